What follows belongs to an exercise in optimizing a design on an open flow for small area; a production flow would make more cautious choices. Only simulation tests tie the RTL to the original design; equivalence was not proved. The runs stand in the order in which they began. Some may have run side by side, so a run need not build on the results above it, and the first need not be the original design. Some runs may be left out. An edit can pass the tests and still lose a function that they never use. Power and IR drop assume default switching activity. The clock port is modelled as an ideal driver; clocking choices that lean on that would not hold on a real chip.

**design/flow/design.v**
```verilog
package eq_coeff_pkg;
  localparam int NUM_BANDS       = 8;
  localparam int COEFFS_PER_BAND = 5;
  localparam int COEFF_W         = 16;
  localparam int ADDR_W          = 6;
  localparam int DEPTH           = NUM_BANDS * COEFFS_PER_BAND;
  typedef logic [COEFF_W-1:0] coeff_t;
  typedef logic [ADDR_W-1:0]  addr_t;
  localparam coeff_t UNITY = 16'h4000;
  typedef enum logic [2:0] {
    IDX_B0 = 3'd0,
    IDX_B1 = 3'd1,
    IDX_B2 = 3'd2,
    IDX_A1 = 3'd3,
    IDX_A2 = 3'd4
  } coeff_idx_e;
endpackage
module coeff_slot #(
  parameter eq_coeff_pkg::coeff_t INIT = '0
) (
  input  logic   clk,
  input  logic   rst,
  input  logic   clk_enable,
  input  logic   wr_en,
  input  eq_coeff_pkg::coeff_t wr_data,
  input  logic   swap,
  output eq_coeff_pkg::coeff_t active
);
  eq_coeff_pkg::coeff_t shadow;
  always_ff @(posedge clk) begin
    if (!rst) begin
      shadow <= INIT;
      active <= INIT;
    end else if (clk_enable) begin
      if (wr_en) shadow <= wr_data;
      if (swap)  active <= shadow;
    end
  end
endmodule
module coeff_bank (
  input  logic         clk,
  input  logic         rst,
  input  logic         clk_enable,
  input  logic         i_wr_en,
  input  logic [5:0]   i_wr_addr,
  input  logic [15:0]  i_wr_data,
  input  logic         i_coeffs_en,
  input  logic [5:0]   i_rd_addr,
  output logic [15:0]  o_rd_data,
  output logic         o_swap_done,
  output logic         o_dirty,
  output logic [5:0]   o_wr_count,
  output logic         o_addr_err
);
  localparam eq_coeff_pkg::addr_t DEPTH_A   = eq_coeff_pkg::addr_t'(eq_coeff_pkg::DEPTH);
  localparam eq_coeff_pkg::addr_t COUNT_MAX = '1;
  eq_coeff_pkg::coeff_t active [eq_coeff_pkg::DEPTH];
  eq_coeff_pkg::coeff_t rd_mux;
  logic   wr_valid;
  logic   rd_valid;
  logic   wr_ok;
  assign wr_valid = i_wr_addr < DEPTH_A;
  assign rd_valid = i_rd_addr < DEPTH_A;
  assign wr_ok    = i_wr_en && wr_valid;
  for (genvar k = 0; k < eq_coeff_pkg::DEPTH; k++) begin : g_slot
    localparam eq_coeff_pkg::coeff_t INIT = ((k % eq_coeff_pkg::COEFFS_PER_BAND) == int'(eq_coeff_pkg::IDX_B0)) ? eq_coeff_pkg::UNITY : '0;
    coeff_slot #(.INIT(INIT)) u_slot (
      .clk        (clk),
      .rst        (rst),
      .clk_enable (clk_enable),
      .wr_en      (wr_ok && (i_wr_addr == eq_coeff_pkg::addr_t'(k))),
      .wr_data    (i_wr_data),
      .swap       (i_coeffs_en),
      .active     (active[k])
    );
  end
  always_comb begin
    rd_mux = '0;
    if (rd_valid) rd_mux = active[i_rd_addr];
  end
  always_ff @(posedge clk) begin
    if (!rst) begin
      o_rd_data   <= '0;
      o_swap_done <= 1'b0;
      o_dirty     <= 1'b0;
      o_wr_count  <= '0;
      o_addr_err  <= 1'b0;
    end else if (clk_enable) begin
      o_rd_data   <= rd_mux;
      o_swap_done <= i_coeffs_en;
      if ((i_wr_en && !wr_valid) || !rd_valid) o_addr_err <= 1'b1;
      if (i_coeffs_en) begin
        o_dirty    <= wr_ok;
        o_wr_count <= wr_ok ? eq_coeff_pkg::addr_t'(1) : '0;
      end else if (wr_ok) begin
        o_dirty <= 1'b1;
        if (o_wr_count != COUNT_MAX) o_wr_count <= o_wr_count + eq_coeff_pkg::addr_t'(1);
      end
    end
  end
endmodule
```
**design/flow/run.sh**
```bash
#!/bin/bash
# synth_recipe.tcl (not shown) runs the flow's synth.tcl, then flattens the netlist and writes it again
# the make line also repeats each setting of config.mk as NAME=value (left out here)
make -C /OpenROAD-flow-scripts/flow DESIGN_CONFIG=/design/flow/config.mk WORK_HOME=/design/flow/orfs CLKGATE_MAP_FILE= SYNTH_SCRIPT=/design/flow/synth_recipe.tcl finish
```
**design/flow/config.mk**
```make
export PLATFORM = sky130hd
export DESIGN_NAME = coeff_bank
export DESIGN_NICKNAME = coeff_bank
export VERILOG_FILES = /design/flow/design.v
export SDC_FILE = /design/flow/constraint.sdc
export NUM_CORES = 4
export LEC_CHECK = 0
export CAP_MARGIN = 20
export CORE_MARGIN = 2
export CORE_UTILIZATION = 50
export PLACE_DENSITY = 0.65
export SLEW_MARGIN = 20
```
**design/flow/constraint.sdc**
```tcl
create_clock -name core_clock -period 4.0 [get_ports {clk}]
set_input_delay 0.8000 -clock core_clock [delete_from_list [all_inputs] [get_ports {clk}]]
set_output_delay 0.8000 -clock core_clock [all_outputs]
set_load 0.01 [all_outputs]
```
==> results of run 1 <==
[registers in the layout, summed over array words and instances, names as in the netlist]
name / flops
g_slot.u_slot.active: 640
g_slot.u_slot.shadow: 640
o_rd_data: 16
o_wr_count: 6
o_addr_err: 1
o_dirty: 1
o_swap_done: 1
[final timing paths]
check	start	end	cells after the start	slack (ns)
hold / removal	i_wr_data[7]	g_slot[10].u_slot.shadow[7]$_SDFFE_PN0P_	3	0.42
setup reg to reg	g_slot[24].u_slot.active[4]$_SDFFE_PN0P_	o_rd_data[4]$_SDFFE_PN0P_	7	1.45
hold reg to reg	g_slot[5].u_slot.shadow[11]$_SDFFE_PN0P_	g_slot[5].u_slot.active[11]$_SDFFE_PN0P_	2	0.46
setup / recovery	i_rd_addr[4]	o_rd_data[6]$_SDFFE_PN0P_	9	0.57
[routing by layer]
metal	GRT usage (%)	share of wire [%]
met5	0	0.10
met4	26.3	6.6
met3	10.5	11
met2	64.5	42
met1	60.3	41
[power by group]
group	leakage, uW	switching (uW)	internal (uW)
Combinational	0.00721	1070	402
Clock	0.00224	5470	7460
Sequential	0.0105	35.0	13000
[layout by cell type (no fill, tap or decap), drive strengths merged, types with 36 or more instances in the layout]
cell type / n
dfxtp: 1305
nor2: 89
buf: 331
mux2i: 92
nand4: 40
nor2b: 81
a22o: 48
clkbuf: 201
clkdlybuf4s50: 36
a21boi: 1205
a221oi: 53
nand2: 2432
nand3: 122
a22oi: 128
a21oi: 41
[Yosys cell counts, drive strengths merged, types with 4 or more instances]
master / number
nand2: 2432
buf: 86
mux2i: 92
or4: 5
nor2: 89
o2bb2ai: 6
nand2b: 13
o21ai: 21
or2: 6
and3: 7
a21boi: 1205
a22o: 48
nand4: 40
a32oi: 4
or4b: 6
and4: 9
a221oi: 53
a31oi: 7
nand3: 122
nor4: 12
inv: 9
dfxtp: 1305
a21oi: 41
o311a: 14
nor3b: 8
nor2b: 81
clkbuf: 450
and2: 12
o22ai: 7
mux2: 17
nor3: 28
a22oi: 128
[critical path, delay by kind of cell]
family | cells | cell delay (ns)
buffers and inverters | 3 | 0.95
AND/OR/NAND/NOR | 3 | 0.93
AO/OA/AOI/OAI | 3 | 1.37
[stage by stage]
step                total power, uW  worst slack, ns  setup TNS (ns)  hold slack [ns]
floorplan                     14100             1.35               0            0.435
global placement              14800          -0.0544         -0.0849            0.441
detailed placement            14800          -0.0848         -0.0848            0.446
CTS                           27400            0.706               0            0.374
global route                  28000            0.625               0            0.392
finish                        27500            0.570               0            0.416
[kinds of logic (layout without fill, tap and decap cells)]
kind of cell,after synthesis,in the layout
DFF,1305,1305
adders and majority gates,1,1
other,0,7
AOI/OAI and AO/OA,1563,1563
xor gates and xnor gates,1,1
muxes,109,109
and+or+nand+nor,2883,2883
buffers and inverters,545,619
[final cells by class]
type,instances,area [um2],area share [%]
Antenna cell,7,17.5,0.0289
Clock buffer,201,4110,6.77
Clock inverter,42,414,0.683
Inverter,9,33.8,0.0557
Multi-Input combinational cell,4557,24700,40.7
Sequential cell,1305,26100,43.1
Tap cell,1391,1740,2.87
Timing Repair Buffer,367,3500,5.77
==> notes.md, run 1 <==
- Mux share of post-synthesis cell area: 2.10%
- Initial antenna violation count: 32
- Slew margin rel.: 17.6%
- Final Hold Fails: 0
- CTS root buf: clkbuf_16
- CP Capture Type: register
- PwrDens: 453 nW/um2
- Area Growth Syn to Fin: 14.6%
- Largest family of logic cells by synthesized area: compound AO/OA/AOI/OAI gates
- Cell variety after synth: 74
- CP required: 4.65 ns
- Post-CTS resize count: 0
- Final Cycle Share: 85.7%
- Crit Path Category: in2reg
- Worst path max stage delay: 0.69 ns
- Inserted Clock Buffers: 137
- CP arrival: 4.08 ns
- Synth top area share: 49.4%
- Share of cells above drive strength 1: 9.21%
- Util after Layout: 57.7%
- Post-Syn Area per Cell: 8.26 um2
- XOR/XNOR Fraction of Synth Area: 0.0166%
- Rows: 119
- Largest net degree at the start of global routing: 154
- Setup crit start kind: input pin
- PortBufs: 57
- Die Y: 329 um
- Starting Density: 50.3%
- Via density per instance: 6.16
- Vias in the first global route: 43,100
- Worst skew pair latency: 0.76 ns
- I/O pins: 58
- Postcts setup bufs: 0
- Synthesis Warnings: 4
- Main synth FF type: dfxtp_1
- HP Class: in2reg
- Post-Syn Nets: 6,441
- Final setup fails: 0
- Simple-Gate Fraction of Synth Area: 22.1%
- Via count: 48,500
- Hpwl dp: 172 mm
- Leakage: 0.0200 uW
- Wire per inst: 31.3 um
- Final instance area: 60,600 um2
- CTS clk-pin slew, worst paths: 0.06 ns
- Async S/R FF share, synth: 0%
- Flip-flop and latch count after synthesis: 1,305
- Total GRT Usage: 44.5%
- Slew Viols, Final: 0
- Die area: 108,000 um2
- Register area share after synthesis: 49.4%
- Worst path slowest cell: a221oi_1
- Final std cells w/o fill: 7,879
- Area contributors post-synth: dfxtp_1 49%, nand2_1 17%, a21boi_0 17%
- Cells along the critical path: clkdlybuf4s50_1, buf_12, or4b_1, nor2_1, buf_4, a22o_1, a221oi_1, nand4_1, o311a_1
- Clk_skew: 0.0225 ns
- Number of synthesized flops with an enable pin: 0
- Max_cap viols: 0
- Fillers: 9,541
- Hold_buf cts: 0
- Synth Cell Area: 52,900 um2
- Nets: 6,411
- First-pass DRT Iterations: 8
- Core area: 105,000 um2
- Cell taking the most area after synthesis: dfxtp_1
- Final wirelength: 247 mm
- Grt ovf: 0
- Worst-case clock buffer depth: 3
- First-pass GRT wire length: 338 mm
- # H-tree levels: 4
- RSZ-0062 raised after global routing: no
- Placed Area: 56,100 um2
- Worst Path Max Fanout: 30
- Routed Antenna Nets: 0
- Cells after Synth: 6,407
- CTS Sinks: 1,305
- Peak clock frequency supported by timing: 292 MHz
- DRT iter0 DRCs: 6,474
- Tightest Pin Transition: 1.23 ns
- DRC Markers: 0
- TritonCTS clock tree: done
- Post-placement cell count: 7,628
- Compound-Gate Fraction of Synth Area: 22.3%
- Die width: 329 um
- Status: no timing/DRC/antenna violations
- Adder-Cell Fraction of Synth Area: 0.0236%
- Min cycle time layout: 3.43 ns
- Placer Congestion: 1.07
- Worst vdd ir: 0.382 mV
==> inputs of run 2 (changes only) <==
--- a/design/flow/design.v
+++ b/design/flow/design.v
@@ -17,11 +17,7 @@
 endpackage
-module coeff_slot #(
-  parameter eq_coeff_pkg::coeff_t INIT = '0
-) (
+module coeff_slot (
   input  logic   clk,
-  input  logic   rst,
-  input  logic   clk_enable,
-  input  logic   wr_en,
-  input  eq_coeff_pkg::coeff_t wr_data,
-  input  logic   swap,
+  input  logic   shadow_en,               
+  input  eq_coeff_pkg::coeff_t shadow_d,
+  input  logic   swap_en,                 
   output eq_coeff_pkg::coeff_t active
@@ -30,9 +26,4 @@
   always_ff @(posedge clk) begin
-    if (!rst) begin
-      shadow <= INIT;
-      active <= INIT;
-    end else if (clk_enable) begin
-      if (wr_en) shadow <= wr_data;
-      if (swap)  active <= shadow;
-    end
+    if (shadow_en) shadow <= shadow_d;
+    if (swap_en)   active <= shadow;
   end
@@ -58,2 +49,4 @@
   eq_coeff_pkg::coeff_t rd_mux;
+  eq_coeff_pkg::coeff_t d_zero;    
+  eq_coeff_pkg::coeff_t d_unity;   
   logic   wr_valid;
@@ -61,2 +54,4 @@
   logic   wr_ok;
+  logic   swap_en;
+  logic   active_init;
   assign wr_valid = i_wr_addr < DEPTH_A;
@@ -64,12 +59,13 @@
   assign wr_ok    = i_wr_en && wr_valid;
+  assign swap_en  = rst && clk_enable && i_coeffs_en;
+  assign d_zero  = rst ? i_wr_data : '0;
+  assign d_unity = rst ? i_wr_data : eq_coeff_pkg::UNITY;
   for (genvar k = 0; k < eq_coeff_pkg::DEPTH; k++) begin : g_slot
-    localparam eq_coeff_pkg::coeff_t INIT = ((k % eq_coeff_pkg::COEFFS_PER_BAND) == int'(eq_coeff_pkg::IDX_B0)) ? eq_coeff_pkg::UNITY : '0;
-    coeff_slot #(.INIT(INIT)) u_slot (
-      .clk        (clk),
-      .rst        (rst),
-      .clk_enable (clk_enable),
-      .wr_en      (wr_ok && (i_wr_addr == eq_coeff_pkg::addr_t'(k))),
-      .wr_data    (i_wr_data),
-      .swap       (i_coeffs_en),
-      .active     (active[k])
+    localparam bit IS_B0 = (k % eq_coeff_pkg::COEFFS_PER_BAND) == int'(eq_coeff_pkg::IDX_B0);
+    coeff_slot u_slot (
+      .clk       (clk),
+      .shadow_en (!rst || (clk_enable && wr_ok && (i_wr_addr == eq_coeff_pkg::addr_t'(k)))),
+      .shadow_d  (IS_B0 ? d_unity : d_zero),
+      .swap_en   (swap_en),
+      .active    (active[k])
     );
@@ -78,3 +74,10 @@
     rd_mux = '0;
-    if (rd_valid) rd_mux = active[i_rd_addr];
+    if (rd_valid) begin
+      if (active_init) begin
+        if ((i_rd_addr % eq_coeff_pkg::COEFFS_PER_BAND) == int'(eq_coeff_pkg::IDX_B0))
+          rd_mux = eq_coeff_pkg::UNITY;
+      end else begin
+        rd_mux = active[i_rd_addr];
+      end
+    end
   end
@@ -82,2 +85,3 @@
     if (!rst) begin
+      active_init <= 1'b1;
       o_rd_data   <= '0;
@@ -88,2 +92,3 @@
     end else if (clk_enable) begin
+      if (i_coeffs_en) active_init <= 1'b0;
       o_rd_data   <= rd_mux;
==> run 2 against run 1 <==
The layout now fails its checks (negative setup slack). Core utilization grew 2.7 points. Synthesized cell count down 66%. Die area down 16%. Largest cell class unchanged.
==> notes.md, run 2 <==
- GRT met3 Usage: 7.11%
- Clk_skew: 0.0265 ns
- Slew Viols, Final: 0
- Inserted Clock Buffers: 119
- CTS Sinks: 1,306
- CP Capture Type: register
- Pre-CTS setup slack: -0.667 ns
- Simple-Gate Fraction of Synth Area: 3.60%
- First-pass GRT wire length: 177 mm
- Setup crit start kind: input pin
- Area Growth Syn to Fin: 19.8%
- Largest net degree at the start of global routing: 111
- Post-Syn Nets: 2,206
- CP required: 4.60 ns
- Hold_buf cts: 0
- Register area share after synthesis: 87.5%
- Met1 GRT Util: 39.6%
- XOR/XNOR Fraction of Synth Area: 0.135%
- Mux share of post-synthesis cell area: 0.138%
- Number of synthesized flops with an enable pin: 1,280
- Die width: 302 um
- Die area: 91,500 um2
- CTS clk-pin slew, worst paths: 0.06 ns
- Final setup fails: 1
- Most common cell after layout, fill and taps aside: edfxtp_1
- HP Class: reg2reg
- Slew margin rel.: 20.6%
- Util after Layout: 60.4%
- RSZ-0062 raised after global routing: no
- Tightest Pin Transition: 1.19 ns
- Crit Path Category: in2reg
- CP arrival: 4.61 ns
- Worst skew pair latency: 0.70 ns
- Final Hold Fails: 0
- Post-layout worst setup margin: -0.0100 ns
- I/O pins: 58
- Initial antenna violation count: 5
- PortBufs: 57
- Worst Path Max Fanout: 10
- Vias in the first global route: 23,000
- DRT iter0 DRCs: 4,529
- Adder-Cell Fraction of Synth Area: 0.219%
- Async S/R FF share, synth: 0%
- Cell variety after synth: 71
- Main synth FF type: edfxtp_1
- First-pass DRT Iterations: 6
- Core area: 88,400 um2
- Largest family of logic cells by synthesized area: compound AO/OA/AOI/OAI gates
- Via density per instance: 6.23
- Min cycle time layout: 4.01 ns
- SO Faults: negative setup slack
- Met2 Usage GRT: 43.6%
- Wire per inst: 33.5 um
- Most frequent cell after synthesis: edfxtp_1
- Peak clock frequency supported by timing: 249 MHz
- Synthesis Warnings: 3
- Flip-flop and latch count after synthesis: 1,306
- Diodes inserted: 0
- Status: failed layout checks
- Worst-case clock buffer depth: 3
- Total GRT Usage: 28.4%
- Post-Syn Area per Cell: 20.6 um2
- Starting Density: 50.4%
- Routed Antenna Nets: 0
- Rows: 109
- DRC Markers: 0
- Grt ovf: 0
- Area contributors post-synth: edfxtp_1 86%, a221oi_1 2.2%, a22o_1 2.0%
- Nets: 2,640
- Commonest cells in the netlist: 1,280 x edfxtp_1, 111 x a221oi_1, 100 x a22o_1
- Placer Congestion: 0.963
- # H-tree levels: 3
- Via count: 24,100
- Hpwl dp: 83.6 mm
- Synth top area share: 86.3%
- Final wirelength: 129 mm
- CTS root buf: clkbuf_16
- Max_cap viols: 0
- Cell taking the most area after synthesis: edfxtp_1
- PwrDens: 527 nW/um2
- Largest registers: g_slot.u_slot.active: 640 flops, g_slot.u_slot.shadow: 640 flops, o_rd_data: 16 flops
- Commonest cells after routing, fill and taps aside: 1,280 x edfxtp_1, 278 x buf_4, 120 x clkbuf_16
- Share of cells above drive strength 1: 21.8%
- Compound-Gate Fraction of Synth Area: 7.58%
- Cells after Synth: 2,166
- Die Y: 302 um
- Leakage: 0.0177 uW
- Final Cycle Share: 100%
- TritonCTS clock tree: done
- Most Crowded Layer GR: met2
- TNS Setup: -0.0100 ns
- Worst vdd ir: 0.376 mV
- Synth Cell Area: 44,500 um2
[run 2: changes by cell type after synthesis, sizes merged, moves of 52 or more]
cell / delta
nand2: -2365
edfxtp: +1280
dfxtp: -1279
a21boi: -1198
clkbuf: -388
mux2i: -87
nand3: -85
buf: -77
nor2b: -67
a221oi: +59
a22o: +52
[run 2: cells by family (layout without fill, tap and decap cells)]
| group | Yosys count | count (layout) |
|---|---|---|
| buf+inv | 93 | 624 |
| fa+ha+maj | 8 | 8 |
| flops | 1306 | 1306 |
| compound gates | 436 | 436 |
| simple gates | 311 | 311 |
| mux | 6 | 6 |
| xor+xnor | 6 | 6 |
[run 2: worst max-delay path, stage by stage]
cell and delay (ns):
clkdlybuf4s50_1 0.49, buf_4 0.19, buf_4 0.19, or2_0 0.18, buf_4 0.20, o31a_1 0.38, buf_12 0.18, nand2_1 0.07
a221oi_1 0.36, nand4_1 0.32, buf_12 0.24, nor4_1 0.55, buf_4 0.22, o22ai_1 0.08, and2_1 0.16
[run 2: final timing paths]
path,end,slack [ns],depth (start not counted),from
worst max register to register,o_rd_data[13]$_SDFFE_PN0P_,1.39,8,g_slot[30].u_slot.active[13]$_DFFE_PP_
worst min-delay path,g_slot[32].u_slot.active[10]$_DFFE_PP_,0.40,0,g_slot[32].u_slot.shadow[10]$_DFFE_PP_
worst max-delay path,o_rd_data[13]$_SDFFE_PN0P_,-0.01,15,i_rd_addr[2]
worst min register to register,g_slot[32].u_slot.active[10]$_DFFE_PP_,0.40,0,g_slot[32].u_slot.shadow[10]$_DFFE_PP_
[run 2: metal layers]
metal,vias to the layer above,wire (um)
met5,-,136
met4,8,5260
met3,288,16700
met2,1671,58900
met1,12300,48300
li1,9829,-
[run 2: cell type report]
cell class	instances	area [um2]
Clock buffer	157	3170
Clock inverter	61	512
Fill cell	6135	35000
Inverter	22	85.1
Multi-Input combinational cell	767	5520
Sequential cell	1306	39000
Tap cell	1165	1460
Timing Repair Buffer	384	3650
[run 2: through the flow]
stage	area (um2)	hold slack (ns)	power [uW]	std cells
global placement	49600	0.400	17600	3643
CTS	53300	0.402	28200	3862
global route	53300	0.410	28800	3862
finish	53300	0.396	28100	3862
floorplan	44600	0.400	16800	2166
detailed placement	49700	0.405	17600	3644
[run 2: timing repair]
action | in CTS | in global routing
gates resized for setup | 0 | 3
endpoints found under the hold margin | 0 | 0
setup buffers | 0 | 0
setup endpoints to repair | 0 | 1
[run 2: power breakdown]
group | internal, uW | switching, uW
sequential | 15800 | 169
clock | 5900 | 4830
combinational | 407 | 954
==> inputs of run 3 (changes only) <==
--- a/design/flow/config.mk
+++ b/design/flow/config.mk
@@ -11,2 +11,3 @@
 export PLACE_DENSITY = 0.65
+export SETUP_SLACK_MARGIN = 0.25
 export SLEW_MARGIN = 20
==> run 3 against run 2 <==
Now clean on timing, DRC and antenna. Hold slack improved by 0.0021 ns. Clock power about the same. Synthesized cell count stayed put. Critical path type unchanged. Largest power group unchanged.
==> notes.md, run 3 <==
- Status: no timing/DRC/antenna violations
- Mux share of post-synthesis cell area: 0.138%
- Clk_skew: 0.0323 ns
- Overall Power: 28,100 uW
- Worst vdd ir: 0.376 mV
- Largest net degree at the start of global routing: 111
- Largest family of logic cells by synthesized area: compound AO/OA/AOI/OAI gates
- Cell variety after synth: 71
- Hold_buf cts: 0
- P_int: 22,200 uW
- Nets: 2,642
- HP Class: reg2reg
- Worst R2R Setup Slack: 1.64 ns
- Leakage: 0.0178 uW
- Worst Setup EP: o_rd_data[14]$_SDFFE_PN0P_
- Die area: 91,500 um2
- Post-Syn Area per Cell: 20.6 um2
- Crit Path Category: in2reg
- CP arrival: 4.42 ns
- Initial antenna violation count: 5
- Sw frac: 21.2%
- First-pass GRT wire length: 177 mm
- # H-tree levels: 3
- Post-Syn Nets: 2,206
- XOR/XNOR Fraction of Synth Area: 0.135%
- Final wirelength: 129 mm
- Psw: 5970 uW
- Final setup fails: 0
- Reg power frac: 56.9%
- Worst r2r dst: o_rd_data[13]$_SDFFE_PN0P_
- Cells after Synth: 2,166
- PwrDens: 527 nW/um2
- PortBufs: 57
- Register area share after synthesis: 87.5%
- Core area: 88,400 um2
- Most Crowded Layer GR: met2
- Setup crit start: i_rd_addr[4]
- RSZ-0062 raised after global routing: yes
- Slew margin rel.: 19.6%
- Share of cells above drive strength 1: 22.2%
- Max_cap viols: 0
- Min cycle time layout: 3.78 ns
- Die width: 302 um
- Pre-CTS setup slack: -0.667 ns
- Compound-Gate Fraction of Synth Area: 7.58%
- Met1 GRT Util: 39.6%
- DRC Markers: 0
- Fillers: 6,126
- Slew Viols, Final: 0
- GRT met3 Usage: 7.11%
- Area contributors post-synth: edfxtp_1 86%, a221oi_1 2.2%, a22o_1 2.0%
- Rows: 109
- Synthesis Warnings: 3
- Worst-case clock buffer depth: 3
- Cell taking the most area after synthesis: edfxtp_1
- CTS root buf: clkbuf_16
- Peak clock frequency supported by timing: 264 MHz
- Inserted Clock Buffers: 119
- Total GRT Usage: 28.4%
- Commonest cells after routing, fill and taps aside: 1,280 x edfxtp_1, 280 x buf_4, 120 x clkbuf_16
- Flip-flop and latch count after synthesis: 1,306
- TritonCTS clock tree: done
- Post-layout worst setup margin: 0.217 ns
- CP Capture Type: register
- Via density per instance: 6.25
- Final Cycle Share: 94.6%
- Most common cell after layout, fill and taps aside: edfxtp_1
- Final Hold Fails: 0
- Worst skew pair latency: 0.70 ns
- Placer Congestion: 0.963
- Via count: 24,200
- CP required: 4.63 ns
- Vias in the first global route: 23,100
- Main synth FF type: edfxtp_1
- Async S/R FF share, synth: 0%
- R2R Path Start: g_slot[30].u_slot.active[13]$_DFFE_PP_
- Synth top area share: 86.3%
- Largest registers: g_slot.u_slot.active: 640 flops, g_slot.u_slot.shadow: 640 flops, o_rd_data: 16 flops
- Grt ovf: 0
- Adder-Cell Fraction of Synth Area: 0.219%
- Starting Density: 50.4%
- Setup crit start kind: input pin
- Comb pwr share: 4.9%
- CTS Sinks: 1,306
- Hpwl dp: 83.6 mm
- I/O pins: 58
- CTS clk-pin slew, worst paths: 0.06 ns
- Simple-Gate Fraction of Synth Area: 3.60%
- First-pass DRT Iterations: 6
- Clock Power Share: 38.2%
- Most frequent cell after synthesis: edfxtp_1
- Area Growth Syn to Fin: 20.0%
- Die Y: 302 um
- Synth Cell Area: 44,500 um2
- Routed Antenna Nets: 0
- DRT iter0 DRCs: 4,209
- Tightest Pin Transition: 1.20 ns
- Worst Path Max Fanout: 4
- Wire per inst: 33.4 um
- Commonest cells in the netlist: 1,280 x edfxtp_1, 111 x a221oi_1, 100 x a22o_1
- Worst Reg-to-Reg Cells: 8
- Number of synthesized flops with an enable pin: 1,280
- Met2 Usage GRT: 43.6%
-- run 3: cell types whose count changed in the layout (fill, tap and decap cells not counted), sizes merged --
cell	previous run	this run
diode	0	2
dlymetal6s2s	1	0
buf	328	330
dlygate4sd2	0	1
-- run 3: per-layer routing --
metal	up-vias	share of wire (%)
met2	1731	46
li1	9836	-
met1	12300	37
met5	-	0.11
met4	8	4.0
met3	266	13
-- run 3: power groups by stage --
stage	Combinational (uW)	Clock (uW)	Sequential, uW
global route	1410	11400	16100
CTS	1330	10800	16000
detailed placement	1330	0	16300
global placement	1320	0	16200
finish	1370	10700	16000
floorplan	510	0	16300
-- run 3: kinds of logic (layout without fill, tap and decap cells) --
kind of cell	Yosys count	count (layout)
compound gates	436	436
xor+xnor	6	6
fa+ha+maj	8	8
flops	1306	1306
buf+inv	93	626
mux	6	6
simple gates	311	311
other cells	0	2
-- run 3: layout make-up --
class | instances | area (um2) | share of cell area, %
Sequential cell | 1306 | 39000 | 72.9
Multi-Input combinational cell | 767 | 5570 | 10.4
Timing Repair Buffer | 386 | 3660 | 6.85
Clock buffer | 157 | 3170 | 5.94
Tap cell | 1165 | 1460 | 2.73
Clock inverter | 61 | 512 | 0.958
Inverter | 22 | 85.1 | 0.159
Antenna cell | 2 | 5.00 | 0.00937
-- run 3: worst max-delay path, stage by stage --
cell             delay [ns]
clkdlybuf4s50_1        0.50
inv_2                  0.07
ha_4                   0.16
inv_2                  0.06
ha_4                   0.20
o21a_1                 0.21
a211oi_4               0.27
xor2_2                 0.11
ha_2                   0.20
maj3_2                 0.32
a21boi_4               0.21
and2_4                 0.18
nand2_1                0.06
nand2_1                0.07
ha_1                   0.22
nor2b_1                0.13
o211ai_1               0.08
or4b_1                 0.49
o211ai_2               0.08
-- run 3: through the flow --
stage               cells  instance area, um2  TNS [ns]  hold WS [ns]  util (%)
finish               3866               53400         0         0.398      60.4
global route         3864               53400         0         0.410      60.4
CTS                  3862               53300         0         0.402      60.4
detailed placement   3644               49700     -4.47         0.405      56.2
global placement     3643               49600     -4.46         0.400      56.2
floorplan            2166               44600  -1310.99         0.400         -
-- run 3: worst min path at each step --
stage	end	slack [ns]	cells after the start	startpoint
global route	g_slot[7].u_slot.active[10]$_DFFE_PP_	0.41	0	g_slot[7].u_slot.shadow[10]$_DFFE_PP_
finish	g_slot[37].u_slot.active[15]$_DFFE_PP_	0.40	0	g_slot[37].u_slot.shadow[15]$_DFFE_PP_
detailed placement	g_slot[0].u_slot.active[14]$_DFFE_PP_	0.40	0	g_slot[0].u_slot.shadow[14]$_DFFE_PP_
floorplan	g_slot[0].u_slot.active[0]$_DFFE_PP_	0.40	0	g_slot[0].u_slot.shadow[0]$_DFFE_PP_
CTS	g_slot[37].u_slot.active[15]$_DFFE_PP_	0.40	0	g_slot[37].u_slot.shadow[15]$_DFFE_PP_
global placement	g_slot[10].u_slot.active[8]$_DFFE_PP_	0.40	0	g_slot[10].u_slot.shadow[8]$_DFFE_PP_
-- run 3: timing repair --
action,4_1_cts,5_1_grt
cloned,0,0
setup buffers,0,2
endpoints found under the setup margin,2,6
gates resized for setup,2,10
pin swaps,0,5
==> inputs of run 4 (changes only) <==
--- a/design/flow/design.v
+++ b/design/flow/design.v
@@ -72,11 +72,33 @@
   end
+  eq_coeff_pkg::coeff_t rd_tab [64];
+  logic rd_b0;
   always_comb begin
-    rd_mux = '0;
-    if (rd_valid) begin
-      if (active_init) begin
-        if ((i_rd_addr % eq_coeff_pkg::COEFFS_PER_BAND) == int'(eq_coeff_pkg::IDX_B0))
-          rd_mux = eq_coeff_pkg::UNITY;
-      end else begin
-        rd_mux = active[i_rd_addr];
-      end
+    rd_b0 = 1'b0;
+    for (int k = 0; k < 64; k++) begin
+      rd_tab[k] = (k < eq_coeff_pkg::DEPTH) ? active[k] : '0;
+      if (k < eq_coeff_pkg::DEPTH && (k % eq_coeff_pkg::COEFFS_PER_BAND) == 0 && i_rd_addr == 6'(k)) rd_b0 = 1'b1;
+    end
+    rd_mux = active_init ? (rd_b0 ? eq_coeff_pkg::UNITY : '0) : rd_tab[i_rd_addr];
+  end
+  logic                 st_en;
+  logic                 nx_active_init;
+  eq_coeff_pkg::coeff_t nx_rd_data;
+  logic                 nx_swap_done;
+  logic                 nx_dirty;
+  eq_coeff_pkg::addr_t  nx_wr_count;
+  logic                 nx_addr_err;
+  assign st_en = clk_enable || !rst;
+  always_comb begin
+    nx_active_init = active_init && !i_coeffs_en;
+    nx_rd_data     = rd_mux;
+    nx_swap_done   = i_coeffs_en;
+    nx_addr_err    = o_addr_err || (i_wr_en && !wr_valid) || !rd_valid;
+    nx_dirty       = o_dirty;
+    nx_wr_count    = o_wr_count;
+    if (i_coeffs_en) begin
+      nx_dirty    = wr_ok;
+      nx_wr_count = wr_ok ? eq_coeff_pkg::addr_t'(1) : '0;
+    end else if (wr_ok) begin
+      nx_dirty = 1'b1;
+      if (o_wr_count != COUNT_MAX) nx_wr_count = o_wr_count + eq_coeff_pkg::addr_t'(1);
     end
@@ -84,21 +106,9 @@
   always_ff @(posedge clk) begin
-    if (!rst) begin
-      active_init <= 1'b1;
-      o_rd_data   <= '0;
-      o_swap_done <= 1'b0;
-      o_dirty     <= 1'b0;
-      o_wr_count  <= '0;
-      o_addr_err  <= 1'b0;
-    end else if (clk_enable) begin
-      if (i_coeffs_en) active_init <= 1'b0;
-      o_rd_data   <= rd_mux;
-      o_swap_done <= i_coeffs_en;
-      if ((i_wr_en && !wr_valid) || !rd_valid) o_addr_err <= 1'b1;
-      if (i_coeffs_en) begin
-        o_dirty    <= wr_ok;
-        o_wr_count <= wr_ok ? eq_coeff_pkg::addr_t'(1) : '0;
-      end else if (wr_ok) begin
-        o_dirty <= 1'b1;
-        if (o_wr_count != COUNT_MAX) o_wr_count <= o_wr_count + eq_coeff_pkg::addr_t'(1);
-      end
+    if (st_en) begin
+      active_init <= !rst || nx_active_init;
+      o_rd_data   <= rst ? nx_rd_data : '0;
+      o_swap_done <= rst && nx_swap_done;
+      o_dirty     <= rst && nx_dirty;
+      o_wr_count  <= rst ? nx_wr_count : '0;
+      o_addr_err  <= rst && nx_addr_err;
     end
==> design/flow/flow/run.sh (new file) <==
#!/bin/bash
set -o pipefail
export BUFFER_PORTS_ARGS="-buffer_cell sky130_fd_sc_hd__buf_2"
export CTS_ARGS="-sink_clustering_enable -repair_clock_nets -dont_use_dummy_load -buf_list sky130_fd_sc_hd__clkbuf_16 -sink_clustering_size 25 -sink_clustering_max_diameter 60"
bash standard.sh > standard.log 2>&1
==> design/flow/standard.sh (new file) <==
#!/bin/bash
# synth_recipe.tcl (not shown) runs the flow's synth.tcl, then flattens the netlist and writes it again
# the make line also repeats each setting of config.mk as NAME=value (left out here)
make -C /OpenROAD-flow-scripts/flow DESIGN_CONFIG=/design/flow/config.mk WORK_HOME=/design/flow/orfs CLKGATE_MAP_FILE= SYNTH_SCRIPT=/design/flow/synth_recipe.tcl "${@:-finish}"
==> design/flow/config.mk (replaced) <==
export PLATFORM = sky130hd
export DESIGN_NAME = coeff_bank
export DESIGN_NICKNAME = coeff_bank
export VERILOG_FILES = /design/flow/design.v
export SDC_FILE = /design/flow/constraint.sdc
export NUM_CORES = 4
export LEC_CHECK = 0
export CAP_MARGIN = 0
export CORE_MARGIN = 2
export CORE_UTILIZATION = 70
export PLACE_DENSITY = 0.8
export SETUP_SLACK_MARGIN = 0.15
export SLEW_MARGIN = 0
removed: design/flow/run.sh
==> run 4 against run 3 <==
Largest cell class unchanged. First-iteration DRC count rose by 10%. Synthesized cell count fell by 5.5%. Via count fell by 6.6%. Clock skew rose by 0.029 ns. Die area fell by 29%. Core utilization rose by 17 points. Final cell count fell by 20%.
==> notes.md, run 4 <==
- Routed Antenna Nets: 0
- Nets: 2,274
- Simple-Gate Fraction of Synth Area: 3.18%
- First-pass DRT Iterations: 8
- Placer Congestion: 0.961
- Main synth FF type: edfxtp_1
- Largest registers: g_slot.u_slot.active: 640 flops, g_slot.u_slot.shadow: 640 flops, o_rd_data: 16 flops
- Overall Power: 23,900 uW
- DRC Markers: 0
- Synthesis Warnings: 5
- Most common cell after layout, fill and taps aside: edfxtp_1
- Max_cap viols: 0
- Final wirelength: 121 mm
- Flip-flop and latch count after synthesis: 1,306
- Synth top area share: 89.3%
- Met1 GRT Util: 51.9%
- Initial antenna violation count: 5
- Worst-case clock buffer depth: 3
- Cells after Synth: 2,046
- Post-Syn Nets: 2,080
- Via count: 22,600
- Worst Path Max Fanout: 16
- Min cycle time layout: 3.24 ns
- Worst vdd ir: 0.482 mV
- Final std cells w/o fill: 3,076
- Peak clock frequency supported by timing: 309 MHz
- Largest family of logic cells by synthesized area: compound AO/OA/AOI/OAI gates
- HP Class: reg2reg
- Fillers: 2,933
- Met2 Usage GRT: 58.1%
- CTS Sinks: 1,306
- Hold slack: 0.373 ns
- Die Y: 255 um
- Slew Viols, Final: 0
- Hold_buf cts: 0
- TNS Setup: 0 ns
- Clk_skew: 0.0615 ns
- PwrDens: 496 nW/um2
- # H-tree levels: 3
- Util after Layout: 77.7%
- XOR/XNOR Fraction of Synth Area: 0.0997%
- Leakage: 0.0156 uW
- Wire per inst: 39.4 um
- Tightest Pin Transition: 1.35 ns
- Die area: 64,800 um2
- Cell variety after synth: 45
- GRT met3 Usage: 11.3%
- Cell taking the most area after synthesis: edfxtp_1
- Inserted Clock Buffers: 66
- TritonCTS clock tree: done
- Post-Syn Area per Cell: 21.5 um2
- CP arrival: 3.56 ns
- CP required: 4.32 ns
- Crit Path Category: in2reg
- Number of synthesized flops with an enable pin: 1,306
- Hpwl dp: 70.1 mm
- PortBufs: 57
- Die width: 255 um
- RSZ-0062 raised after global routing: no
- Commonest cells in the netlist: 1,306 x edfxtp_1, 237 x a22oi_1, 101 x nand2_1
- CP Capture Type: register
- Grt ovf: 0
- Most Crowded Layer GR: met2
- DRT iter0 DRCs: 4,629
- CTS root buf: clkbuf_16
- Mux share of post-synthesis cell area: 0.0484%
- Total GRT Usage: 38.6%
- Core area: 61,800 um2
- Slew margin rel.: 9.74%
- Largest net degree at the start of global routing: 74
- CTS clk-pin slew, worst paths: 0.10 ns
- Commonest cells after routing, fill and taps aside: 1,306 x edfxtp_1, 237 x a22oi_1, 114 x buf_4
- First-pass GRT wire length: 165 mm
- Final setup fails: 0
- Status: no timing/DRC/antenna violations
- Most frequent cell after synthesis: edfxtp_1
- Rows: 91
- Worst skew pair latency: 0.64 ns
- Area Growth Syn to Fin: 9.39%
- Vias in the first global route: 21,700
- Min-Delay Startpoint: g_slot[26].u_slot.shadow[13]$_DFFE_PP_
- Area contributors post-synth: edfxtp_1 89%, a22oi_1 4.0%, nand2_1 0.86%
- I/O pins: 58
- Setup crit start kind: input pin
- Adder-Cell Fraction of Synth Area: 0.0285%
- Via density per instance: 7.34
- Final Cycle Share: 81.0%
- R2R Path Start: g_slot[5].u_slot.active[6]$_DFFE_PP_
- Post-placement cell count: 3,009
- Share of cells above drive strength 1: 15.3%
- Compound-Gate Fraction of Synth Area: 6.67%
- Post-CTS resize count: 0
- Synth Cell Area: 43,900 um2
- Register area share after synthesis: 89.3%
- Starting Density: 71.1%
- Postcts setup bufs: 0
- Async S/R FF share, synth: 0%
- Setup crit start: i_rd_addr[0]
- Final Hold Fails: 0
==> run 4: worst max-delay path, cell delays in order <==
cell	delay (ns)
buf_2	0.20
or2_1	0.64
nor2_2	0.45
a22oi_1	0.33
nand2_1	0.12
a2111oi_0	0.84
a31oi_1	0.17
==> run 4: final timing paths <==
| path | slack [ns] | to | depth (start not counted) |
|---|---|---|---|
| worst max-delay path | 0.76 | o_rd_data[6]$_SDFFCE_PP0P_ | 7 |
| worst min-delay path | 0.37 | g_slot[26].u_slot.active[13]$_DFFE_PP_ | 0 |
| worst min register to register | 0.37 | g_slot[26].u_slot.active[13]$_DFFE_PP_ | 0 |
| worst max register to register | 1.80 | o_rd_data[6]$_SDFFCE_PP0P_ | 4 |
==> run 4: metal layers <==
metal | vias up | part of all wire, %
li1 | 8717 | -
met1 | 11000 | 31
met2 | 2346 | 45
met3 | 501 | 17
met4 | 2 | 6.9
met5 | - | 0.0066
==> run 4: area by class of cell <==
class / count / area, um2 / share of cell area (%)
Antenna cell: 1 / 2.50 / 0.00521
Inverter: 5 / 18.8 / 0.0391
Sequential cell: 1306 / 39200 / 81.6
Timing Repair Buffer: 188 / 1480 / 3.08
Tap cell: 837 / 1050 / 2.18
Multi-Input combinational cell: 673 / 4640 / 9.65
Clock buffer: 66 / 1650 / 3.44
==> run 4: cells by family (layout without fill, tap and decap cells) <==
| group | Yosys count | count (layout) |
|---|---|---|
| adders and majority gates | 1 | 1 |
| other | 0 | 1 |
| DFF | 1306 | 1306 |
| and+or+nand+nor | 261 | 261 |
| AOI/OAI and AO/OA | 404 | 404 |
| muxes | 2 | 2 |
| buffers and inverters | 67 | 259 |
| xor gates and xnor gates | 5 | 5 |
==> run 4: metrics by stage <==
| stage | setup WS, ns | instance area, um2 |
|---|---|---|
| global placement | 0.541 | 46400 |
| finish | 0.759 | 48100 |
| global route | 0.674 | 48100 |
| CTS | 0.756 | 48100 |
| floorplan | -2.03 | 44000 |
| detailed placement | 0.338 | 46400 |
==> run 4: where the power goes <==
part           switching (uW)  internal [uW]
Combinational             763            179
Clock                    3870           2960
Sequential                210          15900
==> inputs of run 5 (changes only) <==
==> design/flow/flow/run.sh (replaced) <==
#!/bin/bash
set -o pipefail
export BUFFER_PORTS_ARGS="-buffer_cell sky130_fd_sc_hd__buf_2"
export CTS_ARGS="-sink_clustering_enable -repair_clock_nets -dont_use_dummy_load -buf_list sky130_fd_sc_hd__clkbuf_16 -sink_clustering_size 30 -sink_clustering_max_diameter 70"
bash standard.sh > standard.log 2>&1
--- a/design/flow/config.mk
+++ b/design/flow/config.mk
@@ -11,3 +11,3 @@
 export PLACE_DENSITY = 0.8
-export SETUP_SLACK_MARGIN = 0.15
+export SETUP_SLACK_MARGIN = 0.05
 export SLEW_MARGIN = 0
==> run 5 against run 4 <==
Global-route usage decreased by 0.76 points. Sequential share of layout area increased by 0.59 points. Critical endpoint is now o_rd_data[1]$_SDFFCE_PP0P_. Clock skew decreased by 0.016 ns. Highest routed layer unchanged. Critical path type unchanged. Hold slack improved by 0.0040 ns. Final area decreased by 0.72%. Clock-buffer cell count decreased by 14. Clock power decreased by 12%. Still clean. Sequential cell count unchanged. Area after synthesis unchanged. Synthesized cell count unchanged. Die area unchanged. Combinational power decreased by 0.5%.
==> notes.md, run 5 <==
- Status: no timing/DRC/antenna violations
- Area Growth Syn to Fin: 8.60%
- Worst path max stage delay: 0.72 ns
- Reg area: 39,200 um2
- Pre-CTS setup slack: 0.338 ns
- Main synth FF type: edfxtp_1
- Multi-input logic area: 4640 um2
- Grt ovf: 0
- Slew Viols, Final: 0
- Wire per inst: 39.0 um
- Inserted Clock Buffers: 52
- Final wirelength: 120 mm
- Post-Syn Area per Cell: 21.5 um2
- HP Class: reg2reg
- Placer Congestion: 0.961
- Via density per instance: 7.27
- Die area: 64,800 um2
- CP arrival: 3.50 ns
- DRC Markers: 0
- WP buf/inv: 2
- Routed Antenna Nets: 0
- CP required: 4.41 ns
- CTS Sinks: 1,306
- Register area share after synthesis: 89.3%
- Flip-flop and latch count after synthesis: 1,306
- Final Cycle Share: 77.3%
- Commonest cells in the netlist: 1,306 x edfxtp_1, 237 x a22oi_1, 101 x nand2_1
- CTS root buf: clkbuf_16
- Slew margin rel.: 9.90%
- Total GRT Usage: 37.8%
- Final std cells w/o fill: 3,064
- DRT iter0 DRCs: 4,495
- CP delay by family, top: simple AND/OR/NAND/NOR gates
- PortBufs: 57
- Largest registers: g_slot.u_slot.active: 640 flops, g_slot.u_slot.shadow: 640 flops, o_rd_data: 16 flops
- Synth Cell Area: 43,900 um2
- Post-layout worst setup margin: 0.906 ns
- Leakage: 0.0154 uW
- Final Hold Fails: 0
- CP Capture Type: register
- Hpwl dp: 70.1 mm
- CTS clk-pin slew, worst paths: 0.11 ns
- Initial antenna violation count: 5
- Crit Path Category: in2reg
- Synthesis Warnings: 5
- Nets: 2,260
- Worst skew pair latency: 0.63 ns
- Vias in the first global route: 21,200
- Cells after Synth: 2,046
- Starting Density: 71.1%
- Largest net degree at the start of global routing: 74
- Final setup fails: 0
- Peak clock frequency supported by timing: 323 MHz
- First-pass GRT wire length: 162 mm
- Synth top area share: 89.3%
- Core area: 61,800 um2
- Post-placement cell count: 3,009
- I/O pins: 58
- Clk_skew: 0.0457 ns
- Tightest Pin Transition: 1.35 ns
- # H-tree levels: 2
- Setup crit start kind: input pin
- Min cycle time layout: 3.09 ns
- Post-Syn Nets: 2,080
- Post-CTS resize count: 0
- Cell variety after synth: 45
- Share of cells above drive strength 1: 14.7%
- Fillers: 3,016
- Postcts setup bufs: 0
- Async S/R FF share, synth: 0%
- Number of synthesized flops with an enable pin: 1,306
- Worst Path Max Fanout: 16
- Cells along the critical path: buf_2, or2_1, nor2_2, a22oi_1, nand2_1, a2111oi_0, buf_4, a31oi_1
- PwrDens: 483 nW/um2
- Most frequent cell after synthesis: edfxtp_1
- Worst-case clock buffer depth: 3
- Rows: 91
- RSZ-0062 raised after global routing: no
- Die width: 255 um
- TritonCTS clock tree: done
- Area contributors post-synth: edfxtp_1 89%, a22oi_1 4.0%, nand2_1 0.86%
- Commonest cells after routing, fill and taps aside: 1,306 x edfxtp_1, 237 x a22oi_1, 114 x buf_4
- First-pass DRT Iterations: 6
- Via count: 22,300
- Worst path slowest cell: a2111oi_0
- Max_cap viols: 0
- Die Y: 255 um
- Cell taking the most area after synthesis: edfxtp_1
- Worst vdd ir: 0.483 mV
- Hold_buf cts: 0
- Most common cell after layout, fill and taps aside: edfxtp_1
==> run 5: worst register-to-register path: stages, from the launching register on <==
cell       delay [ns]
edfxtp_1         0.38
mux2_2           0.28
nand4b_1         0.11
o22ai_1          0.11
a2111oi_0        0.59
a31o_1           0.25
o211ai_1         0.08
==> run 5: path summary, 6_finish.rpt <==
check	startpoint	slack (ns)	end	cells after the start
setup / recovery	i_rd_addr[0]	0.91	o_rd_data[1]$_SDFFCE_PP0P_	8
hold / removal	g_slot[38].u_slot.shadow[0]$_DFFE_PP_	0.38	g_slot[38].u_slot.active[0]$_DFFE_PP_	0
setup reg to reg	g_slot[10].u_slot.active[14]$_DFFE_PP_	1.94	o_rd_data[14]$_SDFFCE_PN0P_	6
hold reg to reg	g_slot[38].u_slot.shadow[0]$_DFFE_PP_	0.38	g_slot[38].u_slot.active[0]$_DFFE_PP_	0
==> run 5: cell type report <==
class / count / area share [%]
inverters: 5 / 0.0393
well taps: 837 / 2.19
clock buffers: 52 / 2.73
multi-input cells: 673 / 9.72
diodes: 3 / 0.0157
flip-flops and latches: 1306 / 82.2
repair buffers: 188 / 3.10
==> run 5: stage by stage <==
step | hold WS (ns) | power (uW) | utilization [%] | cell area (um2) | TNS, ns
detailed placement | 0.405 | 17300 | 75.1 | 46400 | 0
floorplan | 0.400 | 16700 | - | 44000 | -1301.66
global placement | 0.400 | 17200 | 75.1 | 46400 | 0
global route | 0.383 | 23500 | 77.2 | 47700 | 0
CTS | 0.383 | 23000 | 77.2 | 47700 | 0
finish | 0.377 | 23100 | 77.2 | 47700 | 0
==> run 5: layer usage <==
metal	share of wire [%]	global-route usage [%]	wire length (um)
met5	0.010	0	12
met4	6.4	18.5	7670
met3	17	10.9	20600
met2	45	56.9	53700
met1	31	52.2	37500
==> run 5: cells by family (layout without fill, tap and decap cells) <==
family                   Yosys count  count (layout)  share of synthesized area (%)
AO/OA/AOI/OAI                    404             404                           6.67
XOR/XNOR                           5               5                         0.0997
adder cells (fa/ha/maj)            1               1                         0.0285
buffers and inverters             67             245                          0.709
flip-flops                      1306            1306                           89.3
multiplexers                       2               2                         0.0484
other                              0               3                              0
AND/OR/NAND/NOR                  261             261                           3.18
==> run 5: power by group <==
| part | internal [uW] | total [uW] | switching (uW) | leakage [uW] |
|---|---|---|---|---|
| clock | 2340 | 6040 | 3710 | 0.000641 |
| sequential | 15900 | 16100 | 205 | 0.0123 |
| combinational | 179 | 937 | 758 | 0.00242 |
| total | 18400 | 23100 | 4670 | 0.0154 |
==> inputs of run 6 (changes only) <==
--- a/design/flow/design.v
+++ b/design/flow/design.v
@@ -29,2 +29,10 @@
   end
+endmodule
+module coeff_rd_aoi3 (
+  input  logic s0, d0,
+  input  logic s1, d1,
+  input  logic s2, d2,
+  output logic y_n
+);
+  assign y_n = !((s0 && d0) || (s1 && d1) || (s2 && d2));
 endmodule
@@ -72,12 +80,28 @@
   end
-  eq_coeff_pkg::coeff_t rd_tab [64];
+  localparam int N_AOI3 = eq_coeff_pkg::DEPTH / 3;   
+  localparam int N_AOI  = N_AOI3 + 1;                
+  logic [eq_coeff_pkg::DEPTH-1:0] rd_sel;
   logic rd_b0;
+  logic [N_AOI-1:0] rd_aoi_n [eq_coeff_pkg::COEFF_W];
+  eq_coeff_pkg::coeff_t rd_or;
   always_comb begin
     rd_b0 = 1'b0;
-    for (int k = 0; k < 64; k++) begin
-      rd_tab[k] = (k < eq_coeff_pkg::DEPTH) ? active[k] : '0;
-      if (k < eq_coeff_pkg::DEPTH && (k % eq_coeff_pkg::COEFFS_PER_BAND) == 0 && i_rd_addr == 6'(k)) rd_b0 = 1'b1;
+    for (int k = 0; k < eq_coeff_pkg::DEPTH; k++) begin
+      rd_sel[k] = !active_init && (i_rd_addr == eq_coeff_pkg::addr_t'(k));
+      if ((k % eq_coeff_pkg::COEFFS_PER_BAND) == 0 && i_rd_addr == eq_coeff_pkg::addr_t'(k)) rd_b0 = 1'b1;
     end
-    rd_mux = active_init ? (rd_b0 ? eq_coeff_pkg::UNITY : '0) : rd_tab[i_rd_addr];
   end
+  for (genvar b = 0; b < eq_coeff_pkg::COEFF_W; b++) begin : g_rd_bit
+    for (genvar g = 0; g < N_AOI3; g++) begin : g_aoi3
+      coeff_rd_aoi3 u_aoi (
+        .s0 (rd_sel[3*g]),   .d0 (active[3*g][b]),
+        .s1 (rd_sel[3*g+1]), .d1 (active[3*g+1][b]),
+        .s2 (rd_sel[3*g+2]), .d2 (active[3*g+2][b]),
+        .y_n(rd_aoi_n[b][g])
+      );
+    end
+    assign rd_aoi_n[b][N_AOI3] = !(rd_sel[eq_coeff_pkg::DEPTH-1] && active[eq_coeff_pkg::DEPTH-1][b]);
+    assign rd_or[b] = !(&rd_aoi_n[b]);
+  end
+  assign rd_mux = active_init ? (rd_b0 ? eq_coeff_pkg::UNITY : '0) : rd_or;
   logic                 st_en;
--- a/design/flow/config.mk
+++ b/design/flow/config.mk
@@ -13 +13,2 @@
 export SLEW_MARGIN = 0
+export SYNTH_HIERARCHICAL = 1
==> run 6 against run 5 <==
Fmax decreased by 9.8%. Still clean. Critical path type is now reg2reg. Largest cell class unchanged. Final area down 2.3%. Clock-buffer cell count stayed put.
==> notes.md, run 6 <==
- Initial antenna violation count: 14
- Hpwl dp: 60.0 mm
- Commonest cells in the netlist: 1,306 x edfxtp_1, 208 x a222oi_1, 45 x nor2_1
- Cell taking the most area after synthesis: edfxtp_1
- Met2 Usage GRT: 47.0%
- Final wirelength: 97.1 mm
- CTS Sinks: 1,306
- Wire per inst: 34.3 um
- Rows: 90
- Status: no timing/DRC/antenna violations
- Post-Syn Area per Cell: 23.4 um2
- Met1 GRT Util: 45.2%
- RSZ-0062 raised after global routing: no
- Via count: 20,500
- Placer Congestion: 0.977
- Routed Antenna Nets: 0
- DRT iter0 DRCs: 4,781
- Async S/R FF share, synth: 0%
- Clk_skew: 0.0530 ns
- Most Crowded Layer GR: met2
- Cell variety after synth: 41
- CP required: 4.50 ns
- First-pass DRT Iterations: 10
- Util after Layout: 76.9%
- Min cycle time layout: 3.43 ns
- Worst-case clock buffer depth: 3
- # H-tree levels: 2
- Synth Cell Area: 43,100 um2
- Slew margin rel.: 9.57%
- Area contributors post-synth: edfxtp_1 91%, a222oi_1 4.8%, o21ai_0 0.50%
- Share of cells above drive strength 1: 13.4%
- Post-placement cell count: 2,776
- Post-Syn Nets: 1,873
- Fillers: 2,999
- Die area: 63,600 um2
- Tightest Pin Transition: 1.35 ns
- Flip-flop and latch count after synthesis: 1,306
- Final Hold Fails: 0
- Post-CTS resize count: 0
- Synth top area share: 91.0%
- Starting Density: 71.1%
- Via density per instance: 7.26
- CTS clk-pin slew, worst paths: 0.11 ns
- TritonCTS clock tree: done
- Commonest cells after routing, fill and taps aside: 1,306 x edfxtp_1, 208 x a222oi_1, 110 x buf_4
- Hold_buf cts: 0
- Largest net degree at the start of global routing: 94
- PortBufs: 57
- Number of synthesized flops with an enable pin: 1,306
- Most frequent cell after synthesis: edfxtp_1
- HP Class: reg2reg
- Max_cap viols: 0
- Main synth FF type: edfxtp_1
- Leakage: 0.0149 uW
- Worst vdd ir: 0.456 mV
- Vias in the first global route: 19,600
- Slew Viols, Final: 0
- GRT met3 Usage: 9.18%
- Grt ovf: 0
- I/O pins: 58
- Total GRT Usage: 31.1%
- Cells after Synth: 1,839
- Most common cell after layout, fill and taps aside: edfxtp_1
- Nets: 2,082
- Final std cells w/o fill: 2,832
- Largest registers: g_slot.u_slot.active: 640 flops, g_slot.u_slot.shadow: 640 flops, o_rd_data: 16 flops
- Worst skew pair latency: 0.65 ns
- PwrDens: 489 nW/um2
- DRC Markers: 0
- CP arrival: 3.93 ns
- Register area share after synthesis: 91.0%
- Peak clock frequency supported by timing: 292 MHz
- Postcts setup bufs: 0
- CP Capture Type: register
- Final setup fails: 0
- Synthesis Warnings: 11
- Area Growth Syn to Fin: 8.10%
- Die Y: 252 um
- TNS Setup: 0 ns
- Final Cycle Share: 85.7%
- Crit Path Category: reg2reg
- Core area: 60,600 um2
- Worst Path Max Fanout: 16
- First-pass GRT wire length: 137 mm
- CTS root buf: clkbuf_16
- Inserted Clock Buffers: 52
- Die width: 252 um
- Setup crit start kind: register
==> run 6: cell count changes after synthesis, sizes merged, moves of 13 or more <==
cell    change
a221oi     -27
a222oi    +208
a22o       -37
a22oi     -237
a31oi      -13
buf        -30
clkbuf     -14
nand2      -48
nand3      +17
nand4      +17
o21ai      -16
==> run 6: per-module statistics from Yosys (local to each module, per instance) <==
module         flops+latches  cells inside  copies in the design
coeff_bank                26           351                     1
coeff_slot                32            32                    40
coeff_rd_aoi3              0             1                   208
==> run 6: kinds of logic (layout without fill, tap and decap cells) <==
logic type / count (synthesis) / in the layout / share of synthesized area [%]
buffers and inverters: 20 / 227 / 0.244
other: 0 / 4 / 0
AOI/OAI and AO/OA: 277 / 277 / 5.79
DFF: 1306 / 1306 / 91.0
and+or+nand+nor: 230 / 230 / 2.86
adders and majority gates: 1 / 1 / 0.0290
xor gates and xnor gates: 5 / 5 / 0.102
==> run 6: per-stage QoR <==
step           cell area, um2  worst slack, ns  power, uW  hold slack (ns)
2_1_floorplan           43100            -2.04      16700            0.400
3_3_place_gp            45300            0.402      17000            0.400
6_report                46600            0.570      22800            0.368
3_5_place_dp            45300            0.316      17100            0.405
5_1_grt                 46600            0.404      23300            0.374
4_1_cts                 46600            0.657      22800            0.369
==> run 6: final timing paths <==
| path | endpoint | start | cells after the start | slack, ns |
|---|---|---|---|---|
| setup reg to reg | o_rd_data[14]$_SDFFCE_PN0P_ | active_init$_DFFE_PP_ | 8 | 0.57 |
| setup / recovery | o_rd_data[14]$_SDFFCE_PN0P_ | active_init$_DFFE_PP_ | 8 | 0.57 |
| hold reg to reg | g_slot[19].u_slot.active[6]$_DFFE_PP_ | g_slot[19].u_slot.shadow[6]$_DFFE_PP_ | 0 | 0.37 |
| hold / removal | g_slot[19].u_slot.active[6]$_DFFE_PP_ | g_slot[19].u_slot.shadow[6]$_DFFE_PP_ | 0 | 0.37 |
==> run 6: layer usage <==
| metal | vias up | share of wire (%) |
|---|---|---|
| li1 | 8320 | - |
| met1 | 10200 | 35 |
| met2 | 1787 | 46 |
| met3 | 192 | 16 |
| met4 | 12 | 3.5 |
| met5 | - | 0.082 |
==> run 6: critical path, stage by stage (launching register included) <==
cell,delay (ns)
edfxtp_1,0.54
nor2_1,0.26
nand2_1,0.29
nor2_1,1.09
a222oi_1,0.37
and4_1,0.33
nand3_1,0.11
a2111o_1,0.14
o311a_1,0.16
==> run 6: area by class of cell <==
class	instances	area [um2]	share of cell area, %
clock buffer	52	1300	2.79
inverter	2	7.51	0.0161
timing repair buffer	173	1230	2.64
sequential	1306	39200	84.2
antenna	4	10.0	0.0215
multi-input combinational	513	3850	8.26
tap	782	978	2.10
==> run 6: report_power, final <==
group	internal (uW)	leakage, uW	switching [uW]
Combinational	134	0.00189	605
Sequential	15900	0.0123	212
Clock	2340	0.000641	3600
==> inputs of run 7 (changes only) <==
==> design/flow/flow/run.sh (replaced) <==
#!/bin/bash
set -o pipefail
export BUFFER_PORTS_ARGS="-buffer_cell sky130_fd_sc_hd__buf_1"
export CTS_ARGS="-sink_clustering_enable -repair_clock_nets -dont_use_dummy_load -buf_list sky130_fd_sc_hd__clkbuf_16 -sink_clustering_size 32 -sink_clustering_max_diameter 75"
bash standard.sh > standard.log 2>&1
==> run 7 against run 6 <==
Largest cell class unchanged. Sequential share of layout area increased by 0.24 points. Core utilization fell by 0.22 points. Highest routed layer unchanged. Sequential cell count did not move. Critical path type unchanged.
==> notes.md, run 7 <==
- Status: no timing/DRC/antenna violations
- Min-Delay Startpoint: g_slot[29].u_slot.shadow[9]$_DFFE_PP_
- Fillers: 2,981
- Most frequent cell after synthesis: edfxtp_1
- Wire per inst: 34.1 um
- Final Hold Fails: 0
- Tightest Pin Transition: 1.30 ns
- R2R Path Start: active_init$_DFFE_PP_
- CP dominant cell by count: nor2_1
- TritonCTS clock tree: done
- Main synth FF type: edfxtp_1
- Core area: 60,600 um2
- DRT iter0 DRCs: 4,546
- Starting Density: 71.1%
- Final Cycle Share: 83.2%
- Worst R2R Setup Slack: 0.67 ns
- Final wirelength: 96.3 mm
- Post-placement cell count: 2,774
- CTS root buf: clkbuf_16
- Synthesis Warnings: 11
- Peak clock frequency supported by timing: 301 MHz
- Reg area: 39,200 um2
- Vias in the first global route: 19,600
- Clk_skew: 0.0542 ns
- Die width: 252 um
- I/O pins: 58
- Area Growth Syn to Fin: 7.79%
- Number of synthesized flops with an enable pin: 1,306
- Async S/R FF share, synth: 0%
- Setup crit start: active_init$_DFFE_PP_
- CP delay by family, top: simple AND/OR/NAND/NOR gates
- Hold slack: 0.369 ns
- Initial antenna violation count: 11
- Rows: 90
- Worst vdd ir: 0.597 mV
- CTS clk-pin slew, worst paths: 0.12 ns
- Inserted Clock Buffers: 48
- Die Y: 252 um
- Cells after Synth: 1,839
- Min cycle time layout: 3.33 ns
- Leakage: 0.0147 uW
- First-pass GRT wire length: 137 mm
- Final setup fails: 0
- CP arrival: 3.76 ns
- Die area: 63,600 um2
- CP required: 4.43 ns
- Commonest cells in the netlist: 1,306 x edfxtp_1, 208 x a222oi_1, 45 x nor2_1
- Max_cap viols: 0
- Largest registers: g_slot.u_slot.active: 640 flops, g_slot.u_slot.shadow: 640 flops, o_rd_data: 16 flops
- Slew Viols, Final: 0
- Worst path max stage delay: 1.04 ns
- DRC Markers: 0
- Routed Antenna Nets: 0
- Commonest cells after routing, fill and taps aside: 1,306 x edfxtp_1, 208 x a222oi_1, 104 x buf_4
- Share of cells above drive strength 1: 10.4%
- HP Class: reg2reg
- PortBufs: 57
- Largest net degree at the start of global routing: 130
- Cells along the critical path: nor2_1, nand2_1, nor2_1, buf_4, a222oi_1, nand4_1, nor4_1, a21oi_1
- First-pass DRT Iterations: 10
- Worst Path Max Fanout: 12
- Nets: 2,076
- Cell variety after synth: 41
- # H-tree levels: 2
- Setup crit start kind: register
- RSZ-0062 raised after global routing: no
- Most common cell after layout, fill and taps aside: edfxtp_1
- Post-Syn Nets: 1,873
- Via density per instance: 7.29
- PwrDens: 485 nW/um2
- Crit Path Category: reg2reg
- Synth Cell Area: 43,100 um2
- Worst skew pair latency: 0.65 ns
- Worst-case clock buffer depth: 3
- Via count: 20,600
- Cell taking the most area after synthesis: edfxtp_1
- Grt ovf: 0
- Hpwl dp: 59.9 mm
- CP Capture Type: register
- Multi-input logic area: 3850 um2
- Register area share after synthesis: 91.0%
- CTS Sinks: 1,306
- Flip-flop and latch count after synthesis: 1,306
- Placer Congestion: 1.02
- Final std cells w/o fill: 2,826
- Hold_buf cts: 0
- Slew margin rel.: 13.3%
- Post-CTS resize count: 0
- Post-Syn Area per Cell: 23.4 um2
- Synth top area share: 91.0%
- WP buf/inv: 1
- Area contributors post-synth: edfxtp_1 91%, a222oi_1 4.8%, o21ai_0 0.50%
- Worst path slowest cell: nor2_1
- Total GRT Usage: 31.0%
- Postcts setup bufs: 0
-- run 7: where the power goes --
| part | leakage (uW) | total (uW) | internal, uW | switching [uW] |
|---|---|---|---|---|
| combinational | 0.00173 | 731 | 129 | 602 |
| sequential | 0.0123 | 16100 | 15900 | 210 |
| clock | 0.000592 | 5710 | 2170 | 3540 |
-- run 7: worst paths after layout --
check / end / cells after the start
hold reg to reg: g_slot[29].u_slot.active[9]$_DFFE_PP_ / 0
setup / recovery: o_rd_data[12]$_SDFFCE_PP0P_ / 8
hold / removal: g_slot[29].u_slot.active[9]$_DFFE_PP_ / 0
setup reg to reg: o_rd_data[12]$_SDFFCE_PP0P_ / 8
-- run 7: final cells by class --
cell class / instances / share of cell area (%)
inverter: 2 / 0.0162
clock buffer: 48 / 2.59
tap: 782 / 2.11
timing repair buffer: 171 / 2.57
multi-input combinational: 513 / 8.29
antenna: 4 / 0.0215
sequential: 1306 / 84.4
-- run 7: per-module statistics from Yosys (local to each module, per instance) --
module / times used / cells / flip-flops and latches
coeff_bank: 1 / 351 / 26
coeff_rd_aoi3: 208 / 1 / 0
coeff_slot: 40 / 32 / 32
-- run 7: worst reg2reg max path: stages, from the launching register on --
cell      delay, ns
edfxtp_1       0.50
nor2_1         0.31
nand2_1        0.28
nor2_1         1.04
buf_4          0.30
a222oi_1       0.12
nand4_1        0.20
nor4_1         0.10
a21oi_1        0.26
-- run 7: cells by family after synthesis --
| logic type | after synthesis | share of synthesized area (%) |
|---|---|---|
| adders and majority gates | 1 | 0.0290 |
| xor gates and xnor gates | 5 | 0.102 |
| buffers and inverters | 20 | 0.244 |
| and+or+nand+nor | 230 | 2.86 |
| AOI/OAI and AO/OA | 277 | 5.79 |
| DFF | 1306 | 91.0 |
-- run 7: metal layers --
metal	vias up	routed length [um]	part of all wire, %	track usage, %
li1	8310	-	-	-
met1	10200	33200	35	45.2
met2	1808	43900	46	46.9
met3	245	15000	16	8.04
met4	16	4050	4.2	11.4
met5	-	113	0.12	0
-- run 7: stage by stage --
| stage | utilization (%) | setup slack [ns] | total power [uW] | instance area (um2) | setup TNS, ns |
|---|---|---|---|---|---|
| 6_report | 76.7 | 0.674 | 22500 | 46500 | 0 |
| 5_1_grt | 76.7 | 0.621 | 23000 | 46500 | 0 |
| 4_1_cts | 76.7 | 0.782 | 22600 | 46500 | 0 |
| 3_5_place_dp | 74.7 | 0.130 | 17100 | 45300 | 0 |
| 3_3_place_gp | 74.7 | 0.307 | 17000 | 45300 | 0 |
| 2_1_floorplan | - | -2.04 | 16700 | 43100 | -1303.28 |
==> inputs of run 8 (changes only) <==
==> design/flow/flow/run.sh (replaced) <==
#!/bin/bash
set -o pipefail
export BUFFER_PORTS_ARGS="-buffer_cell sky130_fd_sc_hd__buf_2"
export CTS_ARGS="-sink_clustering_enable -repair_clock_nets -dont_use_dummy_load -buf_list sky130_fd_sc_hd__clkbuf_16 -sink_clustering_size 30 -sink_clustering_max_diameter 70"
bash standard.sh > standard.log 2>&1
--- a/design/flow/config.mk
+++ b/design/flow/config.mk
@@ -7,8 +7,8 @@
 export LEC_CHECK = 0
-export CAP_MARGIN = 0
+export CAP_MARGIN = 10
 export CORE_MARGIN = 2
-export CORE_UTILIZATION = 70
-export PLACE_DENSITY = 0.8
+export CORE_UTILIZATION = 75
+export PLACE_DENSITY = 0.85
 export SETUP_SLACK_MARGIN = 0.05
-export SLEW_MARGIN = 0
+export SLEW_MARGIN = 10
 export SYNTH_HIERARCHICAL = 1
==> run 8 against run 7 <==
Still clean. Clock power is 4.2% higher. Critical path depth stayed put. Final area hardly changed. Sequential cell count stayed put. Non-clock buffer count is 12 lower. Global-route usage is 4.7 points higher. Critical path type unchanged. Critical endpoint is now o_rd_data[2]$_SDFFCE_PP0P_.
==> notes.md, run 8 <==
- Area contributors post-synth: edfxtp_1 91%, a222oi_1 4.8%, o21ai_0 0.50%
- Setup crit start kind: register
- PortBufs: 57
- Final setup fails: 0
- Commonest cells in the netlist: 1,306 x edfxtp_1, 208 x a222oi_1, 45 x nor2_1
- CP required: 4.36 ns
- Cells after Synth: 1,839
- Starting Density: 76.1%
- First-pass GRT wire length: 146 mm
- Final std cells w/o fill: 2,793
- Register area share after synthesis: 91.0%
- Post-Syn Nets: 1,873
- TritonCTS clock tree: done
- # H-tree levels: 2
- Largest registers: g_slot.u_slot.active: 640 flops, g_slot.u_slot.shadow: 640 flops, o_rd_data: 16 flops
- Rows: 87
- Hold_buf cts: 0
- Share of cells above drive strength 1: 13.0%
- Worst vdd ir: 0.473 mV
- Most frequent cell after synthesis: edfxtp_1
- Largest net degree at the start of global routing: 115
- Leakage: 0.0148 uW
- Routed Antenna Nets: 0
- Vias in the first global route: 20,400
- Final wirelength: 104 mm
- Number of synthesized flops with an enable pin: 1,306
- Worst skew pair latency: 0.65 ns
- Clk_skew: 0.0516 ns
- Commonest cells after routing, fill and taps aside: 1,306 x edfxtp_1, 208 x a222oi_1, 95 x buf_4
- Via count: 21,200
- First-pass DRT Iterations: 9
- Worst R2R Setup Slack: 0.33 ns
- Max_cap viols: 0
- R2R Path Start: active_init$_DFFE_PP_
- Hpwl dp: 61.1 mm
- Worst path max stage delay: 0.64 ns
- Initial antenna violation count: 8
- Main synth FF type: edfxtp_1
- Slew Viols, Final: 0
- Worst path slowest cell: nor4_1
- CTS root buf: clkbuf_16
- Worst r2r dst: o_rd_data[2]$_SDFFCE_PP0P_
- Placer Congestion: 1.02
- Crit Path Category: reg2reg
- Synth Cell Area: 43,100 um2
- Inserted Clock Buffers: 51
- CP Capture Type: register
- Total GRT Usage: 35.7%
- CTS Sinks: 1,306
- Worst Path Max Fanout: 11
- CTS clk-pin slew, worst paths: 0.11 ns
- Final instance area: 46,500 um2
- Synth top area share: 91.0%
- Core area: 56,600 um2
- Grt ovf: 0
- Setup crit start: active_init$_DFFE_PP_
- Worst Setup EP: o_rd_data[2]$_SDFFCE_PP0P_
- Worst Reg-to-Reg Cells: 8
- TNS Setup: 0 ns
- Worst-case clock buffer depth: 3
- Die Y: 244 um
- Flip-flop and latch count after synthesis: 1,306
- Status: no timing/DRC/antenna violations
- Post-CTS resize count: 0
- Cells along the critical path: nor2_1, nand2_1, nor2_2, buf_4, a222oi_1, nand4_1, nor4_1, a21oi_2
- Nets: 2,067
- Pre-CTS setup slack: 0.256 ns
- PwrDens: 491 nW/um2
- Via density per instance: 7.59
- Die width: 244 um
- Wire per inst: 37.4 um
- DRC Markers: 0
- Post-layout worst setup margin: 0.329 ns
- Final Hold Fails: 0
- Die area: 59,400 um2
- Peak clock frequency supported by timing: 272 MHz
- CP arrival: 4.03 ns
- Post-placement cell count: 2,736
- Most common cell after layout, fill and taps aside: edfxtp_1
- Cell taking the most area after synthesis: edfxtp_1
- DRT iter0 DRCs: 4,343
- Async S/R FF share, synth: 0%
- Min cycle time layout: 3.67 ns
- Slew margin rel.: 4.85%
- Postcts setup bufs: 0
- Placed Area: 45,200 um2
- Tightest Pin Transition: 1.42 ns
- RSZ-0062 raised after global routing: no
- Area Growth Syn to Fin: 7.81%
- Post-Syn Area per Cell: 23.4 um2
- Synthesis Warnings: 11
- Final Cycle Share: 91.8%
- HP Class: reg2reg
- I/O pins: 58
- Cell variety after synth: 41
[run 8: cell count changes in the layout (fill, tap and decap cells not counted), moves of 2 or more]
cell and delta:
buf_1 -56, buf_12 -3, buf_2 +57, buf_4 -9, clkbuf_16 +3, diode_2 +2
nor2_1 -6, nor2_2 +6
[run 8: power by group]
part / switching, uW / internal [uW] / total (uW)
Combinational: 624 / 130 / 755
Clock: 3650 / 2300 / 5950
Sequential: 238 / 15900 / 16100
Total: 4510 / 18300 / 22800
[run 8: worst min path at each step]
stage / startpoint / to / slack, ns / cells past startpoint
global placement: g_slot[18].u_slot.shadow[0]$_DFFE_PP_ / g_slot[18].u_slot.active[0]$_DFFE_PP_ / 0.40 / 0
CTS: g_slot[32].u_slot.shadow[11]$_DFFE_PP_ / g_slot[32].u_slot.active[11]$_DFFE_PP_ / 0.37 / 0
floorplan: g_slot[0].u_slot.shadow[0]$_DFFE_PP_ / g_slot[0].u_slot.active[0]$_DFFE_PP_ / 0.40 / 0
finish: g_slot[32].u_slot.shadow[11]$_DFFE_PP_ / g_slot[32].u_slot.active[11]$_DFFE_PP_ / 0.37 / 0
global route: g_slot[30].u_slot.shadow[3]$_DFFE_PP_ / g_slot[30].u_slot.active[3]$_DFFE_PP_ / 0.39 / 0
detailed placement: g_slot[0].u_slot.shadow[13]$_DFFE_PP_ / g_slot[0].u_slot.active[13]$_DFFE_PP_ / 0.40 / 0
[run 8: kinds of logic (layout without fill, tap and decap cells)]
logic type	after synthesis	count (layout)	share of synthesized area, %
DFF	1306	1306	91.0
other	0	6	0
adders and majority gates	1	1	0.0290
AOI/OAI and AO/OA	277	277	5.79
and+or+nand+nor	230	230	2.86
xor gates and xnor gates	5	5	0.102
buffers and inverters	20	212	0.244
[run 8: through the flow]
| step | hold WS (ns) | util, % | total power, uW |
|---|---|---|---|
| detailed placement | 0.405 | 79.8 | 17100 |
| global placement | 0.400 | 79.8 | 17000 |
| CTS | 0.374 | 82.1 | 22800 |
| floorplan | 0.400 | - | 16700 |
| finish | 0.371 | 82.1 | 22800 |
| global route | 0.395 | 82.1 | 23300 |
[run 8: cell type report]
type / instances / area [um2]
Antenna cell: 6 / 15.0
Clock buffer: 51 / 1280
Fill cell: 2460 / 10100
Inverter: 2 / 7.51
Multi-Input combinational cell: 513 / 3870
Sequential cell: 1306 / 39200
Tap cell: 756 / 946
Timing Repair Buffer: 159 / 1140
[run 8: per-layer routing]
metal / track usage (%) / share of wire (%) / up-vias
met5: 0 / 0.073 / -
met2: 55.9 / 47 / 2076
li1: - / - / 8308
met4: 17.4 / 6.1 / 12
met1: 47.9 / 32 / 10500
met3: 9.46 / 14 / 336
[run 8: per-module statistics from Yosys (local to each module, per instance)]
module / copies in the design / cells inside / flip-flops and latches
coeff_bank: 1 / 351 / 26
coeff_slot: 40 / 32 / 32
coeff_rd_aoi3: 208 / 1 / 0
[run 8: worst max-delay path: cells and delay by family (launching register included)]
family | cells | cell delay, ns
buffers and inverters | 1 | 0.25
DFF | 1 | 0.51
AOI/OAI and AO/OA | 2 | 0.63
and+or+nand+nor | 5 | 1.97

## afterwards: timing with drivers on the ports
In the flow no input, the clock included, has a driving cell. The finished layouts below were timed again as built, in two steps.
Step 1 sets driving cells, clkbuf_16 on the clock port and buf_2 on the other inputs (assumed; they add their load-dependent delay and slew).
Step 2 also shifts input and output timing later by t, the mid clock arrival at the registers, as if the neighbouring blocks saw the same clock.
Three values: no drivers, after step 1, after step 2; two values: the first two.
run	t, ns	setup slack, ns	worst setup path after step 2
run 1	0.829	0.570 / 0.623 / -0.205	input to register
run 2	0.762	-0.010 / 0.026 / -0.736	input to register
run 3	0.761	0.217 / 0.260 / -0.501	input to register
run 4	0.673	0.759 / 0.800 / 0.127	input to register
run 5	0.682	0.906 / 0.944 / 0.262	input to register
run 6	0.684	0.570 / 0.570 / 0.186	input to register
run 7	0.688	0.674 / 0.649 / -0.038	input to register
run 8	0.688	0.329 / 0.329 / -0.146	input to register
Met with ideal ports but missed after step 2: setup timing in run 1, run 3, run 7 and run 8. The setup slack of run 1, which loses most, moves by +0.053 ns with the drivers and by -0.775 ns with both steps.
